What follows belongs to an exercise in optimizing a design on an open flow for a short achievable clock period and few clock cycles; a production flow would make more cautious choices.
In this exercise RTL edits were held to simulation tests only and were not proved equivalent to the original.
Runs are listed by start time; runs that overlapped did not see each other's results, and the first one shown may already differ from the original design.
Not every run is shown, and edits may drop behaviour that the tests do not exercise.
Power figures rest on the tool's default switching activity, not on a simulated workload.

**config.mk**
```make
export PLATFORM = sky130hd
export DESIGN_NAME = mipsCpu
export DESIGN_NICKNAME = mipsCpu
export VERILOG_FILES = /design/flow/design.v
export SDC_FILE = /design/flow/constraint.sdc
export NUM_CORES = 4
export LEC_CHECK = 0
export ABC_CLOCK_PERIOD_IN_PS = 4500
export CAP_MARGIN = 20
export CORE_MARGIN = 2
export CORE_UTILIZATION = 30
export SETUP_SLACK_MARGIN = 5
export SLEW_MARGIN = 20
```
**constraint.sdc**
```tcl
create_clock -name core_clock -period 12.0 [get_ports {clk}]
set_input_delay 2.4000 -clock core_clock [delete_from_list [all_inputs] [get_ports {clk}]]
set_output_delay 2.4000 -clock core_clock [all_outputs]
set_load 0.01 [all_outputs]
```
**design.v**
```verilog
package mipsPkg;
    localparam logic [5:0] OP_SPECIAL = 6'd0;
    localparam logic [5:0] OP_REGIMM  = 6'd1;
    localparam logic [5:0] OP_J       = 6'd2;
    localparam logic [5:0] OP_JAL     = 6'd3;
    localparam logic [5:0] OP_BEQ     = 6'd4;
    localparam logic [5:0] OP_BNE     = 6'd5;
    localparam logic [5:0] OP_BLEZ    = 6'd6;
    localparam logic [5:0] OP_BGTZ    = 6'd7;
    localparam logic [5:0] OP_ADDIU   = 6'd9;
    localparam logic [5:0] OP_SLTI    = 6'd10;
    localparam logic [5:0] OP_SLTIU   = 6'd11;
    localparam logic [5:0] OP_ANDI    = 6'd12;
    localparam logic [5:0] OP_ORI     = 6'd13;
    localparam logic [5:0] OP_XORI    = 6'd14;
    localparam logic [5:0] OP_LUI     = 6'd15;
    localparam logic [5:0] OP_LW      = 6'd35;
    localparam logic [5:0] OP_SW      = 6'd43;
    localparam logic [5:0] FN_SLL  = 6'd0;
    localparam logic [5:0] FN_SRL  = 6'd2;
    localparam logic [5:0] FN_SRA  = 6'd3;
    localparam logic [5:0] FN_SLLV = 6'd4;
    localparam logic [5:0] FN_SRLV = 6'd6;
    localparam logic [5:0] FN_SRAV = 6'd7;
    localparam logic [5:0] FN_JR   = 6'd8;
    localparam logic [5:0] FN_JALR = 6'd9;
    localparam logic [5:0] FN_ADDU = 6'd33;
    localparam logic [5:0] FN_SUBU = 6'd35;
    localparam logic [5:0] FN_AND  = 6'd36;
    localparam logic [5:0] FN_OR   = 6'd37;
    localparam logic [5:0] FN_XOR  = 6'd38;
    localparam logic [5:0] FN_SLT  = 6'd42;
    localparam logic [5:0] FN_SLTU = 6'd43;
    localparam logic [4:0] RI_BLTZ = 5'd0;
    localparam logic [4:0] RI_BGEZ = 5'd1;
    localparam logic [1:0] LG_AND  = 2'd0;
    localparam logic [1:0] LG_OR   = 2'd1;
    localparam logic [1:0] LG_XOR  = 2'd2;
    localparam logic [1:0] LG_B    = 2'd3;  
endpackage
module mipsAlu
(
    input  logic [31:0] a,
    input  logic [31:0] b,
    input  logic [4:0]  shamt,
    input  logic [31:0] link,
    input  logic        selArith,
    input  logic        selLogic,
    input  logic        selShift,
    input  logic        selSlt,
    input  logic        selSltu,
    input  logic        selLink,
    input  logic        isSub,
    input  logic [1:0]  logicOp,
    input  logic        shLeft,
    input  logic        shArith,
    input  logic        shVar,
    output logic [31:0] result
);
    logic [31:0] sum;
    logic [31:0] logicRes;
    logic [31:0] shiftRes;
    logic [4:0]  amt;
    logic        lt;
    logic        ltu;
    logic signed [31:0] aSigned;
    logic signed [31:0] bSigned;
    logic signed [32:0] bShift;
    assign aSigned = a;
    assign bSigned = b;
    assign bShift  = {shArith & b[31], b};
    assign sum = isSub ? (a - b) : (a + b);
    always_comb begin
        case (logicOp)
            mipsPkg::LG_AND: logicRes = a & b;
            mipsPkg::LG_OR:  logicRes = a | b;
            mipsPkg::LG_XOR: logicRes = a ^ b;
            default:         logicRes = b;
        endcase
    end
    assign amt = shVar ? a[4:0] : shamt;
    always_comb begin
        if (shLeft) shiftRes = b << amt;
        else        shiftRes = 32'(bShift >>> amt);
    end
    assign lt  = aSigned < bSigned;
    assign ltu = a < b;
    assign result = ({32{selArith}} & sum)
                  | ({32{selLogic}} & logicRes)
                  | ({32{selShift}} & shiftRes)
                  | {31'd0, (selSlt & lt) | (selSltu & ltu)}
                  | ({32{selLink}} & link);
endmodule
module mipsControl
(
    input  logic [31:0] instr,
    output logic        bImm,       
    output logic [31:0] immVal,     
    output logic        selArith,   
    output logic        selLogic,
    output logic        selShift,
    output logic        selSlt,
    output logic        selSltu,
    output logic        selLink,
    output logic        isSub,
    output logic [1:0]  logicOp,
    output logic        shLeft,
    output logic        shArith,
    output logic        shVar,
    output logic        regWrite,
    output logic [4:0]  dst,
    output logic        isLoad,
    output logic        isStore,
    output logic        brEq,
    output logic        brNe,
    output logic        brLez,
    output logic        brGtz,
    output logic        brLtz,
    output logic        brGez,
    output logic        isJ,
    output logic        isJr
);
    logic [5:0] op;
    logic [5:0] funct;
    logic [4:0] rt;
    logic [4:0] rd;
    assign op    = instr[31:26];
    assign funct = instr[5:0];
    assign rt    = instr[20:16];
    assign rd    = instr[15:11];
    logic [4:0] dstRaw;
    logic       wrRaw;
    always_comb begin
        bImm     = 1'b0;
        immVal   = {{16{instr[15]}}, instr[15:0]};
        selArith = 1'b0;
        selLogic = 1'b0;
        selShift = 1'b0;
        selSlt   = 1'b0;
        selSltu  = 1'b0;
        selLink  = 1'b0;
        isSub    = 1'b0;
        logicOp  = mipsPkg::LG_AND;
        shLeft   = 1'b0;
        shArith  = 1'b0;
        shVar    = 1'b0;
        wrRaw    = 1'b0;
        dstRaw   = rt;
        isLoad   = 1'b0;
        isStore  = 1'b0;
        brEq     = 1'b0;
        brNe     = 1'b0;
        brLez    = 1'b0;
        brGtz    = 1'b0;
        brLtz    = 1'b0;
        brGez    = 1'b0;
        isJ      = 1'b0;
        isJr     = 1'b0;
        case (op)
            mipsPkg::OP_SPECIAL: begin
                dstRaw = rd;
                wrRaw  = 1'b1;
                case (funct)
                    mipsPkg::FN_SLL:  begin selShift = 1'b1; shLeft = 1'b1; end
                    mipsPkg::FN_SRL:  selShift = 1'b1;
                    mipsPkg::FN_SRA:  begin selShift = 1'b1; shArith = 1'b1; end
                    mipsPkg::FN_SLLV: begin selShift = 1'b1; shLeft = 1'b1; shVar = 1'b1; end
                    mipsPkg::FN_SRLV: begin selShift = 1'b1; shVar = 1'b1; end
                    mipsPkg::FN_SRAV: begin selShift = 1'b1; shArith = 1'b1; shVar = 1'b1; end
                    mipsPkg::FN_ADDU: selArith = 1'b1;
                    mipsPkg::FN_SUBU: begin selArith = 1'b1; isSub = 1'b1; end
                    mipsPkg::FN_AND:  begin selLogic = 1'b1; logicOp = mipsPkg::LG_AND; end
                    mipsPkg::FN_OR:   begin selLogic = 1'b1; logicOp = mipsPkg::LG_OR; end
                    mipsPkg::FN_XOR:  begin selLogic = 1'b1; logicOp = mipsPkg::LG_XOR; end
                    mipsPkg::FN_SLT:  selSlt = 1'b1;
                    mipsPkg::FN_SLTU: selSltu = 1'b1;
                    mipsPkg::FN_JR: begin
                        isJr  = 1'b1;
                        wrRaw = 1'b0;
                    end
                    mipsPkg::FN_JALR: begin
                        isJr    = 1'b1;
                        selLink = 1'b1;
                    end
                    default: wrRaw = 1'b0;
                endcase
            end
            mipsPkg::OP_REGIMM: begin
                case (rt)
                    mipsPkg::RI_BLTZ: brLtz = 1'b1;
                    mipsPkg::RI_BGEZ: brGez = 1'b1;
                    default: ;
                endcase
            end
            mipsPkg::OP_J: isJ = 1'b1;
            mipsPkg::OP_JAL: begin
                isJ     = 1'b1;
                selLink = 1'b1;
                dstRaw  = 5'd31;
                wrRaw   = 1'b1;
            end
            mipsPkg::OP_BEQ:  brEq  = 1'b1;
            mipsPkg::OP_BNE:  brNe  = 1'b1;
            mipsPkg::OP_BLEZ: brLez = 1'b1;
            mipsPkg::OP_BGTZ: brGtz = 1'b1;
            mipsPkg::OP_ADDIU: begin
                bImm = 1'b1; wrRaw = 1'b1; selArith = 1'b1;
            end
            mipsPkg::OP_SLTI: begin
                bImm = 1'b1; wrRaw = 1'b1; selSlt = 1'b1;
            end
            mipsPkg::OP_SLTIU: begin
                bImm = 1'b1; wrRaw = 1'b1; selSltu = 1'b1;
            end
            mipsPkg::OP_ANDI: begin
                bImm = 1'b1; wrRaw = 1'b1; selLogic = 1'b1; logicOp = mipsPkg::LG_AND;
                immVal = {16'd0, instr[15:0]};
            end
            mipsPkg::OP_ORI: begin
                bImm = 1'b1; wrRaw = 1'b1; selLogic = 1'b1; logicOp = mipsPkg::LG_OR;
                immVal = {16'd0, instr[15:0]};
            end
            mipsPkg::OP_XORI: begin
                bImm = 1'b1; wrRaw = 1'b1; selLogic = 1'b1; logicOp = mipsPkg::LG_XOR;
                immVal = {16'd0, instr[15:0]};
            end
            mipsPkg::OP_LUI: begin
                bImm = 1'b1; wrRaw = 1'b1; selLogic = 1'b1; logicOp = mipsPkg::LG_B;
                immVal = {instr[15:0], 16'd0};
            end
            mipsPkg::OP_LW: begin
                bImm = 1'b1; wrRaw = 1'b1; selArith = 1'b1; isLoad = 1'b1;
            end
            mipsPkg::OP_SW: begin
                bImm = 1'b1; selArith = 1'b1; isStore = 1'b1;
            end
            default: ;
        endcase
    end
    assign regWrite = wrRaw && (dstRaw != 5'd0);
    assign dst      = dstRaw;
endmodule
module mipsRegFile (
    input  logic        clk,
    input  logic        reset,
    input  logic [4:0]  rsAddr,
    input  logic [4:0]  rtAddr,
    input  logic [4:0]  writeAddr,
    input  logic        writeEnable,
    input  logic [31:0] writeData,
    output logic [31:0] rsData,
    output logic [31:0] rtData
);
    logic [31:0] regs [1:31];
    always_ff @(posedge clk) begin
        for (int i = 1; i < 32; i++) begin
            if (reset) regs[i] <= 32'd0;
            else if (writeEnable && (writeAddr == 5'(i))) regs[i] <= writeData;
        end
    end
    always_comb begin
        rsData = 32'd0;
        rtData = 32'd0;
        for (int i = 1; i < 32; i++) begin
            if (rsAddr == 5'(i)) rsData = regs[i];
            if (rtAddr == 5'(i)) rtData = regs[i];
        end
    end
endmodule
module mipsPcUnit
#(
    parameter logic [31:0] resetAddress = 32'hBFC00000
) (
    input  logic        clk,
    input  logic        reset,
    input  logic        taken,
    input  logic [31:0] target,
    output logic [31:0] pc,
    output logic [31:0] pcPlus4
);
    assign pcPlus4 = pc + 32'd4;
    always_ff @(posedge clk) begin
        if (reset)      pc <= resetAddress;
        else if (taken) pc <= target;
        else            pc <= pcPlus4;
    end
endmodule
module mipsCpu
#(
    parameter logic [31:0] resetAddress = 32'hBFC00000
) (
    input  logic        clk,
    input  logic        reset,
    output logic [31:0] instrAddr,
    input  logic [31:0] instr,
    output logic [31:0] dataAddr,
    output logic [31:0] dataWriteData,
    output logic        dataRead,
    output logic        dataWrite,
    input  logic [31:0] dataReadData
);
    logic resetQ;
    always_ff @(posedge clk) resetQ <= reset;
    logic [31:0] pcF;
    logic [31:0] pcPlus4F;
    logic [4:0]  rsF;
    logic [4:0]  rtF;
    logic        bImmF;
    logic [31:0] immF;
    logic        selArithF, selLogicF, selShiftF, selSltF, selSltuF, selLinkF;
    logic        isSubF;
    logic [1:0]  logicOpF;
    logic        shLeftF, shArithF, shVarF;
    logic        regWriteF;
    logic [4:0]  dstF;
    logic        isLoadF, isStoreF;
    logic        brEqF, brNeF, brLezF, brGtzF, brLtzF, brGezF, isJF, isJrF;
    assign rsF = instr[25:21];
    assign rtF = instr[20:16];
    mipsControl mipsControl_i (
        .instr    (instr),
        .bImm     (bImmF),
        .immVal   (immF),
        .selArith (selArithF),
        .selLogic (selLogicF),
        .selShift (selShiftF),
        .selSlt   (selSltF),
        .selSltu  (selSltuF),
        .selLink  (selLinkF),
        .isSub    (isSubF),
        .logicOp  (logicOpF),
        .shLeft   (shLeftF),
        .shArith  (shArithF),
        .shVar    (shVarF),
        .regWrite (regWriteF),
        .dst      (dstF),
        .isLoad   (isLoadF),
        .isStore  (isStoreF),
        .brEq     (brEqF),
        .brNe     (brNeF),
        .brLez    (brLezF),
        .brGtz    (brGtzF),
        .brLtz    (brLtzF),
        .brGez    (brGezF),
        .isJ      (isJF),
        .isJr     (isJrF)
    );
    logic [31:0] resM;
    logic [31:0] sdM;
    logic [4:0]  dstM;
    logic        wrM;
    logic        loadM;
    logic        storeM;
    logic [31:0] resultM;
    assign resultM = loadM ? dataReadData : resM;
    logic [31:0] rfRs;
    logic [31:0] rfRt;
    mipsRegFile mipsRegFile_i (
        .clk         (clk),
        .reset       (resetQ),
        .rsAddr      (rsF),
        .rtAddr      (rtF),
        .writeAddr   (dstM),
        .writeEnable (wrM),
        .writeData   (resultM),
        .rsData      (rfRs),
        .rtData      (rfRt)
    );
    logic [31:0] rsValF;
    logic [31:0] rtValF;
    assign rsValF = (wrM && dstM == rsF) ? resultM : rfRs;
    assign rtValF = (wrM && dstM == rtF) ? resultM : rfRt;
    logic [31:0] aE, bE, sdE;
    logic        fwdAluA, fwdLdA, fwdAluB, fwdLdB, fwdAluSd, fwdLdSd;
    logic [4:0]  shamtE;
    logic [15:0] offE;
    logic [25:0] idxE;
    logic        selArithE, selLogicE, selShiftE, selSltE, selSltuE, selLinkE;
    logic        isSubE;
    logic [1:0]  logicOpE;
    logic        shLeftE, shArithE, shVarE;
    logic        wrE;
    logic [4:0]  dstE;
    logic        loadE, storeE;
    logic        brEqE, brNeE, brLezE, brGtzE, brLtzE, brGezE, isJE, isJrE;
    logic matchRsE, matchRtE;
    assign matchRsE = wrE && (dstE == rsF);
    assign matchRtE = wrE && (dstE == rtF);
    always_ff @(posedge clk) begin
        aE       <= rsValF;
        bE       <= bImmF ? immF : rtValF;
        sdE      <= rtValF;
        fwdAluA  <= matchRsE && !loadE;
        fwdLdA   <= matchRsE && loadE;
        fwdAluB  <= matchRtE && !loadE && !bImmF;
        fwdLdB   <= matchRtE && loadE && !bImmF;
        fwdAluSd <= matchRtE && !loadE;
        fwdLdSd  <= matchRtE && loadE;
        shamtE   <= instr[10:6];
        offE     <= instr[15:0];
        idxE     <= instr[25:0];
        selArithE <= selArithF;
        selLogicE <= selLogicF;
        selShiftE <= selShiftF;
        selSltE   <= selSltF;
        selSltuE  <= selSltuF;
        selLinkE  <= selLinkF;
        isSubE    <= isSubF;
        logicOpE  <= logicOpF;
        shLeftE   <= shLeftF;
        shArithE  <= shArithF;
        shVarE    <= shVarF;
        dstE      <= dstF;
        if (resetQ) begin
            wrE    <= 1'b0;
            loadE  <= 1'b0;
            storeE <= 1'b0;
            brEqE  <= 1'b0;
            brNeE  <= 1'b0;
            brLezE <= 1'b0;
            brGtzE <= 1'b0;
            brLtzE <= 1'b0;
            brGezE <= 1'b0;
            isJE   <= 1'b0;
            isJrE  <= 1'b0;
        end else begin
            wrE    <= regWriteF;
            loadE  <= isLoadF;
            storeE <= isStoreF;
            brEqE  <= brEqF;
            brNeE  <= brNeF;
            brLezE <= brLezF;
            brGtzE <= brGtzF;
            brLtzE <= brLtzF;
            brGezE <= brGezF;
            isJE   <= isJF;
            isJrE  <= isJrF;
        end
    end
    logic [31:0] a, b, sd;
    assign a  = fwdLdA  ? dataReadData : (fwdAluA  ? resM : aE);
    assign b  = fwdLdB  ? dataReadData : (fwdAluB  ? resM : bE);
    assign sd = fwdLdSd ? dataReadData : (fwdAluSd ? resM : sdE);
    logic [31:0] resE;
    mipsAlu mipsAlu_i (
        .a        (a),
        .b        (b),
        .shamt    (shamtE),
        .link     (pcPlus4F),
        .selArith (selArithE),
        .selLogic (selLogicE),
        .selShift (selShiftE),
        .selSlt   (selSltE),
        .selSltu  (selSltuE),
        .selLink  (selLinkE),
        .isSub    (isSubE),
        .logicOp  (logicOpE),
        .shLeft   (shLeftE),
        .shArith  (shArithE),
        .shVar    (shVarE),
        .result   (resE)
    );
    logic        eq, aZero, taken;
    logic [31:0] target;
    assign eq    = (a == b);
    assign aZero = (a == 32'd0);
    assign taken = isJE || isJrE
                || (brEqE && eq) || (brNeE && !eq)
                || (brLezE && (a[31] || aZero)) || (brGtzE && !a[31] && !aZero)
                || (brLtzE && a[31]) || (brGezE && !a[31]);
    always_comb begin
        if (isJrE)     target = a;
        else if (isJE) target = {pcF[31:28], idxE, 2'b00};
        else           target = pcF + {{14{offE[15]}}, offE, 2'b00};
    end
    mipsPcUnit #(
        .resetAddress (resetAddress)
    ) mipsPcUnit_i (
        .clk     (clk),
        .reset   (resetQ),
        .taken   (taken),
        .target  (target),
        .pc      (pcF),
        .pcPlus4 (pcPlus4F)
    );
    always_ff @(posedge clk) begin
        resM <= resE;
        sdM  <= sd;
        dstM <= dstE;
        if (resetQ) begin
            wrM    <= 1'b0;
            loadM  <= 1'b0;
            storeM <= 1'b0;
        end else begin
            wrM    <= wrE;
            loadM  <= loadE;
            storeM <= storeE;
        end
    end
    assign instrAddr     = pcF;
    assign dataAddr      = resM;
    assign dataWriteData = sdM;
    assign dataRead      = loadM;
    assign dataWrite     = storeM && !reset && !resetQ;
endmodule
```
**run.sh**
```bash
#!/bin/bash
# synth_recipe.tcl (not shown) runs the flow's synth.tcl, then flattens the netlist and writes it again
# the make line also repeats each setting of config.mk as NAME=value (left out here)
make -C /OpenROAD-flow-scripts/flow DESIGN_CONFIG=/design/flow/config.mk WORK_HOME=/design/flow/orfs CLKGATE_MAP_FILE= SYNTH_SCRIPT=/design/flow/synth_recipe.tcl finish
```
==> impl_metrics.env, run 1 <==
export IMPL_design_final_nets=8528
export IMPL_async_s_r_ff_share_synth=0
export IMPL_p_sw_frac=0.3119
export IMPL_end_kind="flip-flop"
export IMPL_cts_hold_buffers_added=0
export IMPL_crit_chain="clkdlybuf4s50_1, nand2_1, o21ai_0, inv_1, ha_1, or3_1, nor4_2, a41oi_1, a211oi_4, and2b_1, mux2i_4, buf_4, and3_1, a32oi_1"
export IMPL_global_route_wire_length_before_repair_mm=499.5
export IMPL_powerDensity_mw_per_mm2=137.2
export IMPL_syn2layout_area_growth_pct=13.79
export IMPL_hold_start="dstE[2]"
export IMPL_p_leak_nw=26.52
export IMPL_grt_antenna_before_repair=37
export IMPL_hold_path_end="dstM[2]"
export IMPL_cp_arrival_ps=7330
export IMPL_power_ir_vdd_worst_v=0.0001279
export IMPL_worst_hold_path_cells=0
export IMPL_synth_ff_latch_count=1253
export IMPL_setup_total_negative_slack_ps=0
export IMPL_clk_pin_slew_worst_paths_ps=60
export IMPL_seqPwrFrac=0.398
export IMPL_ctsHtreeMaxLevel=4
export IMPL_floorplan_die_area_mm2=0.2377
export IMPL_worstPathMaxFanout=30
export IMPL_critical_path_startpoint_type="input port"
export IMPL_drtPass1Iterations=7
export IMPL_clock_fmax_mhz=151.0
export IMPL_reg2reg_slack_ps=6030
export IMPL_post_route_drc_count=0
export IMPL_run_status="finished clean"
export IMPL_final_core_occ=0.3432
export IMPL_place_detailed_instances=11230
export IMPL_cp_required_ps=12710
export IMPL_yosysTopAreaCell="sky130_fd_sc_hd__dfxtp_1"
export IMPL_routed_wirelength_normalized_by_instance_count_um=30.50
export IMPL_switchingPower_mw=3.416
export IMPL_ff2ff_path_depth=14
export IMPL_final_setup_skew_ps=54.94
export IMPL_stdcell_area_mm2=0.07981
export IMPL_maximum_number_of_pins_on_one_net_before_global_route_repair=222
export IMPL_clock_root_buffer="sky130_fd_sc_hd__clkbuf_16"
export IMPL_post_detailed_placement_half_perimeter_wirelength_mm=252.0
export IMPL_final_cells=11500
export IMPL_share_comb_of_total_power=0.173
export IMPL_numClockSinks=1253
export IMPL_internal_power_mw=7.537
export IMPL_core_rowCount=177
export IMPL_synthesis_warnings=6
export IMPL_final_antenna_net_count=0
export IMPL_worst_path_max_delay_cell="sky130_fd_sc_hd__nor4_2"
export IMPL_synth_cells=8627
export IMPL_path_class="input port to flip-flop"
export IMPL_syn_area_mm2=0.07014
export IMPL_synth_edff_count=0
export IMPL_hp_class="flip-flop to flip-flop"
export IMPL_timing_rr_start="fwdAluA"
export IMPL_io_pin_count=164
export IMPL_tritoncts="built"
export IMPL_synth_sequential_area_ratio=0.3576
export IMPL_place_gp_congestion=1.055
export IMPL_drt_iter0_markers=10930
export IMPL_placedInstanceArea_mm2=0.07467
export IMPL_initial_utilization=0.3016
export IMPL_grt_use_total=0.2828
export IMPL_regToRegEndpoint="mipsPcUnit_i.pc[26]"
export IMPL_fraction_of_final_layout_cells_sized_beyond_drive_strength_1=0.09422
export IMPL_timing_final_crit_share=0.5520
export IMPL_hold_viol_final=0
export IMPL_ys_dominant_reg_cell="sky130_fd_sc_hd__dfxtp_1"
export IMPL_synth_distinct_cells=112
export IMPL_report_power_total_mw=10.95
export IMPL_max_cap_viol_count=0
export IMPL_ys_top_cells_by_area="sky130_fd_sc_hd__dfxtp_1 36%, sky130_fd_sc_hd__a211oi_1 11%, sky130_fd_sc_hd__nor2_1 7.7%"
export IMPL_synthDominantCellAreaShare=0.3576
export IMPL_avgViaCountPerCell=6.340
export IMPL_first_global_vias=66910
export IMPL_core_region_area_mm2=0.2325
export IMPL_postRouteWirelength_mm=350.8
export IMPL_port_buffers=163
export IMPL_rsz_0062_raised_after_global_routing="no"
export IMPL_layout_min_cycle_time_ps=6624
export IMPL_timing_max_transition_violations_final=0
export IMPL_chipHeight_um=487.5
export IMPL_critical_path_max_stage_delay_ps=700
export IMPL_clk_insertion_delay_late_ps=820
export IMPL_timing_final_setup_violations=0
export IMPL_detailroute_via_count=72920
export IMPL_cts_buffers_inserted=139
export IMPL_ctsLongestPathBuffers=3
export IMPL_synthesis_area_per_instance_um2=8.130
export IMPL_clock_power_share=0.429
export IMPL_chipWidth_um=487.5
export IMPL_globalRoute_totalOverflow=0
export IMPL_slew_headroom=0.1752
export IMPL_tightestPinTransition_ps=1237
routing by layer:
metal	vias to the layer above	share of wire	global-route usage
met1	34980	0.40	0.3774
li1	31680	-	-
met4	36	0.065	0.1525
met3	1052	0.12	0.07362
met5	-	0.00081	0
met2	5172	0.41	0.4137
repair_timing:
action,in CTS,in global routing
resized for setup,0,1
setup endpoints to repair,0,3
endpoints found under the hold margin,0,0
setup buffers,0,0
area by class of cell:
class	instances	area, um^2
Clock buffer	189	4001
Timing Repair Buffer	405	3588
Fill cell	24100	152700
Antenna cell	11	27.53
Tap cell	3043	3807
Clock inverter	67	960.9
Inverter	147	551.8
Multi-Input combinational cell	6387	41770
Sequential cell	1253	25100
power by group through the flow:
stage | Combinational, mW | Sequential [mW] | Clock, mW
4_1_cts | 1.80 | 4.35 | 4.72
2_1_floorplan | 1.07 | 4.38 | 0
3_5_place_dp | 1.80 | 4.44 | 0
3_3_place_gp | 1.79 | 4.44 | 0
5_1_grt | 1.95 | 4.35 | 4.89
6_report | 1.89 | 4.36 | 4.70
synth_stat cells, types with 42 or more instances:
cell	instances
sky130_fd_sc_hd__xnor2_1	45
sky130_fd_sc_hd__o221ai_1	86
sky130_fd_sc_hd__buf_2	120
sky130_fd_sc_hd__a22oi_1	220
sky130_fd_sc_hd__inv_1	145
sky130_fd_sc_hd__mux2i_1	354
sky130_fd_sc_hd__ha_1	126
sky130_fd_sc_hd__dfxtp_1	1253
sky130_fd_sc_hd__a221oi_1	83
sky130_fd_sc_hd__mux2_2	70
sky130_fd_sc_hd__nand4_1	47
sky130_fd_sc_hd__xor2_1	45
sky130_fd_sc_hd__nor2_1	1440
sky130_fd_sc_hd__a211oi_1	1067
sky130_fd_sc_hd__a21oi_1	388
sky130_fd_sc_hd__o211ai_1	68
sky130_fd_sc_hd__nand2b_1	42
sky130_fd_sc_hd__nand3_1	187
sky130_fd_sc_hd__and3_1	53
sky130_fd_sc_hd__o22a_1	48
sky130_fd_sc_hd__o22ai_1	219
sky130_fd_sc_hd__nand2_1	478
sky130_fd_sc_hd__a31oi_1	64
sky130_fd_sc_hd__nor3_1	97
sky130_fd_sc_hd__o21a_1	58
sky130_fd_sc_hd__clkbuf_1	646
sky130_fd_sc_hd__o21ai_0	401
sequential cells by signal, summed over array words and instances (netlist names), 2 cells and up:
register / cells
mipsRegFile_i.regs: 992
aE: 32
bE: 32
mipsPcUnit_i.pc: 32
resM: 32
sdE: 32
sdM: 32
idxE: 26
dstE: 5
dstM: 5
logicOpE: 2
cell families after synthesis:
family | share of synthesized area
muxes | 0.07880
adders and majority gates | 0.02333
and+or+nand+nor | 0.1604
xor gates and xnor gates | 0.01124
DFF | 0.3576
buffers and inverters | 0.05792
AOI/OAI and AO/OA | 0.3106
through the flow:
stage	worst slack, ps	hold WS (ps)
floorplan	6684	373.0
global placement	4422	394.3
detailed placement	4429	392.2
CTS	5221	404.5
global route	5215	415.9
finish	5376	401.2
how the worst max path moves through the flow:
stage	slack, ps	startpoint	end
after floorplan	6680	dataReadData[1]	resM[29]
after global placement	4420	dataReadData[28]	mipsPcUnit_i.pc[28]
after detailed placement	4430	dataReadData[28]	mipsPcUnit_i.pc[26]
after CTS	5220	dataReadData[28]	mipsPcUnit_i.pc[26]
after global routing	5210	dataReadData[1]	resM[29]
final	5380	dataReadData[28]	mipsPcUnit_i.pc[26]
layout by cell type, fill, tap and decap left out, types with 144 or more instances in the layout:
cell type and instances:
sky130_fd_sc_hd__a211oi_1 1067, sky130_fd_sc_hd__clkdlybuf4s50_1 153, sky130_fd_sc_hd__o22ai_1 219, sky130_fd_sc_hd__nand3_1 186, sky130_fd_sc_hd__clkbuf_16 144, sky130_fd_sc_hd__buf_4 234, sky130_fd_sc_hd__nand2_1 478, sky130_fd_sc_hd__nor2_1 1399
sky130_fd_sc_hd__o21ai_0 400, sky130_fd_sc_hd__dfxtp_1 1242, sky130_fd_sc_hd__inv_1 144, sky130_fd_sc_hd__mux2i_1 322, sky130_fd_sc_hd__a21oi_1 387, sky130_fd_sc_hd__a22oi_1 220
worst max-delay path, delay by kind of cell:
family | cells | cell delay [ps]
AO/OA/AOI/OAI | 4 | 1450
buffers and inverters | 3 | 1140
adder cells (fa/ha/maj) | 1 | 470
AND/OR/NAND/NOR | 5 | 1770
multiplexers | 1 | 80
Testbench counts, summed over its fixed seeds: cycles 58,741.
==> run 2: changes to the inputs <==
==> flow/run.sh (new file) <==
#!/bin/bash
set -euo pipefail
MARGIN=${MARGIN:-7.5}
bash standard.sh synth > synth.log 2>&1
bash standard.sh SETUP_SLACK_MARGIN=$MARGIN finish > layout.log 2>&1
==> standard.sh (new file) <==
#!/bin/bash
# synth_recipe.tcl (not shown) runs the flow's synth.tcl, then flattens the netlist and writes it again
# the make line also repeats each setting of config.mk as NAME=value (left out here)
make -C /OpenROAD-flow-scripts/flow DESIGN_CONFIG=/design/flow/config.mk WORK_HOME=/design/flow/orfs CLKGATE_MAP_FILE= SYNTH_SCRIPT=/design/flow/synth_recipe.tcl "${@:-finish}"
removed: run.sh
==> run 2 against run 1 <==
Effect of this change: critical endpoint is now dataWrite; register-to-register slack improved by 1200 ps; cell count increased by 2.9%; clock power increased by 1%; combinational power increased by about 30%; fmax increased by 27%.
==> impl_metrics.env, run 2 <==
export IMPL_initial_utilization=0.3016
export IMPL_timing_max_transition_violations_final=0
export IMPL_final_antenna_net_count=0
export IMPL_placedInstanceArea_mm2=0.07512
export IMPL_layout_commonest_cell="sky130_fd_sc_hd__nor2_1"
export IMPL_ff2ff_path_depth=15
export IMPL_drt_iter0_markers=11580
export IMPL_ctsHtreeMaxLevel=4
export IMPL_maximum_number_of_pins_on_one_net_before_global_route_repair=191
export IMPL_clock_root_buffer="sky130_fd_sc_hd__clkbuf_16"
export IMPL_power_ir_vdd_worst_v=0.0001327
export IMPL_final_setup_skew_ps=60.97
export IMPL_ys_dominant_reg_cell="sky130_fd_sc_hd__dfxtp_1"
export IMPL_place_detailed_instances=11240
export IMPL_tightestPinTransition_ps=1259
export IMPL_core_region_area_mm2=0.2325
export IMPL_n_fill_cell=23400
export IMPL_worst_path_max_delay_cell="sky130_fd_sc_hd__buf_2"
export IMPL_crit_chain="buf_6, nor3b_4, buf_2"
export IMPL_synthesis_area_per_instance_um2=8.130
export IMPL_stdcell_area_mm2=0.08789
export IMPL_ctsLongestPathBuffers=3
export IMPL_core_rowCount=177
export IMPL_cts_hold_buffers_added=0
export IMPL_timing_critical_path_buf_inv=2
export IMPL_hold_path_end="dstM[1]"
export IMPL_cp_required_ps=9600
export IMPL_reg2reg_slack_ps=7240
export IMPL_max_cap_viol_count=0
export IMPL_worstPathMaxFanout=2
export IMPL_worst_hold_path_cells=0
export IMPL_floorplan_die_area_mm2=0.2377
export IMPL_timing_final_crit_share=0.4336
export IMPL_timing_final_setup_violations=0
export IMPL_syn2layout_area_growth_pct=25.31
export IMPL_clk_pin_slew_worst_paths_ps=60
export IMPL_timing_rr_start="fwdLdB"
export IMPL_postRouteWirelength_mm=377.9
export IMPL_synth_distinct_cells=112
export IMPL_async_s_r_ff_share_synth=0
export IMPL_fraction_of_final_layout_cells_sized_beyond_drive_strength_1=0.1910
export IMPL_tritoncts="built"
export IMPL_powerDensity_mw_per_mm2=131.8
export IMPL_final_cell_mix="1366 x sky130_fd_sc_hd__nor2_1, 1226 x sky130_fd_sc_hd__dfxtp_1, 1048 x sky130_fd_sc_hd__a211oi_1, 427 x sky130_fd_sc_hd__nand2_1, 426 x sky130_fd_sc_hd__buf_4"
export IMPL_synthMostInstantiatedCell="sky130_fd_sc_hd__nor2_1"
export IMPL_syn_area_mm2=0.07014
export IMPL_hp_class="flip-flop to flip-flop"
export IMPL_synthesis_warnings=6
export IMPL_io_pin_count=164
export IMPL_end_kind="output pin"
export IMPL_clk_insertion_delay_late_ps=820
export IMPL_design_final_nets=8866
export IMPL_cts_buffers_inserted=142
export IMPL_drtPass1Iterations=9
export IMPL_final_cells=11830
export IMPL_avgViaCountPerCell=6.398
export IMPL_grt_use_total=0.2996
export IMPL_synthDominantCellAreaShare=0.3576
export IMPL_slew_headroom=0.1544
export IMPL_post_detailed_placement_half_perimeter_wirelength_mm=259.1
export IMPL_chipHeight_um=487.5
export IMPL_dominant_delay_contributor_by_cell_family_on_the_critical_path="buffers and inverters"
export IMPL_hold_start="dstE[1]"
export IMPL_chipWidth_um=487.5
export IMPL_critical_path_max_stage_delay_ps=160
export IMPL_place_gp_congestion=1.043
export IMPL_critical_path_startpoint_type="input port"
export IMPL_synth_top_cells_by_count="1440 x sky130_fd_sc_hd__nor2_1, 1253 x sky130_fd_sc_hd__dfxtp_1, 1067 x sky130_fd_sc_hd__a211oi_1"
export IMPL_grt_antenna_before_repair=25
export IMPL_detailroute_via_count=75710
export IMPL_path_class="input port to output pin"
export IMPL_synth_sequential_area_ratio=0.3576
export IMPL_cp_startpoint="reset"
export IMPL_clock_fmax_mhz=192.2
export IMPL_global_route_wire_length_before_repair_mm=523.2
export IMPL_routed_wirelength_normalized_by_instance_count_um=31.93
export IMPL_largest_register="mipsRegFile_i.regs"
export IMPL_yosysTopAreaCell="sky130_fd_sc_hd__dfxtp_1"
export IMPL_p_leak_nw=29.62
export IMPL_globalRoute_totalOverflow=0
export IMPL_ys_top_cells_by_area="sky130_fd_sc_hd__dfxtp_1 36%, sky130_fd_sc_hd__a211oi_1 11%, sky130_fd_sc_hd__nor2_1 7.7%"
export IMPL_port_buffers=163
export IMPL_rsz_0062_raised_after_global_routing="yes"
export IMPL_worst_hold_slack_ps=391.3
export IMPL_max_reg_flops=992
export IMPL_synth_edff_count=0
export IMPL_first_global_vias=68280
export IMPL_layout_min_cycle_time_ps=5203
export IMPL_numClockSinks=1253
export IMPL_cp_arrival_ps=2800
export IMPL_hold_viol_final=0
export IMPL_synth_ff_latch_count=1253
export IMPL_setup_total_negative_slack_ps=0
export IMPL_synth_cells=8627
export IMPL_run_status="finished clean"
export IMPL_report_power_total_mw=11.59
export IMPL_regToRegEndpoint="resM[28]"
export IMPL_post_route_drc_count=0
run 2: worst max-delay path by stage:
stage / cells past startpoint / endpoint
6_report: 3 / dataWrite
5_1_grt: 3 / dataWrite
4_1_cts: 3 / dataWrite
3_5_place_dp: 14 / mipsPcUnit_i.pc[26]
3_3_place_gp: 14 / mipsPcUnit_i.pc[26]
2_1_floorplan: 14 / resM[28]
run 2: metrics by stage:
stage	worst slack, ps	util
2_1_floorplan	6970	-
3_3_place_gp	4752	0.3230
3_5_place_dp	4767	0.3231
4_1_cts	6770	0.3660
5_1_grt	6779	0.3779
6_report	6797	0.3780
run 2: routing by layer:
metal  vias to the layer above  GRT usage  routed length [um]
li1                      32390          -                   -
met1                     36440     0.3852              145300
met2                      5535     0.4448              157400
met3                      1329    0.07890               45780
met4                        20     0.1849               29180
met5                         -          0                 133
run 2: where the power goes:
part,internal (mW),switching [mW]
combinational,0.902,1.56
sequential,4.25,0.121
clock,2.76,2.00
total,7.90,3.68
run 2: cell type report:
type	instances	area, um^2	area share
multi-input combinational	6388	45550	0.5183
sequential	1253	25120	0.2858
antenna	10	25.02	0.0002847
timing repair buffer	739	7740	0.08806
clock buffer	198	4086	0.04650
clock inverter	56	964.7	0.01098
tap	3043	3807	0.04332
inverter	147	589.3	0.006705
run 2: logic make-up after synthesis:
logic type / synth area share
DFF: 0.3576
buffers and inverters: 0.05792
and+or+nand+nor: 0.1604
AOI/OAI and AO/OA: 0.3106
xor gates and xnor gates: 0.01124
adders and majority gates: 0.02333
muxes: 0.07880
run 2: timing repair:
action / 4_1_cts / 5_1_grt
pin swaps: 144 / 163
endpoints found under the hold margin: 0 / 0
gates resized for setup: 863 / 329
setup buffers: 167 / 130
setup endpoints to repair: 250 / 227
cloned: 22 / 6
==> run 3: changes to the inputs <==
--- a/design.v
+++ b/design.v
@@ -490,16 +490,15 @@
         if (resetQ) begin
             wrM    <= 1'b0;
             loadM  <= 1'b0;
-            storeM <= 1'b0;
         end else begin
             wrM    <= wrE;
             loadM  <= loadE;
-            storeM <= storeE;
         end
+        storeM <= storeE && !resetQ && !reset;
     end
     assign instrAddr     = pcF;
     assign dataAddr      = resM;
     assign dataWriteData = sdM;
     assign dataRead      = loadM;
-    assign dataWrite     = storeM && !reset && !resetQ;
+    assign dataWrite     = storeM && !reset;
 endmodule
==> run 3 against run 2 <==
Effect of this change: cell count grew 3.1%; first-iteration DRC count grew 5.7%; critical path depth grew 11; sequential share of layout area shrank 1.5 points; via count grew 4.2%; hold slack gained 13 ps; sequential power is essentially flat; area after synthesis shrank 0.30%.
==> impl_metrics.env, run 3 <==
export IMPL_first_global_vias=71150
export IMPL_drt_iter0_markers=12230
export IMPL_multiInputGateArea_mm2=0.04710
export IMPL_io_pin_count=164
export IMPL_timing_final_crit_share=0.4320
export IMPL_synth_top_cells_by_count="1542 x sky130_fd_sc_hd__nor2_1, 1253 x sky130_fd_sc_hd__dfxtp_1, 1076 x sky130_fd_sc_hd__a211oi_1"
export IMPL_drtPass1Iterations=7
export IMPL_power_ir_vdd_worst_v=0.0001631
export IMPL_chipWidth_um=486.8
export IMPL_ys_top_cells_by_area="sky130_fd_sc_hd__dfxtp_1 36%, sky130_fd_sc_hd__a211oi_1 12%, sky130_fd_sc_hd__nor2_1 8.3%"
export IMPL_run_status="finished clean"
export IMPL_tightestPinTransition_ps=1314
export IMPL_groute_layer_met1_usage=0.4011
export IMPL_floorplan_die_area_mm2=0.2370
export IMPL_port_buffers=163
export IMPL_chipHeight_um=486.8
export IMPL_ctsLongestPathBuffers=3
export IMPL_hp_class="flip-flop to flip-flop"
export IMPL_report_power_total_mw=11.86
export IMPL_ff2ff_path_depth=13
export IMPL_synthesis_area_per_instance_um2=7.994
export IMPL_critical_path_startpoint_type="input port"
export IMPL_globalRoute_totalOverflow=0
export IMPL_path_class="input port to flip-flop"
export IMPL_critical_path_max_stage_delay_ps=1120
export IMPL_ys_dominant_reg_cell="sky130_fd_sc_hd__dfxtp_1"
export IMPL_synth_ff_latch_count=1253
export IMPL_register_area_mm2=0.02513
export IMPL_grt_use_total=0.3193
export IMPL_clock_root_buffer="sky130_fd_sc_hd__clkbuf_16"
export IMPL_fraction_of_final_layout_cells_sized_beyond_drive_strength_1=0.2296
export IMPL_hold_viol_final=0
export IMPL_clk_insertion_delay_late_ps=860
export IMPL_post_detailed_placement_half_perimeter_wirelength_mm=251.4
export IMPL_core_rowCount=177
export IMPL_final_cell_mix="1445 x sky130_fd_sc_hd__nor2_1, 1230 x sky130_fd_sc_hd__dfxtp_1, 1060 x sky130_fd_sc_hd__a211oi_1, 553 x sky130_fd_sc_hd__buf_4, 413 x sky130_fd_sc_hd__nand2_1"
export IMPL_grt_met3_usage=0.09044
export IMPL_detailroute_via_count=78910
export IMPL_worst_path_max_delay_cell="sky130_fd_sc_hd__a222oi_1"
export IMPL_groute_layer_met2_usage=0.4692
export IMPL_post_route_drc_count=0
export IMPL_final_setup_skew_ps=63.00
export IMPL_routed_wirelength_normalized_by_instance_count_um=33.30
export IMPL_place_gp_congestion=1.026
export IMPL_crit_top_cell="sky130_fd_sc_hd__o21ai_2"
export IMPL_worst_hold_path_cells=0
export IMPL_tritoncts="built"
export IMPL_layout_min_cycle_time_ps=5185
export IMPL_global_route_wire_length_before_repair_mm=552.4
export IMPL_grt_antenna_before_repair=35
export IMPL_design_final_nets=9218
export IMPL_dominant_delay_contributor_by_cell_family_on_the_critical_path="compound AO/OA/AOI/OAI gates"
export IMPL_worstPathMaxFanout=4
export IMPL_avgViaCountPerCell=6.470
export IMPL_synthesis_warnings=6
export IMPL_n_fill_cell=22990
export IMPL_initial_utilization=0.3013
export IMPL_largest_register="mipsRegFile_i.regs"
export IMPL_powerDensity_mw_per_mm2=127.9
export IMPL_setup_total_negative_slack_ps=0
export IMPL_core_region_area_mm2=0.2321
export IMPL_synthMostInstantiatedCell="sky130_fd_sc_hd__nor2_1"
export IMPL_syn_area_mm2=0.06993
export IMPL_synth_sequential_area_ratio=0.3587
export IMPL_cts_hold_buffers_added=0
export IMPL_yosysTopAreaCell="sky130_fd_sc_hd__dfxtp_1"
export IMPL_postRouteWirelength_mm=406.1
export IMPL_ctsHtreeMaxLevel=4
export IMPL_max_cap_viol_count=0
export IMPL_synth_edff_count=0
export IMPL_p_leak_nw=31.79
export IMPL_clock_fmax_mhz=192.9
export IMPL_layout_commonest_cell="sky130_fd_sc_hd__nor2_1"
export IMPL_clk_pin_slew_worst_paths_ps=60
export IMPL_syn2layout_area_growth_pct=32.58
export IMPL_crit_chain="buf_12, nand2_4, o21a_4, inv_4, ha_4, fa_2, a211oi_4, o21ai_2, a21o_1, o21ai_2, o21ai_2, xnor2_1, a222oi_1, nand2_1"
export IMPL_async_s_r_ff_share_synth=0
export IMPL_synth_distinct_cells=90
export IMPL_maximum_number_of_pins_on_one_net_before_global_route_repair=218
export IMPL_synth_cells=8747
export IMPL_end_kind="flip-flop"
export IMPL_slew_headroom=0.1238
export IMPL_rsz_0062_raised_after_global_routing="yes"
export IMPL_worstSetupPathDepth=14
export IMPL_synthDominantCellAreaShare=0.3587
export IMPL_numClockSinks=1253
export IMPL_cts_buffers_inserted=147
export IMPL_cp_arrival_ps=5800
export IMPL_timing_final_setup_violations=0
export IMPL_max_reg_flops=992
export IMPL_final_antenna_net_count=0
export IMPL_cp_required_ps=12620
export IMPL_global_route_peak_usage_layer="met2"
export IMPL_timing_critical_path_buf_inv=2
export IMPL_timing_max_transition_violations_final=0
-- run 3: changes by cell type in the layout (fill, tap and decap cells not counted), sizes merged, moves of 17 or more --
cell,delta
buf,+224
nor2,+101
o21ai,+72
nand3,-67
a21oi,+57
a22oi,-48
clkbuf,+31
mux2,+22
nor2b,+20
o21a,-19
o221ai,-18
o22ai,+18
nor3,+17
o22a,-17
-- run 3: worst paths after layout --
path	startpoint	endpoint	slack, ps
setup / recovery	dataReadData[0]	resM[12]	6820
hold / removal	dstE[3]	dstM[3]	400
setup reg to reg	fwdAluA	resM[12]	7000
hold reg to reg	dstE[3]	dstM[3]	400
-- run 3: area by class of cell --
| class | count | share of cell area |
|---|---|---|
| multi-input combinational | 6479 | 0.5080 |
| sequential | 1253 | 0.2710 |
| timing repair buffer | 992 | 0.1201 |
| clock buffer | 213 | 0.04651 |
| tap | 3043 | 0.04107 |
| inverter | 150 | 0.006424 |
| clock inverter | 45 | 0.006316 |
| antenna | 21 | 0.0005668 |
-- run 3: kinds of logic (layout without fill, tap and decap cells) --
family,after synthesis,in the layout,share of synthesized area
AOI/OAI and AO/OA,3171,3171,0.3114
xor gates and xnor gates,95,95,0.01190
adders and majority gates,129,129,0.02340
buffers and inverters,1019,1400,0.05731
DFF,1253,1253,0.3587
muxes,512,512,0.08200
other,0,21,0
and+or+nand+nor,2568,2572,0.1553
-- run 3: metal layers --
| layer | vias up | routed length, um |
|---|---|---|
| li1 | 33120 | - |
| met1 | 37720 | 149900 |
| met2 | 6312 | 167400 |
| met3 | 1734 | 52010 |
| met4 | 22 | 36690 |
| met5 | - | 145 |
-- run 3: power breakdown --
part / total [mW] / internal, mW / switching (mW) / leakage, nW
clock network: 4.69 / 2.68 / 2.01 / 2.42
registers: 4.34 / 4.25 / 0.0960 / 10.2
logic: 2.83 / 1.10 / 1.73 / 19.2
total: 11.9 / 8.02 / 3.84 / 31.8
-- run 3: repair_timing --
action	CTS	global route
pin swaps	240	314
setup endpoints to repair	172	155
gates resized for setup	1122	495
setup buffers	319	188
gates cloned	37	22
-- run 3: through the flow --
stage	instances	setup slack (ps)	instance area, um^2	utilization	hold WS (ps)
after floorplan	8747	6977	70850	-	373.0
after detailed placement	11350	4286	75460	0.3251	389.7
final	12200	6815	92710	0.3995	404.5
after global placement	11350	4173	75430	0.3250	389.6
after global routing	12180	6891	92670	0.3993	408.6
after CTS	11960	6896	88170	0.3799	403.4
Testbench counts for the RTL of run 3, summed over its fixed seeds: cycles 58,741.
==> run 4: changes to the inputs <==
--- a/design.v
+++ b/design.v
@@ -43,13 +43,11 @@
     input  logic [31:0] a,
     input  logic [31:0] b,
     input  logic [4:0]  shamt,
-    input  logic [31:0] link,
     input  logic        selArith,
     input  logic        selLogic,
     input  logic        selShift,
     input  logic        selSlt,
     input  logic        selSltu,
-    input  logic        selLink,
     input  logic        isSub,
     input  logic [1:0]  logicOp,
     input  logic        shLeft,
@@ -88,8 +86,7 @@
     assign result = ({32{selArith}} & sum)
                   | ({32{selLogic}} & logicRes)
                   | ({32{selShift}} & shiftRes)
-                  | {31'd0, (selSlt & lt) | (selSltu & ltu)}
-                  | ({32{selLink}} & link);
+                  | {31'd0, (selSlt & lt) | (selSltu & ltu)};
 endmodule
 module mipsControl
 (
@@ -273,6 +270,7 @@
 ) (
     input  logic        clk,
     input  logic        reset,
+    input  logic        hold,
     input  logic        taken,
     input  logic [31:0] target,
     output logic [31:0] pc,
@@ -281,6 +279,7 @@
     assign pcPlus4 = pc + 32'd4;
     always_ff @(posedge clk) begin
         if (reset)      pc <= resetAddress;
+        else if (hold)  pc <= pc;
         else if (taken) pc <= target;
         else            pc <= pcPlus4;
     end
@@ -302,7 +301,6 @@
     logic resetQ;
     always_ff @(posedge clk) resetQ <= reset;
     logic [31:0] pcF;
-    logic [31:0] pcPlus4F;
     logic [4:0]  rsF;
     logic [4:0]  rtF;
     logic        bImmF;
@@ -353,6 +351,8 @@
     logic        storeM;
     logic [31:0] resultM;
     assign resultM = loadM ? dataReadData : resM;
+    logic [31:0] resW;
+    always_ff @(posedge clk) resW <= resultM;
     logic [31:0] rfRs;
     logic [31:0] rfRt;
     mipsRegFile mipsRegFile_i (
@@ -366,16 +366,14 @@
         .rsData      (rfRs),
         .rtData      (rfRt)
     );
-    logic [31:0] rsValF;
-    logic [31:0] rtValF;
-    assign rsValF = (wrM && dstM == rsF) ? resultM : rfRs;
-    assign rtValF = (wrM && dstM == rtF) ? resultM : rfRt;
     logic [31:0] aE, bE, sdE;
-    logic        fwdAluA, fwdLdA, fwdAluB, fwdLdB, fwdAluSd, fwdLdSd;
+    logic        fwdLdA, fwdAluA, fwdWA;
+    logic        fwdLdB, fwdAluB, fwdWB;
+    logic        fwdLdSd, fwdAluSd, fwdWSd;
     logic [4:0]  shamtE;
     logic [15:0] offE;
     logic [25:0] idxE;
-    logic        selArithE, selLogicE, selShiftE, selSltE, selSltuE, selLinkE;
+    logic        selArithE, selLogicE, selShiftE, selSltE, selSltuE;
     logic        isSubE;
     logic [1:0]  logicOpE;
     logic        shLeftE, shArithE, shVarE;
@@ -383,35 +381,47 @@
     logic [4:0]  dstE;
     logic        loadE, storeE;
     logic        brEqE, brNeE, brLezE, brGtzE, brLtzE, brGezE, isJE, isJrE;
-    logic matchRsE, matchRtE;
+    logic matchRsE, matchRtE, matchRsM, matchRtM;
     assign matchRsE = wrE && (dstE == rsF);
     assign matchRtE = wrE && (dstE == rtF);
+    assign matchRsM = wrM && (dstM == rsF);
+    assign matchRtM = wrM && (dstM == rtF);
+    logic bRtF;
+    assign bRtF = !bImmF && !selLinkF;
+    logic stall;
+    assign stall = loadE
+                && (((brEqF || brNeF || brLezF || brGtzF || brLtzF || brGezF || isJrF) && matchRsE)
+                 || ((brEqF || brNeF) && matchRtE));
     always_ff @(posedge clk) begin
-        aE       <= rsValF;
-        bE       <= bImmF ? immF : rtValF;
-        sdE      <= rtValF;
-        fwdAluA  <= matchRsE && !loadE;
+        aE       <= rfRs;
+        if (selLinkF)   bE <= pcF + 32'd8;  
+        else if (bImmF) bE <= immF;
+        else            bE <= rfRt;
+        sdE      <= rfRt;
         fwdLdA   <= matchRsE && loadE;
-        fwdAluB  <= matchRtE && !loadE && !bImmF;
-        fwdLdB   <= matchRtE && loadE && !bImmF;
-        fwdAluSd <= matchRtE && !loadE;
+        fwdAluA  <= matchRsE && !loadE;
+        fwdWA    <= matchRsM && !matchRsE;
+        fwdLdB   <= bRtF && matchRtE && loadE;
+        fwdAluB  <= bRtF && matchRtE && !loadE;
+        fwdWB    <= bRtF && matchRtM && !matchRtE;
         fwdLdSd  <= matchRtE && loadE;
+        fwdAluSd <= matchRtE && !loadE;
+        fwdWSd   <= matchRtM && !matchRtE;
         shamtE   <= instr[10:6];
         offE     <= instr[15:0];
         idxE     <= instr[25:0];
         selArithE <= selArithF;
-        selLogicE <= selLogicF;
+        selLogicE <= selLogicF || selLinkF;
         selShiftE <= selShiftF;
         selSltE   <= selSltF;
         selSltuE  <= selSltuF;
-        selLinkE  <= selLinkF;
         isSubE    <= isSubF;
-        logicOpE  <= logicOpF;
+        logicOpE  <= selLinkF ? mipsPkg::LG_B : logicOpF;
         shLeftE   <= shLeftF;
         shArithE  <= shArithF;
         shVarE    <= shVarF;
         dstE      <= dstF;
-        if (resetQ) begin
+        if (resetQ || stall) begin
             wrE    <= 1'b0;
             loadE  <= 1'b0;
             storeE <= 1'b0;
@@ -437,22 +447,24 @@
             isJrE  <= isJrF;
         end
     end
+    logic [31:0] aReg, bReg, sdReg;
     logic [31:0] a, b, sd;
-    assign a  = fwdLdA  ? dataReadData : (fwdAluA  ? resM : aE);
-    assign b  = fwdLdB  ? dataReadData : (fwdAluB  ? resM : bE);
-    assign sd = fwdLdSd ? dataReadData : (fwdAluSd ? resM : sdE);
+    assign aReg  = fwdAluA  ? resM : (fwdWA  ? resW : aE);
+    assign bReg  = fwdAluB  ? resM : (fwdWB  ? resW : bE);
+    assign sdReg = fwdAluSd ? resM : (fwdWSd ? resW : sdE);
+    assign a  = fwdLdA  ? dataReadData : aReg;
+    assign b  = fwdLdB  ? dataReadData : bReg;
+    assign sd = fwdLdSd ? dataReadData : sdReg;
     logic [31:0] resE;
     mipsAlu mipsAlu_i (
         .a        (a),
         .b        (b),
         .shamt    (shamtE),
-        .link     (pcPlus4F),
         .selArith (selArithE),
         .selLogic (selLogicE),
         .selShift (selShiftE),
         .selSlt   (selSltE),
         .selSltu  (selSltuE),
-        .selLink  (selLinkE),
         .isSub    (isSubE),
         .logicOp  (logicOpE),
         .shLeft   (shLeftE),
@@ -462,22 +474,24 @@
     );
     logic        eq, aZero, taken;
     logic [31:0] target;
-    assign eq    = (a == b);
-    assign aZero = (a == 32'd0);
+    assign eq    = (aReg == bReg);
+    assign aZero = (aReg == 32'd0);
     assign taken = isJE || isJrE
                 || (brEqE && eq) || (brNeE && !eq)
-                || (brLezE && (a[31] || aZero)) || (brGtzE && !a[31] && !aZero)
-                || (brLtzE && a[31]) || (brGezE && !a[31]);
+                || (brLezE && (aReg[31] || aZero)) || (brGtzE && !aReg[31] && !aZero)
+                || (brLtzE && aReg[31]) || (brGezE && !aReg[31]);
     always_comb begin
-        if (isJrE)     target = a;
+        if (isJrE)     target = aReg;
         else if (isJE) target = {pcF[31:28], idxE, 2'b00};
         else           target = pcF + {{14{offE[15]}}, offE, 2'b00};
     end
+    logic [31:0] pcPlus4F;
     mipsPcUnit #(
         .resetAddress (resetAddress)
     ) mipsPcUnit_i (
         .clk     (clk),
         .reset   (resetQ),
+        .hold    (stall),
         .taken   (taken),
         .target  (target),
         .pc      (pcF),
==> run 4 against run 3 <==
Effect of this change: fmax up 1.8%; largest power group unchanged; highest routed layer unchanged; still clean; area after synthesis up 2.4%; critical endpoint is now dataWrite; final area down 1.7%; first-iteration DRC count up 2.2%.
==> impl_metrics.env, run 4 <==
export IMPL_run_status="finished clean"
export IMPL_final_setup_worst_slack_ps=6907
export IMPL_hold_start="dstE[0]"
export IMPL_postRouteWirelength_mm=383.2
export IMPL_yosysTopAreaCell="sky130_fd_sc_hd__dfxtp_1"
export IMPL_p_leak_nw=31.23
export IMPL_synth_distinct_cells=94
export IMPL_timing_max_transition_violations_final=0
export IMPL_synthDominantCellAreaShare=0.3599
export IMPL_cp_arrival_ps=2690
export IMPL_post_route_drc_count=0
export IMPL_met2_length_mm=156.5
export IMPL_globalRoute_totalOverflow=0
export IMPL_register_area_mm2=0.02583
export IMPL_timing_rr_start="fwdWB"
export IMPL_path_class="input port to output pin"
export IMPL_grt_use_total=0.2965
export IMPL_ys_top_cells_by_area="sky130_fd_sc_hd__dfxtp_1 36%, sky130_fd_sc_hd__a211oi_1 11%, sky130_fd_sc_hd__nor2_1 7.9%"
export IMPL_synthesis_warnings=6
export IMPL_rsz_0062_raised_after_global_routing="yes"
export IMPL_powerDensity_mw_per_mm2=129.6
export IMPL_tightestPinTransition_ps=1283
export IMPL_cp_startpoint="reset"
export IMPL_clk_insertion_delay_late_ps=830
export IMPL_numClockSinks=1287
export IMPL_layout_commonest_cell="sky130_fd_sc_hd__nor2_1"
export IMPL_synth_ff_latch_count=1287
export IMPL_post_detailed_placement_half_perimeter_wirelength_mm=248.9
export IMPL_placedInstanceArea_mm2=0.07722
export IMPL_global_route_wire_length_before_repair_mm=533.0
export IMPL_synth_cells=8946
export IMPL_timing_final_setup_violations=0
export IMPL_dp_slack_ps=4890
export IMPL_maximum_number_of_pins_on_one_net_before_global_route_repair=203
export IMPL_initial_utilization=0.3013
export IMPL_design_final_nets=9201
export IMPL_chipHeight_um=492.5
export IMPL_max_cap_viol_count=0
export IMPL_reg2reg_slack_ps=7470
export IMPL_ys_dominant_reg_cell="sky130_fd_sc_hd__dfxtp_1"
export IMPL_largest_register="mipsRegFile_i.regs"
export IMPL_wl_met3_mm=51.08
export IMPL_slew_headroom=0.1445
export IMPL_critical_path_startpoint_type="input port"
export IMPL_final_setup_skew_ps=44.84
export IMPL_end_kind="output pin"
export IMPL_cts_buffers_inserted=141
export IMPL_hold_viol_final=0
export IMPL_synth_edff_count=0
export IMPL_core_rowCount=179
export IMPL_place_detailed_instances=11660
export IMPL_layout_min_cycle_time_ps=5093
export IMPL_synthMostInstantiatedCell="sky130_fd_sc_hd__nor2_1"
export IMPL_synthesis_area_per_instance_um2=8.003
export IMPL_routed_wirelength_normalized_by_instance_count_um=31.17
export IMPL_timing_final_crit_share=0.4244
export IMPL_top_layer="met5"
export IMPL_core_region_area_mm2=0.2376
export IMPL_async_s_r_ff_share_synth=0
export IMPL_regToRegEndpoint="resM[0]"
export IMPL_avgViaCountPerCell=6.385
export IMPL_report_power_total_mw=11.81
export IMPL_ff2ff_path_depth=17
export IMPL_final_antenna_net_count=0
export IMPL_final_cell_mix="1425 x sky130_fd_sc_hd__nor2_1, 1242 x sky130_fd_sc_hd__dfxtp_1, 1037 x sky130_fd_sc_hd__a211oi_1, 469 x sky130_fd_sc_hd__nand2_1, 436 x sky130_fd_sc_hd__buf_4"
export IMPL_setup_total_negative_slack_ps=0
export IMPL_cts_hold_buffers_added=0
export IMPL_n_fill_cell=23690
export IMPL_worstPathMaxFanout=2
export IMPL_fraction_of_final_layout_cells_sized_beyond_drive_strength_1=0.2041
export IMPL_ctsLongestPathBuffers=3
export IMPL_clock_root_buffer="sky130_fd_sc_hd__clkbuf_16"
export IMPL_max_reg_flops=992
export IMPL_tritoncts="built"
export IMPL_clk_pin_slew_worst_paths_ps=70
export IMPL_detailroute_via_count=78480
export IMPL_synth_sequential_area_ratio=0.3599
export IMPL_cp_required_ps=9600
export IMPL_multiInputGateArea_mm2=0.04693
export IMPL_grt_antenna_before_repair=25
export IMPL_io_pin_count=164
export IMPL_clock_fmax_mhz=196.3
export IMPL_drt_iter0_markers=12500
export IMPL_power_ir_vdd_worst_v=0.0001149
export IMPL_stdcell_area_mm2=0.09110
export IMPL_ctsHtreeMaxLevel=4
export IMPL_hp_class="flip-flop to flip-flop"
export IMPL_detail_route_wirelength_met1_mm=145.3
export IMPL_synth_top_cells_by_count="1516 x sky130_fd_sc_hd__nor2_1, 1287 x sky130_fd_sc_hd__dfxtp_1, 1051 x sky130_fd_sc_hd__a211oi_1"
export IMPL_final_cells=12290
export IMPL_syn_area_mm2=0.07159
export IMPL_hold_path_end="dstM[0]"
export IMPL_syn2layout_area_growth_pct=27.25
export IMPL_chipWidth_um=492.5
export IMPL_floorplan_die_area_mm2=0.2426
export IMPL_worst_hold_path_cells=0
export IMPL_worst_hold_slack_ps=412.1
export IMPL_drtPass1Iterations=11
export IMPL_first_global_vias=70780
export IMPL_final_core_occ=0.3834
export IMPL_port_buffers=163
export IMPL_place_gp_congestion=1.024
run 4: changes by cell type in the layout (fill, tap and decap cells not counted), moves of 23 or more:
cell and change:
sky130_fd_sc_hd__a2111oi_4 -26, sky130_fd_sc_hd__a211oi_1 -23, sky130_fd_sc_hd__a21oi_1 -48, sky130_fd_sc_hd__a221o_1 +29, sky130_fd_sc_hd__a221oi_1 +48, sky130_fd_sc_hd__buf_12 -50
sky130_fd_sc_hd__buf_4 -117, sky130_fd_sc_hd__buf_6 -35, sky130_fd_sc_hd__dfxtp_2 +23, sky130_fd_sc_hd__inv_1 +46, sky130_fd_sc_hd__nand2_1 +56, sky130_fd_sc_hd__o21ai_0 +29
sky130_fd_sc_hd__o22ai_1 +28
run 4: worst max-delay path by stage:
stage / end / slack, ps / cells past startpoint
CTS: dataWrite / 6900 / 3
global route: dataWrite / 6890 / 3
global placement: bE[1] / 4920 / 12
finish: dataWrite / 6910 / 3
floorplan: resM[0] / 6930 / 15
detailed placement: bE[15] / 4890 / 11
run 4: timing repair:
action / CTS / global route
pin swaps: 151 / 217
setup buffers: 192 / 130
gates cloned: 30 / 12
resized for setup: 910 / 438
endpoints found under the setup margin: 198 / 122
run 4: worst max-delay path, cell delays in order:
cell and delay (ps):
sky130_fd_sc_hd__buf_8 100, sky130_fd_sc_hd__nor2b_4 90, sky130_fd_sc_hd__buf_6 100
run 4: layout make-up:
cell class | instances | area share
multi-input combinational | 6596 | 0.5151
sequential | 1287 | 0.2835
timing repair buffer | 784 | 0.09538
clock buffer | 201 | 0.04579
tap | 3167 | 0.04350
inverter | 195 | 0.008309
clock inverter | 56 | 0.008172
antenna | 6 | 0.0001648
run 4: metal layers:
| metal | global-route usage | vias up |
|---|---|---|
| met4 | 0.1780 | 22 |
| met5 | 0.005479 | - |
| met3 | 0.09235 | 1523 |
| met1 | 0.3837 | 37440 |
| met2 | 0.4290 | 6109 |
| li1 | - | 33380 |
run 4: cells by family (layout without fill, tap and decap cells):
| kind of cell | count (synthesis) | after routing | synth area share |
|---|---|---|---|
| AOI/OAI and AO/OA | 3174 | 3174 | 0.3074 |
| xor gates and xnor gates | 128 | 128 | 0.01566 |
| adders and majority gates | 130 | 130 | 0.02303 |
| buffers and inverters | 1067 | 1236 | 0.05818 |
| DFF | 1287 | 1287 | 0.3599 |
| muxes | 524 | 524 | 0.08020 |
| other | 0 | 6 | 0 |
| and+or+nand+nor | 2636 | 2640 | 0.1557 |
run 4: where the power goes:
group / switching, mW / internal [mW]
Clock: 2.02 / 2.70
Sequential: 0.0829 / 4.36
Combinational: 1.66 / 0.986
Testbench counts for the RTL of run 4, summed over its fixed seeds: cycles 58,762.
==> run 5: changes to the inputs <==
--- a/config.mk
+++ b/config.mk
@@ -8,6 +8,6 @@
 export ABC_CLOCK_PERIOD_IN_PS = 4500
 export CAP_MARGIN = 20
 export CORE_MARGIN = 2
-export CORE_UTILIZATION = 30
+export CORE_UTILIZATION = 45
 export SETUP_SLACK_MARGIN = 5
 export SLEW_MARGIN = 20
==> run 5 against run 4 <==
Effect of this change: fmax fell by 0.24%; first-iteration DRC count down 2.4%; register-to-register slack got worse by 160 ps; synthesized cell count did not move; combinational power fell by 6%; area after synthesis did not move; wire length fell by 2.3%; count of clock-buffer cells in the layout unchanged; global-route usage is 14 points higher; via count is 0.82% lower; clock skew up 8.2 ps; critical path type unchanged; largest power group unchanged; highest routed layer unchanged.
==> impl_metrics.env, run 5 <==
export IMPL_globalRoute_totalOverflow=0
export IMPL_core_rowCount=146
export IMPL_maximum_number_of_pins_on_one_net_before_global_route_repair=198
export IMPL_max_cap_viol_count=0
export IMPL_timing_final_crit_share=0.4255
export IMPL_clock_fmax_mhz=195.9
export IMPL_clk_pin_slew_worst_paths_ps=60
export IMPL_hold_viol_final=0
export IMPL_p_leak_nw=30.74
export IMPL_synth_cells=8946
export IMPL_post_detailed_placement_half_perimeter_wirelength_mm=248.2
export IMPL_detailroute_via_count=77840
export IMPL_regToRegEndpoint="resM[15]"
export IMPL_drt_iter0_markers=12210
export IMPL_routed_wirelength_normalized_by_instance_count_um=33.61
export IMPL_core_region_area_mm2=0.1582
export IMPL_power_ir_vdd_worst_v=0.0001570
export IMPL_async_s_r_ff_share_synth=0
export IMPL_hold_start="dstE[0]"
export IMPL_tightestPinTransition_ps=1284
export IMPL_dp_slack_ps=4864
export IMPL_share_comb_of_total_power=0.215
export IMPL_port_buffers=163
export IMPL_global_route_wire_length_before_repair_mm=521.8
export IMPL_ctsLongestPathBuffers=3
export IMPL_critical_path_startpoint_type="input port"
export IMPL_final_antenna_net_count=0
export IMPL_timing_final_setup_violations=0
export IMPL_cp_required_ps=9600
export IMPL_clock_root_buffer="sky130_fd_sc_hd__clkbuf_16"
export IMPL_synth_ff_latch_count=1287
export IMPL_synth_edff_count=0
export IMPL_multiInputGateArea_mm2=0.04651
export IMPL_layout_min_cycle_time_ps=5105
export IMPL_place_gp_congestion=1.013
export IMPL_cp_arrival_ps=2710
export IMPL_clk_insertion_delay_late_ps=830
export IMPL_synthMostInstantiatedCell="sky130_fd_sc_hd__nor2_1"
export IMPL_floorplan_die_area_mm2=0.1623
export IMPL_synth_top_cells_by_count="1516 x sky130_fd_sc_hd__nor2_1, 1287 x sky130_fd_sc_hd__dfxtp_1, 1051 x sky130_fd_sc_hd__a211oi_1"
export IMPL_final_cell_mix="1429 x sky130_fd_sc_hd__nor2_1, 1259 x sky130_fd_sc_hd__dfxtp_1, 1034 x sky130_fd_sc_hd__a211oi_1, 479 x sky130_fd_sc_hd__nand2_1, 393 x sky130_fd_sc_hd__buf_4"
export IMPL_drtPass1Iterations=15
export IMPL_synthesis_area_per_instance_um2=8.003
export IMPL_grt_antenna_before_repair=12
export IMPL_rsz_0062_raised_after_global_routing="yes"
export IMPL_register_area_mm2=0.02580
export IMPL_post_route_drc_count=0
export IMPL_powerDensity_mw_per_mm2=131.8
export IMPL_ctsHtreeMaxLevel=4
export IMPL_hp_class="flip-flop to flip-flop"
export IMPL_final_setup_worst_slack_ps=6895
export IMPL_synthesis_warnings=6
export IMPL_n_fill_cell=14390
export IMPL_clock_power_share=0.403
export IMPL_postRouteWirelength_mm=374.4
export IMPL_p_sw_frac=0.3140
export IMPL_ys_dominant_reg_cell="sky130_fd_sc_hd__dfxtp_1"
export IMPL_numClockSinks=1287
export IMPL_path_class="input port to output pin"
export IMPL_grt_use_total=0.4342
export IMPL_chipWidth_um=402.9
export IMPL_first_global_vias=70840
export IMPL_end_kind="output pin"
export IMPL_reg2reg_slack_ps=7310
export IMPL_run_status="finished clean"
export IMPL_setup_total_negative_slack_ps=0
export IMPL_hold_path_end="dstM[0]"
export IMPL_yosysTopAreaCell="sky130_fd_sc_hd__dfxtp_1"
export IMPL_max_reg_flops=992
export IMPL_timing_rr_start="fwdWA"
export IMPL_design_final_nets=9150
export IMPL_timing_max_transition_violations_final=0
export IMPL_layout_commonest_cell="sky130_fd_sc_hd__nor2_1"
export IMPL_initial_utilization=0.4526
export IMPL_switchingPower_mw=3.660
export IMPL_io_pin_count=164
export IMPL_ff2ff_path_depth=16
export IMPL_synth_sequential_area_ratio=0.3599
export IMPL_final_setup_skew_ps=53.02
export IMPL_chipHeight_um=402.9
export IMPL_tritoncts="built"
export IMPL_synthDominantCellAreaShare=0.3599
export IMPL_avgViaCountPerCell=6.987
export IMPL_ys_top_cells_by_area="sky130_fd_sc_hd__dfxtp_1 36%, sky130_fd_sc_hd__a211oi_1 11%, sky130_fd_sc_hd__nor2_1 7.9%"
export IMPL_cts_buffers_inserted=146
export IMPL_syn_area_mm2=0.07159
export IMPL_slew_headroom=0.1428
export IMPL_worst_hold_path_cells=0
export IMPL_seqPwrFrac=0.382
export IMPL_synth_distinct_cells=94
export IMPL_syn2layout_area_growth_pct=23.51
export IMPL_internal_power_mw=7.995
export IMPL_worstPathMaxFanout=2
export IMPL_fraction_of_final_layout_cells_sized_beyond_drive_strength_1=0.1906
export IMPL_largest_register="mipsRegFile_i.regs"
run 5: through the flow:
step	util	hold slack [ps]	instances	power [mW]	cell area, um^2
after floorplan	-	373.0	8946	5.668	72520
after global placement	0.4790	395.5	10570	6.438	75780
after detailed placement	0.4796	395.5	10570	6.451	75870
after CTS	0.5402	409.3	11000	11.37	85460
after global routing	0.5589	416.8	11140	11.90	88410
final	0.5590	406.0	11140	11.66	88430
run 5: routing by layer:
metal  track usage  up-vias  wire length [um]
li1              -    33290                 -
met1        0.5266    36700            135100
met2        0.6595     6041            158600
met3        0.1085     1804             44030
met4        0.3356        6             36660
met5             0        -                40
run 5: repair_timing:
item,in CTS,in global routing
hold buffers,0,0
gates resized for setup,837,363
gates cloned,25,16
pin swaps,129,218
endpoints found under the setup margin,192,124
setup buffers,144,120
run 5: critical path, cell delays in order:
cell and delay, ps:
sky130_fd_sc_hd__buf_8 100, sky130_fd_sc_hd__nor2b_4 100, sky130_fd_sc_hd__buf_6 100
run 5: how the worst max path moves through the flow:
stage                               start   endpoint
after detailed placement        instr[16]      bE[0]
after global routing                reset  dataWrite
after CTS                           reset  dataWrite
after global placement          instr[16]      bE[0]
final                               reset  dataWrite
after floorplan           dataReadData[0]    resM[0]
run 5: cell type report:
type,instances,share of cell area
Timing Repair Buffer,720,0.08815
Inverter,195,0.008660
Sequential cell,1287,0.2918
Antenna cell,5,0.0001415
Tap cell,2072,0.02932
Clock buffer,201,0.04740
Clock inverter,56,0.008546
Multi-Input combinational cell,6604,0.5260
run 5: cell families after synthesis:
kind of cell             synth area share
AO/OA/AOI/OAI                      0.3074
AND/OR/NAND/NOR                    0.1557
flip-flops                         0.3599
buffers and inverters             0.05818
multiplexers                      0.08020
adder cells (fa/ha/maj)           0.02303
XOR/XNOR                          0.01566
run 5: power groups by stage:
stage	combinational [mW]	clock [mW]	sequential, mW
final	2.50	4.70	4.45
after global routing	2.57	4.88	4.45
after CTS	2.22	4.70	4.45
after detailed placement	1.91	0	4.54
after global placement	1.90	0	4.54
after floorplan	1.17	0	4.50
==> run 6: changes to the inputs <==
--- a/design.v
+++ b/design.v
@@ -43,7 +43,6 @@
     input  logic [31:0] a,
     input  logic [31:0] b,
     input  logic [4:0]  shamt,
-    input  logic        selArith,
     input  logic        selLogic,
     input  logic        selShift,
     input  logic        selSlt,
@@ -53,9 +52,10 @@
     input  logic        shLeft,
     input  logic        shArith,
     input  logic        shVar,
-    output logic [31:0] result
+    output logic [31:0] sum,
+    output logic [31:0] other,
+    output logic        setBit
 );
-    logic [31:0] sum;
     logic [31:0] logicRes;
     logic [31:0] shiftRes;
     logic [4:0]  amt;
@@ -83,10 +83,8 @@
     end
     assign lt  = aSigned < bSigned;
     assign ltu = a < b;
-    assign result = ({32{selArith}} & sum)
-                  | ({32{selLogic}} & logicRes)
-                  | ({32{selShift}} & shiftRes)
-                  | {31'd0, (selSlt & lt) | (selSltu & ltu)};
+    assign other  = ({32{selLogic}} & logicRes) | ({32{selShift}} & shiftRes);
+    assign setBit = (selSlt & lt) | (selSltu & ltu);
 endmodule
 module mipsControl
 (
@@ -343,6 +341,10 @@
         .isJ      (isJF),
         .isJr     (isJrF)
     );
+    logic [31:0] sumM;
+    logic [31:0] otherM;
+    logic        setM;
+    logic        arithM;
     logic [31:0] resM;
     logic [31:0] sdM;
     logic [4:0]  dstM;
@@ -350,6 +352,7 @@
     logic        loadM;
     logic        storeM;
     logic [31:0] resultM;
+    assign resM    = (arithM ? sumM : otherM) | {31'd0, setM};
     assign resultM = loadM ? dataReadData : resM;
     logic [31:0] resW;
     always_ff @(posedge clk) resW <= resultM;
@@ -455,12 +458,13 @@
     assign a  = fwdLdA  ? dataReadData : aReg;
     assign b  = fwdLdB  ? dataReadData : bReg;
     assign sd = fwdLdSd ? dataReadData : sdReg;
-    logic [31:0] resE;
+    logic [31:0] sumE;
+    logic [31:0] otherE;
+    logic        setE;
     mipsAlu mipsAlu_i (
         .a        (a),
         .b        (b),
         .shamt    (shamtE),
-        .selArith (selArithE),
         .selLogic (selLogicE),
         .selShift (selShiftE),
         .selSlt   (selSltE),
@@ -470,7 +474,9 @@
         .shLeft   (shLeftE),
         .shArith  (shArithE),
         .shVar    (shVarE),
-        .result   (resE)
+        .sum      (sumE),
+        .other    (otherE),
+        .setBit   (setE)
     );
     logic        eq, aZero, taken;
     logic [31:0] target;
@@ -498,7 +504,10 @@
         .pcPlus4 (pcPlus4F)
     );
     always_ff @(posedge clk) begin
-        resM <= resE;
+        sumM   <= sumE;
+        otherM <= otherE;
+        setM   <= setE;
+        arithM <= selArithE;
         sdM  <= sd;
         dstM <= dstE;
         if (resetQ) begin
--- a/config.mk
+++ b/config.mk
@@ -8,6 +8,6 @@
 export ABC_CLOCK_PERIOD_IN_PS = 4500
 export CAP_MARGIN = 20
 export CORE_MARGIN = 2
-export CORE_UTILIZATION = 45
+export CORE_UTILIZATION = 30
 export SETUP_SLACK_MARGIN = 5
 export SLEW_MARGIN = 20
==> run 6 against run 5 <==
Effect of this change: clock power increased by 6.0%; clock skew down 2.1 ps; combinational power decreased by 2%; first-iteration DRC count increased by 17%; critical endpoint unchanged; flip-flop and latch count is 34 higher; total power rose by 3.7%; register-to-register slack got worse by 350 ps; hold slack lost 80 ps; highest routed layer unchanged; sequential share of layout area shrank 0.91 points; synthesized cell count increased by 13%; via count increased by 9.9%.
==> impl_metrics.env, run 6 <==
export IMPL_run_status="finished clean"
export IMPL_hp_class="flip-flop to flip-flop"
export IMPL_worstPathMaxFanout=2
export IMPL_clock_power_share=0.412
export IMPL_cp_arrival_ps=2690
export IMPL_critical_path_startpoint_type="input port"
export IMPL_clk_pin_slew_worst_paths_ps=60
export IMPL_core_rowCount=183
export IMPL_tightestPinTransition_ps=1261
export IMPL_first_global_vias=75640
export IMPL_chipHeight_um=503.4
export IMPL_max_cap_viol_count=0
export IMPL_layout_min_cycle_time_ps=5094
export IMPL_synthDominantCellAreaShare=0.3534
export IMPL_core_region_area_mm2=0.2484
export IMPL_place_gp_congestion=1.054
export IMPL_syn_area_mm2=0.07483
export IMPL_drt_iter0_markers=14300
export IMPL_synth_sequential_area_ratio=0.3534
export IMPL_ctsLongestPathBuffers=3
export IMPL_synthesis_area_per_instance_um2=7.393
export IMPL_final_setup_skew_ps=50.88
export IMPL_timing_max_transition_violations_final=0
export IMPL_layout_commonest_cell="sky130_fd_sc_hd__nand2_1"
export IMPL_share_comb_of_total_power=0.203
export IMPL_post_route_drc_count=0
export IMPL_yosysTopAreaCell="sky130_fd_sc_hd__dfxtp_1"
export IMPL_ctsHtreeMaxLevel=4
export IMPL_initial_utilization=0.3012
export IMPL_io_pin_count=164
export IMPL_final_antenna_net_count=0
export IMPL_numClockSinks=1321
export IMPL_fraction_of_final_layout_cells_sized_beyond_drive_strength_1=0.1765
export IMPL_p_leak_nw=33.08
export IMPL_routed_wirelength_normalized_by_instance_count_um=31.07
export IMPL_max_reg_flops=992
export IMPL_cp_required_ps=9600
export IMPL_cts_buffers_inserted=147
export IMPL_hold_viol_final=0
export IMPL_setup_total_negative_slack_ps=0
export IMPL_timing_final_crit_share=0.4245
export IMPL_chipWidth_um=503.4
export IMPL_end_kind="output pin"
export IMPL_synth_edff_count=0
export IMPL_post_detailed_placement_half_perimeter_wirelength_mm=280.9
export IMPL_p_sw_frac=0.3225
export IMPL_crit_chain="buf_8, nor2b_4, buf_6"
export IMPL_postRouteWirelength_mm=424.8
export IMPL_synth_ff_latch_count=1321
export IMPL_rsz_0062_raised_after_global_routing="yes"
export IMPL_powerDensity_mw_per_mm2=129.0
export IMPL_globalRoute_totalOverflow=0
export IMPL_synth_cells=10120
export IMPL_detailroute_via_count=85560
export IMPL_path_class="input port to output pin"
export IMPL_cp_startpoint="reset"
export IMPL_synthesis_warnings=6
export IMPL_seqPwrFrac=0.384
export IMPL_async_s_r_ff_share_synth=0
export IMPL_grt_use_total=0.3164
export IMPL_worst_hold_path_cells=0
export IMPL_timing_rr_start="arithM"
export IMPL_timing_final_setup_violations=0
export IMPL_ys_dominant_reg_cell="sky130_fd_sc_hd__dfxtp_1"
export IMPL_internal_power_mw=8.186
export IMPL_dp_slack_ps=4793
export IMPL_slew_headroom=0.1560
export IMPL_global_route_wire_length_before_repair_mm=586.0
export IMPL_critical_path_max_stage_delay_ps=100
export IMPL_register_area_mm2=0.02649
export IMPL_drtPass1Iterations=10
export IMPL_design_final_nets=10400
export IMPL_grt_antenna_before_repair=23
export IMPL_syn2layout_area_growth_pct=25.21
export IMPL_switchingPower_mw=3.897
export IMPL_ys_top_cells_by_area="sky130_fd_sc_hd__dfxtp_1 35%, sky130_fd_sc_hd__nand2_1 12%, sky130_fd_sc_hd__a21oi_1 9.2%"
export IMPL_avgViaCountPerCell=6.259
export IMPL_clk_insertion_delay_late_ps=870
export IMPL_clock_fmax_mhz=196.3
export IMPL_hold_start="selArithE"
export IMPL_floorplan_die_area_mm2=0.2534
export IMPL_largest_register="mipsRegFile_i.regs"
export IMPL_final_setup_worst_slack_ps=6906
export IMPL_synth_top_cells_by_count="2345 x sky130_fd_sc_hd__nand2_1, 1377 x sky130_fd_sc_hd__a21oi_1, 1321 x sky130_fd_sc_hd__dfxtp_1"
export IMPL_port_buffers=163
export IMPL_worst_path_max_delay_cell="sky130_fd_sc_hd__buf_8"
export IMPL_maximum_number_of_pins_on_one_net_before_global_route_repair=184
export IMPL_synth_distinct_cells=93
export IMPL_final_cell_mix="2290 x sky130_fd_sc_hd__nand2_1, 1304 x sky130_fd_sc_hd__a21oi_1, 1291 x sky130_fd_sc_hd__dfxtp_1, 567 x sky130_fd_sc_hd__nor2_1, 450 x sky130_fd_sc_hd__buf_4"
export IMPL_ff2ff_path_depth=24
export IMPL_multiInputGateArea_mm2=0.04828
export IMPL_power_ir_vdd_worst_v=0.0001276
export IMPL_n_fill_cell=25490
export IMPL_synthMostInstantiatedCell="sky130_fd_sc_hd__nand2_1"
export IMPL_clock_root_buffer="sky130_fd_sc_hd__clkbuf_16"
export IMPL_tritoncts="built"
-- run 6: cell count changes in the layout (fill, tap and decap cells not counted), moves of 65 or more --
cell,change
sky130_fd_sc_hd__nand2_1,+1811
sky130_fd_sc_hd__a211oi_1,-974
sky130_fd_sc_hd__a21oi_1,+960
sky130_fd_sc_hd__nor2_1,-862
sky130_fd_sc_hd__mux2i_1,+65
sky130_fd_sc_hd__nand3_1,+65
-- run 6: final timing paths --
kind / slack (ps) / end
setup / recovery: 6910 / dataWrite
hold / removal: 330 / arithM
setup reg to reg: 6960 / sumM[31]
hold reg to reg: 330 / arithM
-- run 6: layout make-up --
cell class / count / area share
Antenna cell: 16 / 0.0004274
Clock buffer: 197 / 0.04439
Clock inverter: 72 / 0.01086
Inverter: 161 / 0.007105
Multi-Input combinational cell: 7761 / 0.5153
Sequential cell: 1321 / 0.2827
Tap cell: 3330 / 0.04447
Timing Repair Buffer: 812 / 0.09471
-- run 6: logic make-up after synthesis --
logic type                 share of synthesized area
and+or+nand+nor                               0.2014
AOI/OAI and AO/OA                             0.2631
DFF                                           0.3534
buffers and inverters                        0.05391
muxes                                        0.08608
xor gates and xnor gates                     0.02001
adders and majority gates                    0.02204
-- run 6: stage by stage --
step / utilization / instance area, um^2 / cells / total power [mW] / hold slack [ps]
6_report: 0.3771 / 93690 / 13670 / 12.08 / 325.9
5_1_grt: 0.3770 / 93660 / 13660 / 12.28 / 336.6
4_1_cts: 0.3665 / 91050 / 13520 / 11.80 / 327.3
3_5_place_dp: 0.3209 / 79720 / 12950 / 6.602 / 316.3
3_3_place_gp: 0.3208 / 79710 / 12950 / 6.617 / 311.9
2_1_floorplan: - / 75980 / 10120 / 5.799 / 309.6
-- run 6: power by group through the flow --
stage / clock network (mW) / logic, mW / registers, mW
5_1_grt: 5.15 / 2.50 / 4.64
6_report: 4.98 / 2.46 / 4.65
3_3_place_gp: 0 / 1.90 / 4.72
2_1_floorplan: 0 / 1.15 / 4.65
4_1_cts: 4.97 / 2.19 / 4.64
3_5_place_dp: 0 / 1.89 / 4.72
-- run 6: repair_timing --
item                       in CTS  in global routing
hold buffers                    0                  0
gates resized for setup       938                357
pin swaps                     108                167
cloned                         37                  9
setup endpoints to repair     251                165
setup buffers                 263                128
-- run 6: layer usage --
metal / part of all wire / GRT usage / wire, um
met2: 0.41 / 0.4580 / 172800
met5: 0.00040 / 0 / 169
met1: 0.37 / 0.3963 / 155200
met3: 0.13 / 0.09543 / 56510
met4: 0.094 / 0.2300 / 40140
-- run 6: worst max-delay path, delay by kind of cell --
family / cells / cell delay (ps)
buffers and inverters: 2 / 200
AND/OR/NAND/NOR: 1 / 100
Testbench counts for the RTL of run 6, summed over its fixed seeds: cycles 58,762.

[afterwards: timing with drivers on the ports]
The flow's constraints put no driver on any port. The routed layouts listed below were extracted and timed again, unchanged, in two steps.
Step 1 assumes that a clkbuf_16 drives the clock port and a buf_2 every other input.
Step 2 also shifts input and output timing later by t, the mid clock arrival at the registers, as if the neighbouring blocks saw the same clock.
Slacks: no drivers / after step 1 / after step 2; pairs: no drivers / after step 1.
run | shift t [ns] | slack for setup (ns) | worst setup path after step 2 | worst register clock-pin slew, ns | worst data-port slew with drivers (ns)
run 1 | 0.879 | 5.376 / 5.408 / 4.529 | input to register | 0.07 / 0.07 | 0.22
run 2 | 0.887 | 6.797 / 6.756 / 6.157 | input to register | 0.07 / 0.07 | 0.41
run 3 | 0.936 | 6.815 / 6.862 / 5.929 | input to register | 0.07 / 0.07 | 0.44
run 4 | 0.901 | 6.907 / 6.869 / 6.265 | input to register | 0.07 / 0.07 | 0.26
run 5 | 0.883 | 6.895 / 6.857 / 6.146 | input to register | 0.07 / 0.07 | 0.45
run 6 | 0.936 | 6.906 / 6.868 / 6.160 | input to register | 0.07 / 0.07 | 0.40
After both steps setup and hold are still met in every run listed. The setup slack of run 3, which loses most, moves by +0.047 ns with the drivers and by -0.886 ns with both steps.
